Background: an optimization exercise with open tools, aiming at small area. Do not read the settings as production practice. Only simulation tests tie the RTL to the original design; equivalence was not proved. Runs are listed by start time; runs that overlapped did not see each other's results, and the first one shown may already differ from the original design. Some runs may be left out. An edit can pass the tests and still lose a function that they never use. Power figures rest on the tool's default switching activity, not on a simulated workload. The flow treats the clock pin as an ideal source, which a real chip does not have.

File: flow/design.v
module reg_file_2r1w #(
    parameter int XLEN     = 64,
    parameter int NREG     = 32,
    parameter int AW       = 5,
    parameter int ZERO_REG = 1
) (
    input  logic            clk,
    input  logic            rst,
    input  logic            rd_en,
    input  logic [AW-1:0]   rs1_addr,
    input  logic [AW-1:0]   rs2_addr,
    output logic [XLEN-1:0] rs1_data,
    output logic [XLEN-1:0] rs2_data,
    output logic            rd_valid,
    input  logic            wr_en,
    input  logic [AW-1:0]   wr_addr,
    input  logic [XLEN-1:0] wr_data,
    output logic            busy
);
    logic          busy_reg;
    logic [AW-1:0] clr_cnt;
    logic          rd_valid_reg;
    logic          p;
    always_ff @(posedge clk) begin
        if (rst) begin
            busy_reg <= 1'b1;
            clr_cnt  <= '0;
        end else if (busy_reg) begin
            clr_cnt <= clr_cnt + AW'(1);
            if (clr_cnt == AW'(NREG - 1)) busy_reg <= 1'b0;
        end
    end
    always_ff @(posedge clk) begin
        rd_valid_reg <= !rst && !busy_reg && rd_en;
        p            <= !rst && !p;
    end
    logic            wr_ok;
    logic            clr_now;
    logic [XLEN-1:0] col;
    assign wr_ok   = wr_en && !rst && !busy_reg;
    assign clr_now = busy_reg && p;
    assign col     = wr_data ^ {XLEN{p}};
    localparam int NR = NREG - 1;
    logic [XLEN-1:0] S [0:NR-1];
    logic [NR-1:0]   sel1, sel2;
    logic            pz1, pz2;
    always_ff @(posedge clk) begin
        for (int r = 0; r < NR; r++) begin
            sel1[r] <= (rs1_addr == AW'(r + 1));
            sel2[r] <= (rs2_addr == AW'(r + 1));
        end
        pz1 <= !rst && !p && (rs1_addr != '0);
        pz2 <= !rst && !p && (rs2_addr != '0);
    end
    genvar gr, gb;
    generate
        for (gr = 0; gr < NR; gr++) begin : g_row
            logic wsel, a, b;
            assign wsel = wr_ok && (wr_addr == AW'(gr + 1));
            assign a    = wsel || clr_now;
            assign b    = !wsel;
            for (gb = 0; gb < XLEN; gb++) begin : g_bit
                reg_file_2r1w_bit u_bit (
                    .clk(clk), .a(a), .b(b), .col(col[gb]), .q(S[gr][gb])
                );
            end
        end
    endgenerate
    generate
        for (gb = 0; gb < XLEN; gb++) begin : g_rd
            logic [NR-1:0] d;
            for (gr = 0; gr < NR; gr++) begin : g_d
                assign d[gr] = S[gr][gb];
            end
            reg_file_2r1w_rdbit #(.NR(NR)) u_rd1 (.sel(sel1), .d(d), .pz(pz1), .y(rs1_data[gb]));
            reg_file_2r1w_rdbit #(.NR(NR)) u_rd2 (.sel(sel2), .d(d), .pz(pz2), .y(rs2_data[gb]));
        end
    endgenerate
    assign rd_valid = rd_valid_reg;
    assign busy     = busy_reg;
endmodule
module reg_file_2r1w_bit (
    input  logic clk,
    input  logic a,
    input  logic b,
    input  logic col,
    output logic q
);
    always_ff @(posedge clk) begin
        q <= ~((q | a) & (b | col));
    end
endmodule
module reg_file_2r1w_rdbit #(
    parameter int NR = 31
) (
    input  logic [NR-1:0] sel,
    input  logic [NR-1:0] d,
    input  logic          pz,
    output logic          y
);
    logic [10:0] t;
    logic [2:0]  g;
    genvar gi;
    generate
        for (gi = 0; gi < 10; gi++) begin : g_aoi
            reg_file_2r1w_aoi222 u_aoi (
                .a1(sel[3*gi]), .a2(d[3*gi]), .b1(sel[3*gi+1]), .b2(d[3*gi+1]),
                .c1(sel[3*gi+2]), .c2(d[3*gi+2]), .y(t[gi])
            );
        end
    endgenerate
    reg_file_2r1w_nand2 u_n2 (.a(sel[30]), .b(d[30]), .y(t[10]));
    reg_file_2r1w_nand4 u_g0 (.a(t[0]), .b(t[1]), .c(t[2]), .d(t[3]), .y(g[0]));
    reg_file_2r1w_nand4 u_g1 (.a(t[4]), .b(t[5]), .c(t[6]), .d(t[7]), .y(g[1]));
    reg_file_2r1w_nand3 u_g2 (.a(t[8]), .b(t[9]), .c(t[10]), .y(g[2]));
    logic n;
    reg_file_2r1w_or3   u_or (.a(g[0]), .b(g[1]), .c(g[2]), .y(n));
    reg_file_2r1w_xor2  u_x  (.a(n), .b(pz), .y(y));
endmodule
module reg_file_2r1w_aoi222 (
    input  logic a1, a2, b1, b2, c1, c2,
    output logic y
);
    assign y = ~((a1 & a2) | (b1 & b2) | (c1 & c2));
endmodule
module reg_file_2r1w_nand2 (input logic a, b, output logic y);
    assign y = ~(a & b);
endmodule
module reg_file_2r1w_nand3 (input logic a, b, c, output logic y);
    assign y = ~(a & b & c);
endmodule
module reg_file_2r1w_nand4 (input logic a, b, c, d, output logic y);
    assign y = ~(a & b & c & d);
endmodule
module reg_file_2r1w_or3 (input logic a, b, c, output logic y);
    assign y = a | b | c;
endmodule
module reg_file_2r1w_xor2 (input logic a, b, output logic y);
    assign y = a ^ b;
endmodule
module reg_file_2r1w_xnor2 (input logic a, b, output logic y);
    assign y = ~(a ^ b);
endmodule
File: flow/flow/run.sh
#!/bin/bash
# The standard ORFS flow (standard.sh, with its synthesis unchanged), with two
# changes to how the layout is made:
#  - ports are buffered with buf_1 cells instead of the slow clkdlybuf4s50_1 that
#    buffer_ports picks by default;
#  - the clock tree uses larger sink clusters and no dummy loads.
# make's output goes to flow.log; ORFS keeps each step's log under orfs/logs/.
set -euo pipefail
bash standard.sh \
  "BUFFER_PORTS_ARGS=-buffer_cell sky130_fd_sc_hd__buf_1" \
  "CTS_ARGS=-sink_clustering_enable -repair_clock_nets -dont_use_dummy_load -sink_clustering_size 24 -sink_clustering_max_diameter 100" \
  finish > flow.log 2>&1
File: flow/standard.sh
#!/bin/bash
# synth_recipe.tcl (not shown) runs the flow's synth.tcl, then flattens the netlist and writes it again
# the make line also repeats each setting of config.mk as NAME=value (left out here)
make -C /OpenROAD-flow-scripts/flow DESIGN_CONFIG=/design/flow/config.mk WORK_HOME=/design/flow/orfs CLKGATE_MAP_FILE= SYNTH_SCRIPT=/design/flow/synth_recipe.tcl "${@:-finish}"
File: flow/config.mk
export PLATFORM = sky130hd
export DESIGN_NAME = reg_file_2r1w
export DESIGN_NICKNAME = reg_file_2r1w
export VERILOG_FILES = /design/flow/design.v
export SDC_FILE = /design/flow/constraint.sdc
export NUM_CORES = 4
export LEC_CHECK = 0
export CAP_MARGIN = 20
export CORE_MARGIN = 2
export CORE_UTILIZATION = 40
export SLEW_MARGIN = 20
export SYNTH_HIERARCHICAL = 1
File: flow/constraint.sdc
create_clock -name core_clock -period 5.0 [get_ports {clk}]
set_input_delay 1.0000 -clock core_clock [delete_from_list [all_inputs] [get_ports {clk}]]
set_output_delay 1.0000 -clock core_clock [all_outputs]
set_load 0.01 [all_outputs]
==> results.rst, run 1 <==
.. list-table::
   :header-rows: 1

   * - Metric
     - Value
   * - Vert. Die Dim
     - 431 um
   * - Final WL
     - 376 mm
   * - Lkg Pwr
     - 28.3 nW
   * - Switching power of the nets
     - 10.4 mW
   * - Total DRC errors in the routed layout
     - 0
   * - Final hold vios
     - 0
   * - Max Freq
     - 211 MHz
   * - Relative contribution of combinational cells to total power
     - 14.8%
   * - Clk slew on worst S/H paths
     - 0.10 ns
   * - Largest registers
     - g_row.g_bit.u_bit.q: 1984 flops, sel1: 31 flops, sel2: 31 flops
   * - Mean Syn Cell Area
     - 11.4 sq um
   * - Worst ir drop on vdd
     - 332 uV
   * - DRC marker count from the first detailed-route iteration
     - 18,965
   * - Synth Flop Type
     - sky130_fd_sc_hd__dfxtp_1
   * - Leading post-synthesis cells by cell area
     - sky130_fd_sc_hd__dfxtp_1 (56%), sky130_fd_sc_hd__a222oi_1 (18%), sky130_fd_sc_hd__o22ai_1 (17%)
   * - Wire length per cell
     - 40.6 um
   * - Number of H-tree branching levels
     - 3
   * - Initial core utilization
     - 40.3%
   * - Final critical-path required period
     - 4.74 ns
   * - Total power divided by cell area
     - 415 mW/mm^2
   * - Non-filler instance count after layout
     - 9,260
   * - Post-synth cell types
     - 41
   * - Vias post-DR
     - 78,089
   * - Fraction of final layout cells sized beyond drive strength 1
     - 7.62%
   * - Post-synth EDFFs
     - 0
   * - Critical Path End Type
     - output port
   * - Switching part of the total power
     - 30.2%
   * - Number of instances in the synthesized netlist
     - 6,378
   * - Post-Synthesis Net Count
     - 6,463
   * - IO Pins
     - 213
   * - RSZ-0062 raised after global routing
     - no
   * - Worst Path Arrival
     - 3.74 ns
   * - Cell area after synthesis
     - 0.0729 sq mm
   * - Number of global-route vias before repair
     - 73,558
   * - DRT Pass-1 Iters
     - 17
   * - Cell type with the largest total area after synthesis
     - sky130_fd_sc_hd__dfxtp_1
   * - Final global-route overflow total
     - 0
   * - # setup viols final
     - 0
   * - Clock latency (worst-skew pair)
     - 0.79 ns
   * - Most numerous cell types in the synthesized netlist
     - sky130_fd_sc_hd__dfxtp_1 (2,056), sky130_fd_sc_hd__o22ai_1 (1,984), sky130_fd_sc_hd__a222oi_1 (1,280)
   * - Cell area after layout
     - 0.0826 sq mm
   * - Sequential cell fraction of total power
     - 59.4%
   * - Internal Power
     - 23.9 mW
   * - Vias per inst
     - 8.43
   * - Die Outline Area
     - 0.186 sq mm
   * - TritonCTS clock tree
     - done
   * - Number of post-CTS setup repair buffers
     - 0
   * - Sequential share of the synthesized area
     - 56.5%
   * - Area delta synth->final
     - 13.4%
   * - Final setup margin
     - 0.259 ns
   * - Type of element launching the critical path
     - flop
   * - Total number of yosys warnings
     - 9
   * - Total placed cells including tap cells
     - 9,146
   * - Most frequently used cell type in the post-synthesis netlist
     - sky130_fd_sc_hd__dfxtp_1
   * - Count of port buffers added during placement
     - 212
   * - Antenna violations before repair
     - 22
   * - Post-synth ARST share
     - 0%
   * - Clock sink count
     - 2,056
   * - Crit path largest cell delay
     - 0.58 ns
   * - Post-placement cell area
     - 0.0801 sq mm
   * - Clock tree skew after final layout
     - 0.102 ns
   * - Clock tree buffer depth
     - 3
   * - Worst-case headroom to the max-slew limit
     - 14.7%
   * - Final worst path period share
     - 94.8%
   * - Root Driver
     - sky130_fd_sc_hd__clkbuf_16
   * - Sum Neg Setup Slack
     - 0 ns
   * - Global-route wire length before repair
     - 526 mm
   * - Half-perimeter wire length after detailed placement
     - 212 mm
   * - Biggest register
     - g_row.g_bit.u_bit.q
   * - Net count reported at finish
     - 6,961
   * - Maximum Capacitance Violations
     - 0
   * - Pin count of the biggest net entering global routing
     - 65
   * - Count of hold buffers inserted by post-cts repair
     - 0
   * - Class of the tightest hold or removal check
     - in -> reg
   * - Horizontal die dimension
     - 431 um
   * - Relative contribution of the clock network to total power
     - 25.8%
   * - Crit Path Class
     - reg -> out
   * - Flip-flop count of the largest register after layout
     - 1,984
   * - Routed Antenna Nets
     - 0
   * - Ordered cell list for the critical path
     - buf_4 > a222oi_1 > nand4_1 > or3_1 > xor2_1 > buf_1
   * - Register bit count reported by yosys
     - 2,056
   * - Critical path's slowest cell
     - sky130_fd_sc_hd__or3_1
   * - Pre-CTS worst setup slack
     - 1.22 ns
   * - Routability cong.
     - 0.930
   * - CP Max Fanout
     - 34
   * - Standard cell core area
     - 0.181 sq mm
   * - Overall fraction of global-route tracks in use
     - 38.2%
   * - Outcome
     - complete, no violations
   * - Critical Path RT
     - 4.00 ns
   * - Max Slew Vio Count
     - 0
   * - Number of gates resized after CTS
     - 0
   * - Fraction of synthesized cell area taken by the top area cell type
     - 56.5%
   * - Placement Rows
     - 156
   * - Num CTS Buffers
     - 97
   * - Transition at the pin with the smallest max-transition slack
     - 1.28 ns
-- kinds of logic (layout without fill, tap and decap cells) --
logic type | count (synthesis) | count (layout) | share of synthesized area [%]
xor gates and xnor gates | 193 | 193 | 2.32
AOI/OAI and AO/OA | 3300 | 3300 | 34.9
muxes | 3 | 3 | 0.0429
adders and majority gates | 2 | 2 | 0.0343
other | 0 | 16 | 0
and+or+nand+nor | 791 | 791 | 5.97
buffers and inverters | 33 | 529 | 0.216
DFF | 2056 | 2056 | 56.5
-- modules after synthesis (local to each module, per instance), a selection --
module,cells inside,area (sq um),copies in the design
reg_file_2r1w,362,3280,1
reg_file_2r1w_aoi222,1,10.0,1280
reg_file_2r1w_bit,2,26.3,1984
reg_file_2r1w_nand2,1,3.75,128
reg_file_2r1w_nand3,1,5.00,128
reg_file_2r1w_nand4,1,6.26,256
reg_file_2r1w_or3,1,6.26,128
reg_file_2r1w_xor2,1,8.76,128
-- path summary, 6_finish.rpt --
path,slack [ns],depth (start not counted),to,startpoint
setup / recovery,0.26,6,rs2_data[56],sel2[21]
hold / removal,0.43,2,rd_valid_reg,rd_en
setup reg to reg,1.46,5,g_row[6].g_bit[18].u_bit.q,busy_reg
hold reg to reg,0.47,1,g_row[24].g_bit[62].u_bit.q,g_row[24].g_bit[62].u_bit.q
-- critical path, delay by kind of cell (launching register included) --
| family | cells | cell delay [ns] |
|---|---|---|
| AO/OA/AOI/OAI | 1 | 0.57 |
| AND/OR/NAND/NOR | 2 | 0.94 |
| XOR/XNOR | 1 | 0.17 |
| buffers and inverters | 2 | 0.58 |
| flip-flops | 1 | 0.55 |
-- power groups by stage --
stage / sequential (mW) / combinational (mW) / clock (mW)
finish: 20.3 / 5.09 / 8.83
global route: 20.6 / 5.29 / 9.34
CTS: 20.2 / 4.90 / 8.79
detailed placement: 20.6 / 4.90 / 0
global placement: 20.5 / 4.78 / 0
floorplan: 20.1 / 2.98 / 0
-- stage by stage --
step / hold slack (ns) / utilization, % / power [mW]
floorplan: 0.442 / - / 23.1
global placement: 0.449 / 44.3 / 25.2
detailed placement: 0.459 / 44.3 / 25.5
CTS: 0.404 / 45.6 / 33.9
global route: 0.427 / 45.7 / 35.2
finish: 0.434 / 45.7 / 34.3
-- per-layer routing --
layer | GRT usage [%] | share of wire (%) | vias to the layer above | wire (um)
li1 | - | - | 30432 | -
met3 | 14.7 | 17 | 1782 | 62900
met5 | 0.104 | 0.018 | - | 66
met4 | 22.7 | 7.0 | 10 | 26400
met2 | 54.5 | 41 | 7699 | 153000
met1 | 48.6 | 36 | 38166 | 134000
-- final cells by class --
class | instances | area [sq um]
antenna | 16 | 40.0
clock buffer | 97 | 2430
timing repair buffer | 431 | 2950
inverter | 1 | 3.75
fill | 16690 | 98300
tap | 2370 | 2970
multi-input combinational | 4289 | 32800
sequential | 2056 | 41400
-- layout by cell type, fill, tap and decap left out, drive strengths merged, types with 2 or more instances in the layout --
cell type	n
a222oi	1280
a32o	5
buf	431
clkbuf	97
dfxtp	2056
diode	16
ha	2
mux2i	2
nand2	132
nand2b	4
nand3	147
nand3b	7
nand4	260
nand4b	4
nand4bb	3
nor2	69
nor2b	5
o21a	2
o21ai	24
o22ai	1984
o41ai	2
or2	14
or3	130
or3b	6
or4b	5
xor2	192
==> run 2: changes to the inputs <==
--- a/flow/design.v
+++ b/flow/design.v
@@ -36,10 +36,16 @@
     end
     logic            wr_ok;
     logic            clr_now;
-    logic [XLEN-1:0] col;
+    logic [XLEN-1:0] col_lo, col_hi;
     assign wr_ok   = wr_en && !rst && !busy_reg;
     assign clr_now = busy_reg && p;
-    assign col     = wr_data ^ {XLEN{p}};
+    genvar gc;
+    generate
+        for (gc = 0; gc < XLEN; gc++) begin : g_col
+            reg_file_2r1w_xor2 u_lo (.a(wr_data[gc]), .b(p), .y(col_lo[gc]));
+            reg_file_2r1w_xor2 u_hi (.a(wr_data[gc]), .b(p), .y(col_hi[gc]));
+        end
+    endgenerate
     localparam int NR = NREG - 1;
     logic [XLEN-1:0] S [0:NR-1];
     logic [NR-1:0]   sel1, sel2;
@@ -55,13 +61,17 @@
     genvar gr, gb;
     generate
         for (gr = 0; gr < NR; gr++) begin : g_row
-            logic wsel, a, b;
+            logic wsel, a_lo, b_lo, a_hi, b_hi;
             assign wsel = wr_ok && (wr_addr == AW'(gr + 1));
-            assign a    = wsel || clr_now;
-            assign b    = !wsel;
+            reg_file_2r1w_rowdrv u_drv_lo (.wsel(wsel), .clr(clr_now), .a(a_lo), .b(b_lo));
+            reg_file_2r1w_rowdrv u_drv_hi (.wsel(wsel), .clr(clr_now), .a(a_hi), .b(b_hi));
             for (gb = 0; gb < XLEN; gb++) begin : g_bit
                 reg_file_2r1w_bit u_bit (
-                    .clk(clk), .a(a), .b(b), .col(col[gb]), .q(S[gr][gb])
+                    .clk(clk),
+                    .a(gb < XLEN/2 ? a_lo : a_hi),
+                    .b(gb < XLEN/2 ? b_lo : b_hi),
+                    .col(gr < NR/2 ? col_lo[gb] : col_hi[gb]),
+                    .q(S[gr][gb])
                 );
             end
         end
@@ -78,6 +88,15 @@
     endgenerate
     assign rd_valid = rd_valid_reg;
     assign busy     = busy_reg;
+endmodule
+module reg_file_2r1w_rowdrv (
+    input  logic wsel,
+    input  logic clr,
+    output logic a,
+    output logic b
+);
+    assign a = wsel | clr;
+    assign b = ~wsel;
 endmodule
 module reg_file_2r1w_bit (
     input  logic clk,
==> results.rst, run 2 <==
.. list-table::
   :header-rows: 1

   * - Metric
     - Value
   * - Most common cell after layout, fill and taps aside
     - sky130_fd_sc_hd__dfxtp_1
   * - Most frequently used cell type in the post-synthesis netlist
     - sky130_fd_sc_hd__dfxtp_1
   * - Count of port buffers added during placement
     - 212 (unchanged)
   * - Mean Syn Cell Area
     - 11.3 sq um (-0.84%)
   * - Clock tree skew after final layout
     - 0.0257 ns (-0.0766 ns)
   * - Worst ir drop on vdd
     - 243 uV (-27%)
   * - Final WL
     - 378 mm (+0.62%)
   * - Vert. Die Dim
     - 433 um (+0.57%)
   * - Max Freq
     - 201 MHz (-4.6%)
   * - Area of all sequential standard cells
     - 0.0414 sq mm (unchanged)
   * - Overall power
     - 34.4 mW (+0.32%)
   * - Register bit count reported by yosys
     - 2,056 (unchanged)
   * - Worst-case headroom to the max-slew limit
     - 16.7% (+2.0 points)
   * - Critical Path RT
     - 4.00 ns (about the same)
   * - Post-Synthesis Net Count
     - 6,591 (+2.0%)
   * - Compound-gate portion of the synthesized area
     - 34.3% (-0.66 points)
   * - Global-route wire length before repair
     - 525 mm (-0.19%)
   * - Worst Path Arrival
     - 3.97 ns (+0.23 ns)
   * - Lkg Pwr
     - 28.7 nW (+1.2%)
   * - DRT Pass-1 Iters
     - 15 (-2)
   * - Sequential share of the synthesized area
     - 55.8% (-0.64 points)
   * - Maximum Capacitance Violations
     - 0 (unchanged)
   * - Switching part of the total power
     - 30.6% (+0.40 points)
   * - Sequential cell fraction of total power
     - 59.2% (-0.2 points)
   * - Start point of the critical path
     - sel1[11]
   * - Type of element launching the critical path
     - flop
   * - Vias per inst
     - 8.21 (-2.7%)
   * - Clock latency (worst-skew pair)
     - 0.77 ns (-0.02 ns)
   * - DRC marker count from the first detailed-route iteration
     - 18,374 (-3.1%)
   * - Number of instances in the synthesized netlist
     - 6,506 (+2.0%)
   * - Basic-gate share of the synthesized area counting and, or, nand and nor cells
     - 6.30% (+0.34 points)
   * - Clock sink count
     - 2,056 (unchanged)
   * - IO Pins
     - 213 (unchanged)
   * - Leading post-synthesis cells by cell area
     - sky130_fd_sc_hd__dfxtp_1 (56%), sky130_fd_sc_hd__a222oi_1 (17%), sky130_fd_sc_hd__o22ai_1 (17%)
   * - Final global-route overflow total
     - 0 (unchanged)
   * - Number of global-route vias before repair
     - 73,089 (-0.64%)
   * - Total number of yosys warnings
     - 9 (unchanged)
   * - Hold Slack
     - 0.467 ns (+0.0329 ns)
   * - Number of H-tree branching levels
     - 3 (unchanged)
   * - Post-synth EDFFs
     - 0 (unchanged)
   * - Final critical-path required period
     - 4.97 ns (+0.228 ns)
   * - Total power divided by cell area
     - 416 mW/mm^2 (+0.32%)
   * - Finished Core Util
     - 45.1% (-0.54 points)
   * - Critical Path End Type
     - output port
   * - Met2 Use GR
     - 51.7% (-2.8 points)
   * - Initial core utilization
     - 40.3% (about the same)
   * - Placement Rows
     - 157 (+0.64%)
   * - Number of filler instances in the final layout
     - 17,209 (+3.1%)
   * - Standard cell core area
     - 0.183 sq mm (+1.2%)
   * - Count of hold buffers inserted by post-cts repair
     - 0 (unchanged)
   * - Root Driver
     - sky130_fd_sc_hd__clkbuf_16
   * - Post-placement cell area
     - 0.0799 sq mm (-0.33%)
   * - Biggest register
     - g_row.g_bit.u_bit.q
   * - Clk slew on worst S/H paths
     - 0.10 ns (about the same)
   * - Max Slew Vio Count
     - 0 (unchanged)
   * - RSZ-0062 raised after global routing
     - no
   * - Half-perimeter wire length after detailed placement
     - 212 mm (about the same)
   * - Adder-Cell Fraction of Synth Area
     - 0.0340% (-0.00039 points)
   * - Routed Antenna Nets
     - 0 (unchanged)
   * - Class of the tightest hold or removal check
     - in -> reg
   * - Relative contribution of the clock network to total power
     - 25.4% (-0.4 points)
   * - Transition at the pin with the smallest max-transition slack
     - 1.25 ns (-0.0252 ns)
   * - Antenna violations before repair
     - 39 (+77%)
   * - Clock tree buffer depth
     - 3 (unchanged)
   * - Number of gates resized after CTS
     - 0 (unchanged)
   * - Switching power of the nets
     - 10.5 mW (+1.6%)
   * - Sum Neg Setup Slack
     - 0 ns (unchanged)
   * - Relative contribution of combinational cells to total power
     - 15.4% (+0.6 points)
   * - Post-synth cell types
     - 36 (-12%)
   * - Cell area after layout
     - 0.0826 sq mm (about the same)
   * - Final hold vios
     - 0 (unchanged)
   * - Multi-input logic area
     - 0.0327 sq mm (-0.46%)
   * - Horizontal die dimension
     - 433 um (+0.57%)
   * - Total DRC errors in the routed layout
     - 0 (unchanged)
   * - Routability cong.
     - 0.907 (-2.5%)
   * - Num CTS Buffers
     - 95 (-2.1%)
   * - Post-synth ARST share
     - 0% (unchanged)
   * - Flip-flop count of the largest register after layout
     - 1,984 (unchanged)
   * - Cell area after synthesis
     - 0.0737 sq mm (+1.2%)
   * - Die Outline Area
     - 0.188 sq mm (+1.1%)
   * - Largest registers
     - g_row.g_bit.u_bit.q: 1984 flops, sel1: 31 flops, sel2: 31 flops
   * - Commonest non-fill, non-tap cells in the layout
     - sky130_fd_sc_hd__dfxtp_1 (1,991), sky130_fd_sc_hd__o22ai_1 (1,984), sky130_fd_sc_hd__a222oi_1 (1,280), sky130_fd_sc_hd__nand4_1 (257), sky130_fd_sc_hd__buf_4 (247)
   * - Pin count of the biggest net entering global routing
     - 82 (+26%)
   * - TritonCTS clock tree
     - done
   * - CP Max Fanout
     - 36 (+5.9%)
   * - Beginning of the worst hold path
     - rd_en
   * - Net count reported at finish
     - 7,137 (+2.5%)
   * - Source of the worst register-to-register timing path
     - busy_reg
   * - Final worst path period share
     - 99.4% (+4.6 points)
   * - Number of post-CTS setup repair buffers
     - 0 (unchanged)
   * - Internal Power
     - 23.8 mW (-0.25%)
   * - Fraction of synthesized cell area taken by the top area cell type
     - 55.8% (-0.64 points)
   * - Vias post-DR
     - 78,294 (+0.26%)
   * - # setup viols final
     - 0 (unchanged)
   * - Fraction of met1 tracks used by global routing
     - 47.3% (-1.3 points)
   * - Synth Flop Type
     - sky130_fd_sc_hd__dfxtp_1
   * - Wire length per cell
     - 39.7 um (-2.4%)
   * - Post-synthesis mux area share
     - 0.0424% (-0.00049 points)
   * - Overall fraction of global-route tracks in use
     - 38.1% (-0.094 points)
   * - Area delta synth->final
     - 12.1%
   * - Main combinational cell family by area after synthesis
     - compound AO/OA/AOI/OAI gates
   * - Fraction of synthesized cell area in xor and xnor cells
     - 3.05% (+0.73 points)
   * - Crit Path Class
     - reg -> out
   * - Most numerous cell types in the synthesized netlist
     - sky130_fd_sc_hd__dfxtp_1 (2,056), sky130_fd_sc_hd__o22ai_1 (1,984), sky130_fd_sc_hd__a222oi_1 (1,280)
   * - Cell type with the largest total area after synthesis
     - sky130_fd_sc_hd__dfxtp_1
   * - Met3 Resource Use GR
     - 12.2% (-2.5 points)
   * - Most used routing layer
     - met2
   * - Outcome
     - complete, no violations
   * - Fraction of final layout cells sized beyond drive strength 1
     - 7.25% (-0.37 points)
[run 2: changes by cell type after synthesis, sizes merged, moves of 4 or more]
cell,previous run,this run
nand4b,4,0
clkbuf,20,11
nand3,147,131
xor2,192,256
inv,1,63
buf,12,5
o21ai,24,0
or4b,5,0
a32o,5,0
or2,14,65
nor3,0,31
nor2b,5,1
[run 2: cells by family after synthesis]
kind of cell,after synthesis
buffers and inverters,79
AO/OA/AOI/OAI,3269
flip-flops,2056
multiplexers,3
adder cells (fa/ha/maj),2
XOR/XNOR,257
AND/OR/NAND/NOR,840
[run 2: metrics by stage]
step           std cells  setup WS [ns]
2_1_floorplan       6506          0.972
3_3_place_gp        9415           1.31
3_5_place_dp        9416           1.30
4_1_cts             9511          0.475
5_1_grt             9528         0.0466
6_report            9542         0.0305
[run 2: per-layer routing]
layer | wire (um) | share of wire (%)
met5 | 120 | 0.032
met4 | 42200 | 11
met3 | 56500 | 15
met2 | 149000 | 39
met1 | 131000 | 35
[run 2: power by group through the flow]
stage          logic, mW  clock network [mW]  registers (mW)
6_report            5.31                8.73            20.3
5_1_grt             5.47                9.23            20.6
4_1_cts             5.02                8.68            20.2
3_5_place_dp        5.02                   0            20.6
3_3_place_gp        4.89                   0            20.5
2_1_floorplan       2.96                   0            20.2
[run 2: worst max-delay path, cell delays in order, from the launching register on]
cell and delay (ns):
sky130_fd_sc_hd__dfxtp_4 0.53, sky130_fd_sc_hd__buf_4 0.44, sky130_fd_sc_hd__a222oi_1 0.40, sky130_fd_sc_hd__nand4_1 0.67, sky130_fd_sc_hd__or3_1 0.75, sky130_fd_sc_hd__xor2_1 0.18
sky130_fd_sc_hd__buf_1 0.17
[run 2: area by class of cell]
class                   count  share of cell area [%]
flip-flops and latches   2056                    50.1
multi-input cells        4371                    39.6
well taps                2464                    3.73
repair buffers            465                    3.34
clock buffers              95                    2.88
inverters                  63                   0.286
diodes                     28                  0.0848
[run 2: path summary, 6_finish.rpt]
| path | to | depth (start not counted) | slack [ns] |
|---|---|---|---|
| worst max-delay path | rs1_data[31] | 6 | 0.03 |
| worst min-delay path | rd_valid_reg | 2 | 0.47 |
| worst max register to register | g_row[17].g_bit[4].u_bit.q | 5 | 1.88 |
| worst min register to register | g_row[13].g_bit[14].u_bit.q | 1 | 0.47 |
[run 2: modules after synthesis (local to each module, per instance), excerpt]
| module | times used | cells | flip-flops and latches | area [sq um] |
|---|---|---|---|---|
| reg_file_2r1w_nand2 | 128 | 1 | 0 | 3.75 |
| reg_file_2r1w_or3 | 128 | 1 | 0 | 6.26 |
| reg_file_2r1w_aoi222 | 1280 | 1 | 0 | 10.0 |
| reg_file_2r1w_bit | 1984 | 2 | 1 | 26.3 |
| reg_file_2r1w_nand3 | 128 | 1 | 0 | 5.00 |
| reg_file_2r1w | 1 | 238 | 72 | 2380 |
| reg_file_2r1w_rowdrv | 62 | 2 | 0 | 10.0 |
| reg_file_2r1w_xor2 | 256 | 1 | 0 | 8.76 |
==> run 3: changes to the inputs <==
--- a/flow/config.mk
+++ b/flow/config.mk
@@ -7,6 +7,6 @@
 export LEC_CHECK = 0
 export CAP_MARGIN = 20
 export CORE_MARGIN = 2
-export CORE_UTILIZATION = 40
+export CORE_UTILIZATION = 30
 export SLEW_MARGIN = 20
 export SYNTH_HIERARCHICAL = 1
==> results.rst, run 3 <==
.. list-table::
   :header-rows: 1

   * - Metric
     - Value
   * - Clock latency (worst-skew pair)
     - 0.81 ns (+0.04 ns)
   * - Global-route wire length before repair
     - 534 mm (+1.8%)
   * - Final WL
     - 384 mm (+1.4%)
   * - Overall fraction of global-route tracks in use
     - 28.7% (-9.3 points)
   * - Routability cong.
     - 0.911 (+0.44%)
   * - TritonCTS clock tree
     - done
   * - Lkg Pwr
     - 28.8 nW (+0.52%)
   * - Mean Syn Cell Area
     - 11.3 sq um (unchanged)
   * - Antenna violations before repair
     - 34 (-13%)
   * - Final critical-path required period
     - 4.98 ns (+0.0114 ns)
   * - Beginning of the worst hold path
     - g_row[28].g_bit[15].u_bit.q
   * - Worst Path Arrival
     - 3.98 ns (about the same)
   * - Clock sink count
     - 2,056 (unchanged)
   * - Vias per inst
     - 7.60 (-7.4%)
   * - Total power divided by cell area
     - 414 mW/mm^2 (-0.41%)
   * - DRC marker count from the first detailed-route iteration
     - 19,431 (+5.8%)
   * - Leading post-synthesis cells by cell area
     - sky130_fd_sc_hd__dfxtp_1 (56%), sky130_fd_sc_hd__a222oi_1 (17%), sky130_fd_sc_hd__o22ai_1 (17%)
   * - Number of gates resized after CTS
     - 0 (unchanged)
   * - Count of port buffers added during placement
     - 212 (unchanged)
   * - Cell area after synthesis
     - 0.0737 sq mm (unchanged)
   * - Most frequently used cell type in the post-synthesis netlist
     - sky130_fd_sc_hd__dfxtp_1
   * - Standard cell core area
     - 0.244 sq mm (+33%)
   * - Most numerous cell types in the synthesized netlist
     - sky130_fd_sc_hd__dfxtp_1 (2,056), sky130_fd_sc_hd__o22ai_1 (1,984), sky130_fd_sc_hd__a222oi_1 (1,280)
   * - Switching power of the nets
     - 10.7 mW (+1.9%)
   * - Class of the tightest hold or removal check
     - reg -> reg
   * - Internal Power
     - 24.0 mW (+0.64%)
   * - Synth Flop Type
     - sky130_fd_sc_hd__dfxtp_1
   * - Outcome
     - complete, no violations
   * - Critical Path End Type
     - output port
   * - Post-synth ARST share
     - 0% (unchanged)
   * - Maximum Capacitance Violations
     - 0 (unchanged)
   * - Vias post-DR
     - 78,276 (-0.023%)
   * - Number of instances in the synthesized netlist
     - 6,506 (unchanged)
   * - Total DRC errors in the routed layout
     - 0 (unchanged)
   * - DRT Pass-1 Iters
     - 14 (-1)
   * - Overall power
     - 34.7 mW (+1.0%)
   * - Placement Rows
     - 181 (+15%)
   * - Switching part of the total power
     - 30.9% (+0.27 points)
   * - Register bit count reported by yosys
     - 2,056 (unchanged)
   * - Pin count of the biggest net entering global routing
     - 67 (-18%)
   * - Clock tree skew after final layout
     - 0.0922 ns (+0.0665 ns)
   * - Sum Neg Setup Slack
     - 0 ns (unchanged)
   * - Transition at the pin with the smallest max-transition slack
     - 1.30 ns (+0.0540 ns)
   * - Area delta synth->final
     - 13.7%
   * - Max Freq
     - 201 MHz (-0.23%)
   * - Wire length per cell
     - 37.3 um (-6.0%)
   * - Total number of yosys warnings
     - 9 (unchanged)
   * - Fraction of synthesized cell area taken by the top area cell type
     - 55.8% (unchanged)
   * - Final global-route overflow total
     - 0 (unchanged)
   * - Max Slew Vio Count
     - 0 (unchanged)
   * - Met2 Use GR
     - 40.2% (-12 points)
   * - Type of element launching the critical path
     - flop
   * - Biggest register
     - g_row.g_bit.u_bit.q
   * - Fraction of final layout cells sized beyond drive strength 1
     - 7.27% (+0.019 points)
   * - Num CTS Buffers
     - 99 (+4.2%)
   * - Number of post-CTS setup repair buffers
     - 0 (unchanged)
   * - Critical Path RT
     - 4.00 ns (about the same)
   * - Worst-case headroom to the max-slew limit
     - 13.1% (-3.6 points)
   * - Routed Antenna Nets
     - 0 (unchanged)
   * - Vert. Die Dim
     - 500 um (+15%)
   * - Relative contribution of the clock network to total power
     - 25.7% (+0.3 points)
   * - Start point of the critical path
     - sel1[3]
   * - RSZ-0062 raised after global routing
     - no
   * - Worst ir drop on vdd
     - 295 uV (+22%)
   * - CP Max Fanout
     - 64 (+78%)
   * - Die Outline Area
     - 0.250 sq mm (+33%)
   * - Most common cell after layout, fill and taps aside
     - sky130_fd_sc_hd__dfxtp_1
   * - Final hold vios
     - 0 (unchanged)
   * - Register-to-register setup slack
     - 1.85 ns (-0.03 ns)
   * - Flip-flop count of the largest register after layout
     - 1,984 (unchanged)
   * - Post-Synthesis Net Count
     - 6,591 (unchanged)
   * - Horizontal die dimension
     - 500 um (+15%)
   * - Commonest non-fill, non-tap cells in the layout
     - sky130_fd_sc_hd__dfxtp_1 (1,991), sky130_fd_sc_hd__o22ai_1 (1,984), sky130_fd_sc_hd__a222oi_1 (1,280), sky130_fd_sc_hd__buf_4 (263), sky130_fd_sc_hd__nand4_1 (257)
   * - Initial core utilization
     - 30.2% (-10 points)
   * - Largest registers
     - g_row.g_bit.u_bit.q: 1984 flops, sel1: 31 flops, sel2: 31 flops
   * - Root Driver
     - sky130_fd_sc_hd__clkbuf_16
   * - Half-perimeter wire length after detailed placement
     - 226 mm (+6.5%)
   * - Crit Path Class
     - reg -> out
   * - Sequential share of the synthesized area
     - 55.8% (unchanged)
   * - Clk slew on worst S/H paths
     - 0.10 ns (about the same)
   * - Clock tree buffer depth
     - 3 (unchanged)
   * - Cell type with the largest total area after synthesis
     - sky130_fd_sc_hd__dfxtp_1
   * - Number of H-tree branching levels
     - 3 (unchanged)
   * - Post-synth EDFFs
     - 0 (unchanged)
   * - Number of global-route vias before repair
     - 72,969 (-0.16%)
   * - Source of the worst register-to-register timing path
     - p
   * - Count of hold buffers inserted by post-cts repair
     - 0 (unchanged)
   * - Relative contribution of combinational cells to total power
     - 15.7% (+0.3 points)
   * - Most used routing layer
     - met2
   * - Met3 Resource Use GR
     - 10.1% (-2.1 points)
   * - Final worst path period share
     - 99.6% (+0.23 points)
   * - # setup viols final
     - 0 (unchanged)
   * - Post-synth cell types
     - 36 (unchanged)
   * - Sequential cell fraction of total power
     - 58.6% (-0.6 points)
   * - Net count reported at finish
     - 7,160 (+0.32%)
   * - IO Pins
     - 213 (unchanged)
   * - Fraction of met1 tracks used by global routing
     - 36.4% (-11 points)
run 3: cell types whose count changed in the layout (fill, tap and decap cells not counted), sizes merged:
cell / delta
buf: +19
diode: -5
clkbuf: +4
clkinv: +2
inv: -2
run 3: metrics by stage:
stage | utilization [%] | hold WS [ns] | area (sq um) | instances | setup WS (ns)
after CTS | 34.3 | 0.470 | 83500 | 10270 | 0.222
final | 34.4 | 0.468 | 83800 | 10298 | 0.0191
after global routing | 34.4 | 0.486 | 83800 | 10282 | 0.0318
after floorplan | - | 0.442 | 73700 | 6506 | 0.972
after global placement | 33.2 | 0.449 | 81000 | 10170 | 0.920
after detailed placement | 33.2 | 0.458 | 81000 | 10171 | 1.07
run 3: path summary, 6_finish.rpt:
kind                                       to  cells after the start
hold / removal    g_row[28].g_bit[15].u_bit.q                      1
hold reg to reg   g_row[28].g_bit[15].u_bit.q                      1
setup / recovery                 rs1_data[34]                      5
setup reg to reg   g_row[24].g_bit[1].u_bit.q                      4
run 3: worst max-delay path: stages (launching register included):
cell	delay, ns
sky130_fd_sc_hd__dfxtp_4	0.62
sky130_fd_sc_hd__a222oi_1	0.56
sky130_fd_sc_hd__nand4_1	0.81
sky130_fd_sc_hd__or3_1	0.74
sky130_fd_sc_hd__xor2_1	0.18
sky130_fd_sc_hd__buf_1	0.16
run 3: modules after synthesis (local to each module, per instance), a selection:
module	copies in the design	area [sq um]	cells
reg_file_2r1w	1	2380	238
reg_file_2r1w_aoi222	1280	10.0	1
reg_file_2r1w_bit	1984	26.3	2
reg_file_2r1w_nand2	128	3.75	1
reg_file_2r1w_nand4	256	6.26	1
reg_file_2r1w_or3	128	6.26	1
reg_file_2r1w_rowdrv	62	10.0	2
reg_file_2r1w_xor2	256	8.76	1
run 3: final cells by class:
type / count / area [sq um]
tap: 3202 / 4010
multi-input combinational: 4371 / 32700
clock buffer: 99 / 2480
fill: 24331 / 160000
sequential: 2056 / 41400
inverter: 63 / 236
antenna: 23 / 57.6
timing repair buffer: 484 / 2970
run 3: metal layers:
layer  share of wire [%]  routed length (um)  vias up
met5               0.036                 139        -
li1                    -                   -    30827
met3                  17               63400     1546
met4                 8.5               32500       20
met2                  40              153000     7840
met1                  35              135000    38043
run 3: cell families (layout without fill, tap and decap cells):
logic type                 count (synthesis)  in the layout  synth area share [%]
muxes                                      3              3                0.0424
AOI/OAI and AO/OA                       3269           3269                  34.3
xor gates and xnor gates                 257            257                  3.05
other                                      0             23                     0
buffers and inverters                     79            646                 0.452
and+or+nand+nor                          840            840                  6.30
adders and majority gates                  2              2                0.0339
DFF                                     2056           2056                  55.8
run 3: power groups by stage:
| stage | Clock (mW) | Sequential, mW | Combinational (mW) |
|---|---|---|---|
| 2_1_floorplan | 0 | 20.2 | 2.96 |
| 3_3_place_gp | 0 | 20.5 | 5.05 |
| 3_5_place_dp | 0 | 20.6 | 5.18 |
| 4_1_cts | 8.88 | 20.3 | 5.19 |
| 5_1_grt | 9.44 | 20.6 | 5.61 |
| 6_report | 8.92 | 20.4 | 5.45 |
==> run 4: changes to the inputs <==
--- a/flow/design.v
+++ b/flow/design.v
@@ -36,16 +36,10 @@
     end
     logic            wr_ok;
     logic            clr_now;
-    logic [XLEN-1:0] col_lo, col_hi;
+    logic [XLEN-1:0] col;
     assign wr_ok   = wr_en && !rst && !busy_reg;
     assign clr_now = busy_reg && p;
-    genvar gc;
-    generate
-        for (gc = 0; gc < XLEN; gc++) begin : g_col
-            reg_file_2r1w_xor2 u_lo (.a(wr_data[gc]), .b(p), .y(col_lo[gc]));
-            reg_file_2r1w_xor2 u_hi (.a(wr_data[gc]), .b(p), .y(col_hi[gc]));
-        end
-    endgenerate
+    assign col     = wr_data ^ {XLEN{p}};
     localparam int NR = NREG - 1;
     logic [XLEN-1:0] S [0:NR-1];
     logic [NR-1:0]   sel1, sel2;
@@ -70,7 +64,7 @@
                     .clk(clk),
                     .a(gb < XLEN/2 ? a_lo : a_hi),
                     .b(gb < XLEN/2 ? b_lo : b_hi),
-                    .col(gr < NR/2 ? col_lo[gb] : col_hi[gb]),
+                    .col(col[gb]),
                     .q(S[gr][gb])
                 );
             end
--- a/flow/config.mk
+++ b/flow/config.mk
@@ -7,6 +7,6 @@
 export LEC_CHECK = 0
 export CAP_MARGIN = 20
 export CORE_MARGIN = 2
-export CORE_UTILIZATION = 30
+export CORE_UTILIZATION = 40
 export SLEW_MARGIN = 20
 export SYNTH_HIERARCHICAL = 1
==> results.rst, run 4 <==
.. list-table::
   :header-rows: 1

   * - Metric
     - Value
   * - Num CTS Buffers
     - 96 (-3.0%)
   * - Number of instances in the synthesized netlist
     - 6,450 (-0.86%)
   * - Start point of the critical path
     - sel1[3]
   * - Cell depth of the worst min-delay path
     - 2 (+1)
   * - Antenna violations before repair
     - 31 (-8.8%)
   * - Clock sink count
     - 2,056 (unchanged)
   * - Standard cell core area
     - 0.182 sq mm (-25%)
   * - Critical Path RT
     - 4.00 ns (about the same)
   * - CP Max Fanout
     - 53 (-17%)
   * - Switching part of the total power
     - 30.5% (-0.38 points)
   * - WP buf/inv
     - 2 (+1)
   * - Total DRC errors in the routed layout
     - 0 (unchanged)
   * - Register-to-register setup slack
     - 1.40 ns (-0.45 ns)
   * - Fraction of synthesized cell area taken by the top area cell type
     - 56.2% (+0.39 points)
   * - Commonest non-fill, non-tap cells in the layout
     - sky130_fd_sc_hd__dfxtp_1 (1,991), sky130_fd_sc_hd__o22ai_1 (1,984), sky130_fd_sc_hd__a222oi_1 (1,280), sky130_fd_sc_hd__nand4_1 (257), sky130_fd_sc_hd__buf_1 (212)
   * - Switching power of the nets
     - 10.5 mW (-2.5%)
   * - Total number of yosys warnings
     - 9 (unchanged)
   * - Count of port buffers added during placement
     - 212 (unchanged)
   * - Root Driver
     - sky130_fd_sc_hd__clkbuf_16
   * - Leading post-synthesis cells by cell area
     - sky130_fd_sc_hd__dfxtp_1 (56%), sky130_fd_sc_hd__a222oi_1 (18%), sky130_fd_sc_hd__o22ai_1 (17%)
   * - Placement Rows
     - 157 (-13%)
   * - Clock tree skew after final layout
     - 0.0505 ns (-0.0417 ns)
   * - Cell type with the largest total area after synthesis
     - sky130_fd_sc_hd__dfxtp_1
   * - Relative contribution of the clock network to total power
     - 25.5% (-0.2 points)
   * - Beginning of the worst hold path
     - rd_en
   * - Reg2reg path depth
     - 5 (+1)
   * - Reg-to-reg endpoint
     - g_row[5].g_bit[8].u_bit.q
   * - Post-synth EDFFs
     - 0 (unchanged)
   * - Horizontal die dimension
     - 432 um (-14%)
   * - Maximum Capacitance Violations
     - 0 (unchanged)
   * - Internal Power
     - 23.8 mW (-0.72%)
   * - Total power divided by cell area
     - 420 mW/mm^2 (+1.3%)
   * - Biggest register
     - g_row.g_bit.u_bit.q
   * - Vert. Die Dim
     - 432 um (-14%)
   * - Global-route wire length before repair
     - 502 mm (-6.0%)
   * - Clock latency (worst-skew pair)
     - 0.82 ns (about the same)
   * - Area delta synth->final
     - 11.6%
   * - Post-synth cell types
     - 36 (unchanged)
   * - Outcome
     - complete, no violations
   * - RSZ-0062 raised after global routing
     - no
   * - Source of the worst register-to-register timing path
     - busy_reg
   * - Wire length per cell
     - 38.2 um (+2.5%)
   * - Critical Path End Type
     - output port
   * - Class of the tightest hold or removal check
     - in -> reg
   * - Max Slew Vio Count
     - 0 (unchanged)
   * - DRT Pass-1 Iters
     - 14 (unchanged)
   * - Final critical-path required period
     - 4.86 ns (-0.121 ns)
   * - Transition at the pin with the smallest max-transition slack
     - 1.30 ns (-0.00300 ns)
   * - Family with the most delay on the worst path
     - simple AND/OR/NAND/NOR gates
   * - Routed Antenna Nets
     - 0 (unchanged)
   * - Critical path's slowest cell
     - sky130_fd_sc_hd__dfxtp_4
   * - Post-synth ARST share
     - 0% (unchanged)
   * - Post-placement cell area
     - 0.0792 sq mm (-2.3%)
   * - Clock tree buffer depth
     - 3 (unchanged)
   * - # setup viols final
     - 0 (unchanged)
   * - Mean Syn Cell Area
     - 11.3 sq um (+0.16%)
   * - DRC marker count from the first detailed-route iteration
     - 17,424 (-10%)
   * - Relative contribution of combinational cells to total power
     - 15.1% (-0.6 points)
   * - Most frequently used cell type in the post-synthesis netlist
     - sky130_fd_sc_hd__dfxtp_1
   * - Ordered cell list for the critical path
     - buf_4 > a222oi_1 > nand4_1 > or3_1 > xor2_1 > buf_1
   * - Count of hold buffers inserted by post-cts repair
     - 0 (unchanged)
   * - Max Freq
     - 206 MHz (+2.5%)
   * - Overall fraction of global-route tracks in use
     - 36.2% (+7.4 points)
   * - Register bit count reported by yosys
     - 2,056 (unchanged)
   * - Net count reported at finish
     - 7,034 (-1.8%)
   * - Cell area after synthesis
     - 0.0732 sq mm (-0.70%)
   * - TritonCTS clock tree
     - done
   * - Number of global-route vias before repair
     - 70,650 (-3.2%)
   * - Worst-case headroom to the max-slew limit
     - 13.3% (+0.20 points)
   * - Crit Path Class
     - reg -> out
   * - Sum Neg Setup Slack
     - 0 ns (unchanged)
   * - Flip-flop count of the largest register after layout
     - 1,984 (unchanged)
   * - Pin count of the biggest net entering global routing
     - 65 (-3.0%)
   * - Initial core utilization
     - 40.1% (+9.9 points)
   * - Half-perimeter wire length after detailed placement
     - 204 mm (-9.6%)
   * - Most numerous cell types in the synthesized netlist
     - sky130_fd_sc_hd__dfxtp_1 (2,056), sky130_fd_sc_hd__o22ai_1 (1,984), sky130_fd_sc_hd__a222oi_1 (1,280)
   * - Final WL
     - 358 mm (-6.8%)
   * - Number of H-tree branching levels
     - 3 (unchanged)
   * - Type of element launching the critical path
     - flop
   * - Largest registers
     - g_row.g_bit.u_bit.q: 1984 flops, sel1: 31 flops, sel2: 31 flops
   * - Die Outline Area
     - 0.186 sq mm (-25%)
   * - Fraction of final layout cells sized beyond drive strength 1
     - 7.27% (about the same)
   * - Lkg Pwr
     - 28.2 nW (-2.2%)
   * - Crit path largest cell delay
     - 0.65 ns (-0.16 ns)
   * - Final worst path period share
     - 97.2% (-2.4 points)
   * - Final hold vios
     - 0 (unchanged)
   * - Sequential share of the synthesized area
     - 56.2% (+0.39 points)
   * - Sequential cell fraction of total power
     - 59.4% (+0.8 points)
   * - Vias post-DR
     - 76,221 (-2.6%)
   * - Worst ir drop on vdd
     - 258 uV (-13%)
   * - Routability cong.
     - 0.999 (+9.7%)
   * - Overall power
     - 34.3 mW (-1.3%)
   * - Synth Flop Type
     - sky130_fd_sc_hd__dfxtp_1
   * - Post-Synthesis Net Count
     - 6,535 (-0.85%)
   * - Clk slew on worst S/H paths
     - 0.09 ns (about the same)
   * - Vias per inst
     - 8.14 (+7.1%)
   * - Worst Path Arrival
     - 3.86 ns (-0.12 ns)
   * - Cell area after layout
     - 0.0817 sq mm (-2.6%)
   * - IO Pins
     - 213 (unchanged)
   * - Final global-route overflow total
     - 0 (unchanged)
   * - Hold-critical path endpoint
     - rd_valid_reg
   * - Most common cell after layout, fill and taps aside
     - sky130_fd_sc_hd__dfxtp_1
-- run 4: cell types whose count changed in the layout (fill, tap and decap cells not counted), sizes merged --
cell / change
buf: -59
xor2: -64
clkbuf: -3
clkinv: -1
inv: +1
diode: +6
-- run 4: worst max-delay path by stage --
stage                   end  slack, ns  cells after the start
2_1_floorplan   rs1_data[0]       1.52                      1
3_3_place_gp   rs1_data[35]       1.09                      6
3_5_place_dp   rs1_data[19]       1.18                      6
4_1_cts        rs1_data[35]       0.37                      6
5_1_grt         rs1_data[1]      0.008                      5
6_report       rs1_data[12]       0.14                      6
-- run 4: power groups by stage --
stage	logic, mW	registers [mW]	clock network [mW]
floorplan	2.96	20.1	0
global placement	4.84	20.5	0
detailed placement	4.97	20.6	0
CTS	4.97	20.3	8.72
global route	5.36	20.6	9.30
finish	5.18	20.4	8.75
-- run 4: final cells by class --
type | count | area, sq um
Fill cell | 17119 | 101000
Sequential cell | 2056 | 41400
Multi-Input combinational cell | 4307 | 32100
Tap cell | 2385 | 2980
Timing Repair Buffer | 425 | 2440
Clock buffer | 96 | 2400
Inverter | 63 | 236
Antenna cell | 29 | 72.6
-- run 4: modules after synthesis (local to each module, per instance), a selection --
module	cells inside	copies in the design	flip-flops and latches	area (sq um)
reg_file_2r1w_or3	1	128	0	6.26
reg_file_2r1w_aoi222	1	1280	0	10.0
reg_file_2r1w_nand4	1	256	0	6.26
reg_file_2r1w	310	1	72	2980
reg_file_2r1w_rowdrv	2	62	0	10.0
reg_file_2r1w_bit	2	1984	1	26.3
reg_file_2r1w_nand3	1	128	0	5.00
reg_file_2r1w_xor2	1	128	0	8.76
-- run 4: logic make-up after synthesis --
group                    count (synthesis)  synth area share (%)
buffers and inverters                   87                 0.515
AND/OR/NAND/NOR                        840                  6.35
XOR/XNOR                               193                  2.31
AO/OA/AOI/OAI                         3269                  34.5
flip-flops                            2056                  56.2
multiplexers                             3                0.0427
adder cells (fa/ha/maj)                  2                0.0342
-- run 4: stage by stage --
| step | utilization, % | std cells | setup slack [ns] | hold WS [ns] |
|---|---|---|---|---|
| final | 44.8 | 9361 | 0.140 | 0.431 |
| after global routing | 44.7 | 9347 | 0.00829 | 0.423 |
| after CTS | 44.7 | 9330 | 0.372 | 0.435 |
| after detailed placement | 43.4 | 9234 | 1.18 | 0.459 |
| after global placement | 43.4 | 9234 | 1.09 | 0.449 |
| after floorplan | - | 6450 | 1.52 | 0.442 |
-- run 4: routing by layer --
layer / GRT usage [%] / up-vias / wire length [um]
met5: 0.0781 / - / 72
met3: 10.8 / 1548 / 52000
met1: 45.3 / 37140 / 125000
met4: 30.4 / 10 / 36500
li1: - / 30480 / -
met2: 50.8 / 7043 / 145000
-- run 4: timing repair --
action | 4_1_cts | 5_1_grt
setup buffers | 0 | 1
endpoints found under the setup margin | 0 | 1
hold endpoints to repair | 0 | 0
resized for setup | 0 | 1
==> run 5: changes to the inputs <==
--- a/flow/flow/run.sh
+++ b/flow/flow/run.sh
@@ -8,5 +8,5 @@
 set -euo pipefail
 bash standard.sh \
   "BUFFER_PORTS_ARGS=-buffer_cell sky130_fd_sc_hd__buf_1" \
-  "CTS_ARGS=-sink_clustering_enable -repair_clock_nets -dont_use_dummy_load -sink_clustering_size 24 -sink_clustering_max_diameter 100" \
+  "CTS_ARGS=-sink_clustering_enable -repair_clock_nets -dont_use_dummy_load -sink_clustering_size 28 -sink_clustering_max_diameter 120" \
   finish > flow.log 2>&1
==> results.rst, run 5 <==
.. list-table::
   :header-rows: 1

   * - Metric
     - Value
   * - Horizontal die dimension
     - 432 um (unchanged)
   * - Outcome
     - complete, no violations
   * - Fraction of final layout cells sized beyond drive strength 1
     - 7.16% (-0.11 points)
   * - Global-route wire length before repair
     - 502 mm (about the same)
   * - Ordered cell list for the critical path
     - buf_4 > a222oi_1 > nand4_1 > or3_1 > xor2_1 > buf_1
   * - Source of the worst register-to-register timing path
     - busy_reg
   * - Area delta synth->final
     - 11.2%
   * - Post-Synthesis Net Count
     - 6,535 (unchanged)
   * - Cell type with the largest total area after synthesis
     - sky130_fd_sc_hd__dfxtp_1
   * - Post-synthesis mux area share
     - 0.0427% (unchanged)
   * - Maximum Capacitance Violations
     - 0 (unchanged)
   * - Clock sink count
     - 2,056 (unchanged)
   * - Number of global-route vias before repair
     - 70,525 (-0.18%)
   * - Biggest register
     - g_row.g_bit.u_bit.q
   * - Total DRC errors in the routed layout
     - 0 (unchanged)
   * - Post-synth ARST share
     - 0% (unchanged)
   * - Basic-gate share of the synthesized area counting and, or, nand and nor cells
     - 6.35% (unchanged)
   * - Mean Syn Cell Area
     - 11.3 sq um (unchanged)
   * - RSZ-0062 raised after global routing
     - no
   * - Most common cell after layout, fill and taps aside
     - sky130_fd_sc_hd__dfxtp_1
   * - Vias per inst
     - 8.15 (about the same)
   * - Routed Antenna Nets
     - 0 (unchanged)
   * - Critical path's slowest cell
     - sky130_fd_sc_hd__or3_1
   * - Wire length per cell
     - 38.5 um (+0.77%)
   * - TritonCTS clock tree
     - done
   * - Placement Rows
     - 157 (unchanged)
   * - Net count reported at finish
     - 7,025 (-0.13%)
   * - Post-placement cell area
     - 0.0792 sq mm (unchanged)
   * - Die Outline Area
     - 0.186 sq mm (unchanged)
   * - Worst Path Arrival
     - 3.90 ns (+0.04 ns)
   * - Crit path largest cell delay
     - 0.67 ns (+0.02 ns)
   * - Sum Neg Setup Slack
     - 0 ns (unchanged)
   * - Number of instances in the synthesized netlist
     - 6,450 (unchanged)
   * - Clock latency (worst-skew pair)
     - 0.77 ns (-0.05 ns)
   * - Cell depth of the worst min-delay path
     - 2 (unchanged)
   * - Count of hold buffers inserted by post-cts repair
     - 0 (unchanged)
   * - Flip-flop count of the largest register after layout
     - 1,984 (unchanged)
   * - Max Freq
     - 204 MHz (-0.74%)
   * - Final global-route overflow total
     - 0 (unchanged)
   * - Initial core utilization
     - 40.1% (unchanged)
   * - Register-to-register setup slack
     - 1.35 ns (-0.05 ns)
   * - Reg-to-reg endpoint
     - g_row[5].g_bit[11].u_bit.q
   * - CP Max Fanout
     - 46 (-13%)
   * - Final WL
     - 360 mm (+0.50%)
   * - Total number of yosys warnings
     - 9 (unchanged)
   * - Num CTS Buffers
     - 84 (-13%)
   * - Clk slew on worst S/H paths
     - 0.11 ns (+0.02 ns)
   * - Final hold vios
     - 0 (unchanged)
   * - DRT Pass-1 Iters
     - 14 (unchanged)
   * - Adder-Cell Fraction of Synth Area
     - 0.0342% (unchanged)
   * - Sequential share of the synthesized area
     - 56.2% (unchanged)
   * - Critical Path RT
     - 4.00 ns (about the same)
   * - IO Pins
     - 213 (unchanged)
   * - Finished Core Util
     - 44.6% (-0.15 points)
   * - DRC marker count from the first detailed-route iteration
     - 17,730 (+1.8%)
   * - Beginning of the worst hold path
     - rd_en
   * - Commonest non-fill, non-tap cells in the layout
     - sky130_fd_sc_hd__dfxtp_1 (1,991), sky130_fd_sc_hd__o22ai_1 (1,984), sky130_fd_sc_hd__a222oi_1 (1,280), sky130_fd_sc_hd__nand4_1 (257), sky130_fd_sc_hd__buf_1 (212)
   * - Register bit count reported by yosys
     - 2,056 (unchanged)
   * - Class of the tightest hold or removal check
     - in -> reg
   * - Overall fraction of global-route tracks in use
     - 36.2% (about the same)
   * - Reg2reg path depth
     - 5 (unchanged)
   * - Clock tree skew after final layout
     - 0.0743 ns (+0.0238 ns)
   * - Start point of the critical path
     - sel2[21]
   * - Largest registers
     - g_row.g_bit.u_bit.q: 1984 flops, sel1: 31 flops, sel2: 31 flops
   * - Routability cong.
     - 0.999 (unchanged)
   * - Half-perimeter wire length after detailed placement
     - 204 mm (unchanged)
   * - Main combinational cell family by area after synthesis
     - compound AO/OA/AOI/OAI gates
   * - Pin count of the biggest net entering global routing
     - 65 (unchanged)
   * - Transition at the pin with the smallest max-transition slack
     - 1.29 ns (-0.00917 ns)
   * - Final worst path period share
     - 97.9% (+0.72 points)
   * - Standard cell core area
     - 0.182 sq mm (unchanged)
   * - Post-synth cell types
     - 36 (unchanged)
   * - Leading post-synthesis cells by cell area
     - sky130_fd_sc_hd__dfxtp_1 (56%), sky130_fd_sc_hd__a222oi_1 (18%), sky130_fd_sc_hd__o22ai_1 (17%)
   * - Cell area after synthesis
     - 0.0732 sq mm (unchanged)
   * - Max Slew Vio Count
     - 0 (unchanged)
   * - Total power divided by cell area
     - 415 mW/mm^2 (-1.0%)
   * - Final setup margin
     - 0.104 ns (-0.0360 ns)
   * - Lkg Pwr
     - 28.0 nW (-0.44%)
   * - Type of element launching the critical path
     - flop
   * - Fraction of synthesized cell area taken by the top area cell type
     - 56.2% (unchanged)
   * - Most frequently used cell type in the post-synthesis netlist
     - sky130_fd_sc_hd__dfxtp_1
   * - Most numerous cell types in the synthesized netlist
     - sky130_fd_sc_hd__dfxtp_1 (2,056), sky130_fd_sc_hd__o22ai_1 (1,984), sky130_fd_sc_hd__a222oi_1 (1,280)
   * - Count of port buffers added during placement
     - 212 (unchanged)
   * - Root Driver
     - sky130_fd_sc_hd__clkbuf_16
   * - Worst-case headroom to the max-slew limit
     - 13.9% (+0.61 points)
   * - Antenna violations before repair
     - 26 (-16%)
   * - Number of H-tree branching levels
     - 3 (unchanged)
   * - Final critical-path required period
     - 4.90 ns (+0.0360 ns)
   * - Fraction of synthesized cell area in xor and xnor cells
     - 2.31% (unchanged)
   * - Clock tree buffer depth
     - 3 (unchanged)
   * - Post-synth EDFFs
     - 0 (unchanged)
   * - Pre-CTS worst setup slack
     - 1.18 ns (unchanged)
   * - # setup viols final
     - 0 (unchanged)
   * - Vert. Die Dim
     - 432 um (unchanged)
   * - Hold-critical path endpoint
     - rd_valid_reg
   * - Critical Path End Type
     - output port
   * - Synth Flop Type
     - sky130_fd_sc_hd__dfxtp_1
   * - Crit Path Class
     - reg -> out
   * - Compound-gate portion of the synthesized area
     - 34.5% (unchanged)
   * - Worst ir drop on vdd
     - 293 uV (+13%)
   * - Cell area after layout
     - 0.0814 sq mm (-0.34%)
   * - Vias post-DR
     - 76,091 (-0.17%)
-- run 5: Yosys stat by module (local to each module, per instance), a selection --
module	flip-flops and latches	cells
reg_file_2r1w_nand4	0	1
reg_file_2r1w_rowdrv	0	2
reg_file_2r1w_nand2	0	1
reg_file_2r1w_xor2	0	1
reg_file_2r1w_nand3	0	1
reg_file_2r1w_or3	0	1
-- run 5: worst max-delay path, delay by kind of cell (launching register included) --
family                 cells  cell delay [ns]
AND/OR/NAND/NOR            2             1.22
flip-flops                 1             0.58
buffers and inverters      2             0.57
AO/OA/AOI/OAI              1             0.43
XOR/XNOR                   1             0.22
-- run 5: cell type report --
class | instances | area [sq um]
fill | 17121 | 101000
sequential | 2056 | 41400
multi-input combinational | 4307 | 32100
tap | 2385 | 2980
timing repair buffer | 428 | 2500
clock buffer | 84 | 2100
inverter | 63 | 236
antenna | 13 | 32.5
-- run 5: cells by family (layout without fill, tap and decap cells) --
| group | after synthesis | count (layout) |
|---|---|---|
| compound gates | 3269 | 3269 |
| xor+xnor | 193 | 193 |
| fa+ha+maj | 2 | 2 |
| buf+inv | 87 | 575 |
| flops | 2056 | 2056 |
| mux | 3 | 3 |
| other cells | 0 | 13 |
| simple gates | 840 | 840 |
-- run 5: what timing repair did --
item / CTS / global route
resized for setup: 0 / 2
setup endpoints to repair: 0 / 2
setup buffers: 0 / 4
-- run 5: worst max path at each step --
stage	end	cells past startpoint
after floorplan	rs1_data[0]	1
final	rs2_data[41]	6
after CTS	rs1_data[35]	6
after detailed placement	rs1_data[19]	6
after global routing	rs1_data[1]	5
after global placement	rs1_data[35]	6
-- run 5: metrics by stage --
| step | instances | hold slack, ns | power, mW |
|---|---|---|---|
| 6_report | 9336 | 0.450 | 33.8 |
| 5_1_grt | 9331 | 0.440 | 34.7 |
| 4_1_cts | 9318 | 0.445 | 33.5 |
| 3_5_place_dp | 9234 | 0.459 | 25.6 |
| 3_3_place_gp | 9234 | 0.449 | 25.3 |
| 2_1_floorplan | 6450 | 0.442 | 23.1 |
-- run 5: report_power, final --
part	internal (mW)	switching, mW	leakage, nW
logic	1.91	3.29	9.67
registers	18.5	1.88	17.3
clock network	3.04	5.22	1.04
total	23.4	10.4	28.0
-- run 5: per-layer routing --
layer / track usage (%) / wire length [um] / vias to the layer above
met3: 10.7 / 52400 / 1504
li1: - / - / 30423
met2: 51.1 / 145000 / 7022
met4: 30.0 / 35400 / 12
met5: 0.286 / 108 / -
met1: 45.4 / 126000 / 37130
==> run 6: changes to the inputs <==
--- a/flow/flow/run.sh
+++ b/flow/flow/run.sh
@@ -8,5 +8,5 @@
 set -euo pipefail
 bash standard.sh \
   "BUFFER_PORTS_ARGS=-buffer_cell sky130_fd_sc_hd__buf_1" \
-  "CTS_ARGS=-sink_clustering_enable -repair_clock_nets -dont_use_dummy_load -sink_clustering_size 28 -sink_clustering_max_diameter 120" \
+  "CTS_ARGS=-sink_clustering_enable -repair_clock_nets -dont_use_dummy_load -sink_clustering_size 30 -sink_clustering_max_diameter 110" \
   finish > flow.log 2>&1
==> results.rst, run 6 <==
.. list-table::
   :header-rows: 1

   * - Metric
     - Value
   * - Outcome
     - finished with violations
   * - Count of port buffers added during placement
     - 212 (unchanged)
   * - Biggest register
     - g_row.g_bit.u_bit.q
   * - Largest registers
     - g_row.g_bit.u_bit.q: 1984 flops, sel1: 31 flops, sel2: 31 flops
   * - Relative contribution of combinational cells to total power
     - 15.4% (about the same)
   * - Flip-flop count of the largest register after layout
     - 1,984 (unchanged)
   * - Antenna violations before repair
     - 28 (+7.7%)
   * - Area delta synth->final
     - 11.0%
   * - Most frequently used cell type in the post-synthesis netlist
     - sky130_fd_sc_hd__dfxtp_1
   * - Total power divided by cell area
     - 414 mW/mm^2 (-0.35%)
   * - Number of filler instances in the final layout
     - 17,145 (+0.14%)
   * - Final worst path period share
     - 101% (+3.2 points)
   * - Transition at the pin with the smallest max-transition slack
     - 1.28 ns (-0.0106 ns)
   * - Routed Antenna Nets
     - 0 (unchanged)
   * - Sum Neg Setup Slack
     - -0.0672 ns (-0.0672 ns)
   * - Cell area after synthesis
     - 0.0732 sq mm (unchanged)
   * - Clock sink count
     - 2,056 (unchanged)
   * - CP Max Fanout
     - 39 (-15%)
   * - Clk slew on worst S/H paths
     - 0.12 ns (about the same)
   * - Half-perimeter wire length after detailed placement
     - 204 mm (unchanged)
   * - Die Outline Area
     - 0.186 sq mm (unchanged)
   * - Post-synth EDFFs
     - 0 (unchanged)
   * - Worst ir drop on vdd
     - 235 uV (-20%)
   * - Worst-case headroom to the max-slew limit
     - 14.1% (+0.18 points)
   * - Clock latency (worst-skew pair)
     - 0.78 ns (about the same)
   * - Final setup margin
     - -0.0569 ns (-0.161 ns)
   * - Clock tree buffer depth
     - 3 (unchanged)
   * - Root Driver
     - sky130_fd_sc_hd__clkbuf_16
   * - Post-synth cell types
     - 36 (unchanged)
   * - Final hold vios
     - 0 (unchanged)
   * - Leading post-synthesis cells by cell area
     - sky130_fd_sc_hd__dfxtp_1 (56%), sky130_fd_sc_hd__a222oi_1 (18%), sky130_fd_sc_hd__o22ai_1 (17%)
   * - Relative contribution of the clock network to total power
     - 24.0% (-0.4 points)
   * - Count of hold buffers inserted by post-cts repair
     - 0 (unchanged)
   * - Initial core utilization
     - 40.1% (unchanged)
   * - Non-filler instance count after layout
     - 9,334 (-0.021%)
   * - Total number of yosys warnings
     - 9 (unchanged)
   * - Switching part of the total power
     - 30.8% (+0.11 points)
   * - Hold Slack
     - 0.456 ns (+0.00572 ns)
   * - Total placed cells including tap cells
     - 9,234 (unchanged)
   * - Horizontal die dimension
     - 432 um (unchanged)
   * - Number of H-tree branching levels
     - 3 (unchanged)
   * - # setup viols final
     - 2 (+2)
   * - Pin count of the biggest net entering global routing
     - 65 (unchanged)
   * - Wire length per cell
     - 38.4 um (-0.17%)
   * - Post-placement cell area
     - 0.0792 sq mm (unchanged)
   * - RSZ-0062 raised after global routing
     - no
   * - DRC marker count from the first detailed-route iteration
     - 18,289 (+3.2%)
   * - Number of global-route vias before repair
     - 70,637 (+0.16%)
   * - Net count reported at finish
     - 7,017 (-0.11%)
   * - Finished Core Util
     - 44.5% (-0.096 points)
   * - Crit Path Class
     - reg -> out
   * - Post-Synthesis Net Count
     - 6,535 (unchanged)
   * - Routability cong.
     - 0.999 (unchanged)
   * - Register bit count reported by yosys
     - 2,056 (unchanged)
   * - Max Slew Vio Count
     - 0 (unchanged)
   * - Lkg Pwr
     - 28.0 nW (-0.31%)
   * - Max Freq
     - 198 MHz (-3.2%)
   * - Maximum Capacitance Violations
     - 0 (unchanged)
   * - Most common cell after layout, fill and taps aside
     - sky130_fd_sc_hd__dfxtp_1
   * - IO Pins
     - 213 (unchanged)
   * - Mean Syn Cell Area
     - 11.3 sq um (unchanged)
   * - Vert. Die Dim
     - 432 um (unchanged)
   * - Num CTS Buffers
     - 79 (-6.0%)
   * - Commonest non-fill, non-tap cells in the layout
     - sky130_fd_sc_hd__dfxtp_1 (1,991), sky130_fd_sc_hd__o22ai_1 (1,984), sky130_fd_sc_hd__a222oi_1 (1,280), sky130_fd_sc_hd__nand4_1 (257), sky130_fd_sc_hd__buf_1 (212)
   * - Sequential share of the synthesized area
     - 56.2% (unchanged)
   * - Vias per inst
     - 8.17 (+0.29%)
   * - Type of element launching the critical path
     - flop
   * - Synth Flop Type
     - sky130_fd_sc_hd__dfxtp_1
   * - Number of instances in the synthesized netlist
     - 6,450 (unchanged)
   * - Critical Path End Type
     - output port
   * - Total DRC errors in the routed layout
     - 0 (unchanged)
   * - Standard cell core area
     - 0.182 sq mm (unchanged)
   * - Global-route wire length before repair
     - 501 mm (about the same)
   * - Class of the tightest hold or removal check
     - in -> reg
   * - TritonCTS clock tree
     - done
   * - Internal Power
     - 23.3 mW (-0.72%)
   * - Overall fraction of global-route tracks in use
     - 36.1% (-0.041 points)
   * - DRT Pass-1 Iters
     - 15 (+1)
   * - Clock tree skew after final layout
     - 0.0597 ns (-0.0146 ns)
   * - Final WL
     - 359 mm (-0.19%)
   * - Post-synth ARST share
     - 0% (unchanged)
   * - Worst Path Arrival
     - 4.06 ns (+0.16 ns)
   * - Violated Checks
     - setup timing
   * - Sequential cell fraction of total power
     - 60.6% (+0.4 points)
   * - Fraction of synthesized cell area taken by the top area cell type
     - 56.2% (unchanged)
   * - Placement Rows
     - 157 (unchanged)
   * - Most numerous cell types in the synthesized netlist
     - sky130_fd_sc_hd__dfxtp_1 (2,056), sky130_fd_sc_hd__o22ai_1 (1,984), sky130_fd_sc_hd__a222oi_1 (1,280)
   * - Cell area after layout
     - 0.0812 sq mm (-0.22%)
   * - Fraction of final layout cells sized beyond drive strength 1
     - 7.04% (-0.12 points)
   * - Switching power of the nets
     - 10.4 mW (-0.22%)
   * - Vias post-DR
     - 76,295 (+0.27%)
   * - Final critical-path required period
     - 5.06 ns (+0.161 ns)
   * - Final global-route overflow total
     - 0 (unchanged)
   * - Critical Path RT
     - 4.00 ns (about the same)
   * - Cell type with the largest total area after synthesis
     - sky130_fd_sc_hd__dfxtp_1
run 6: timing repair:
| item | 4_1_cts | 5_1_grt |
|---|---|---|
| resized for setup | 0 | 1 |
| hold endpoints to repair | 0 | 0 |
| setup buffers | 0 | 1 |
| endpoints found under the setup margin | 0 | 1 |
run 6: cell type report:
type                    instances  area (sq um)  area share, %
flip-flops and latches       2056         41400           51.0
clock buffers                  79          1980           2.43
multi-input cells            4307         32100           39.6
inverters                      63           236          0.291
repair buffers                425          2440           3.00
well taps                    2385          2980           3.67
diodes                         19          47.5         0.0585
run 6: critical path, cell delays in order, from the launching register on:
cell and delay [ns]:
sky130_fd_sc_hd__dfxtp_4 0.57, sky130_fd_sc_hd__buf_4 0.39, sky130_fd_sc_hd__a222oi_1 0.29, sky130_fd_sc_hd__nand4_1 0.90, sky130_fd_sc_hd__or3_4 0.75, sky130_fd_sc_hd__xor2_1 0.14
sky130_fd_sc_hd__buf_1 0.17
run 6: power by group through the flow:
stage / registers (mW) / clock network (mW) / logic [mW]
floorplan: 20.1 / 0 / 2.96
global placement: 20.5 / 0 / 4.84
finish: 20.4 / 8.07 / 5.19
CTS: 20.3 / 8.03 / 4.97
global route: 20.6 / 8.58 / 5.36
detailed placement: 20.6 / 0 / 4.97
run 6: layer usage:
metal  up-vias  GRT usage (%)  part of all wire (%)
li1      30435              -                     -
met1     37139           45.5                    35
met2      7131           51.3                    41
met3      1576           10.4                    14
met4        14           29.3                   9.6
met5         -          0.286                 0.034
run 6: stage by stage:
stage	worst slack, ns	power [mW]
finish	-0.0569	33.6
global route	0.0603	34.5
CTS	0.365	33.3
detailed placement	1.18	25.6
global placement	1.09	25.3
floorplan	1.52	23.1
run 6: path summary, 6_finish.rpt:
path / from / end / slack, ns / cells past startpoint
worst max-delay path: sel1[10] / rs1_data[0] / -0.06 / 6
worst min-delay path: rd_en / rd_valid_reg / 0.46 / 2
worst max register to register: busy_reg / g_row[5].g_bit[30].u_bit.q / 1.35 / 5
worst min register to register: g_row[5].g_bit[49].u_bit.q / g_row[5].g_bit[49].u_bit.q / 0.47 / 1
run 6: kinds of logic (layout without fill, tap and decap cells):
logic type / after synthesis / after routing / synth area share, %
other cells: 0 / 19 / 0
simple gates: 840 / 840 / 6.35
flops: 2056 / 2056 / 56.2
compound gates: 3269 / 3269 / 34.5
fa+ha+maj: 2 / 2 / 0.0342
mux: 3 / 3 / 0.0427
buf+inv: 87 / 567 / 0.515
xor+xnor: 193 / 193 / 2.31
run 6: modules after synthesis (local to each module, per instance), excerpt:
module,flip-flops and latches,area (sq um)
reg_file_2r1w,72,2980
reg_file_2r1w_bit,1,26.3
reg_file_2r1w_aoi222,0,10.0
reg_file_2r1w_rowdrv,0,10.0
reg_file_2r1w_xor2,0,8.76
reg_file_2r1w_nand4,0,6.26
reg_file_2r1w_or3,0,6.26
reg_file_2r1w_nand3,0,5.00
reg_file_2r1w_nand2,0,3.75

[separate check: timing with driven ports]
How much do the figures lean on ideal ports? The routed layouts below were timed once more, with nothing changed but the port constraints. Step 1, drivers: a clkbuf_16 drives clk and a buf_2 each remaining input, both assumed. Step 2, shift: input delay + t, output delay - t, t = (earliest + latest rising clock arrival at the registers) / 2. This alone moves slack from input paths to output paths. Three values: ideal ports, drivers, drivers and shift; two values: the first two.
run | t (ns) | slack for setup (ns) | worst setup path at the end | latest minus earliest clock arrival (ns)
run 1 | 0.837 | 0.259 / 0.166 / 0.968 | input to register | 0.121 / 0.121
run 2 | 0.861 | 0.031 / -0.066 / 0.796 | register to output | 0.037 / 0.037
run 3 | 0.861 | 0.019 / -0.081 / 0.780 | register to output | 0.101 / 0.101
run 4 | 0.874 | 0.140 / 0.053 / 0.669 | input to register | 0.072 / 0.072
run 5 | 0.838 | 0.104 / 0.016 / 0.659 | input to register | 0.100 / 0.100
run 6 | 0.844 | -0.057 / -0.145 / 0.689 | input to register | 0.077 / 0.077
